Source: an optimization exercise on an open RTL-to-GDS flow (aim: small area, a short achievable clock period and few clock cycles per item). Production flows keep margins and buffers that such runs may drop.
Function was checked by simulation only, so behaviour that the tests miss may differ from the original.
Runs are listed by start time; runs that overlapped did not see each other's results, and the first one shown may already differ from the original design.
The series may have gaps, and a smaller design here may also do less where the tests do not look.
Power figures rest on the tool's default switching activity, not on a simulated workload.

==> flow/design.v <==
`timescale 1ns / 1ps
`default_nettype none
package vpa_pkg;
    localparam int MAX_BLOCKS_DEF = 16;
    localparam int ADDR_WIDTH_DEF = 16;
    localparam int PARTITIONS_DEF = 4;
    localparam int PART_W    = 14;
    localparam int FIELD_W   = 16;
    localparam int OPC_W     = 3;
    localparam int CNT_OUT_W = 5;
    localparam int CFG_IDX_W = 4;
    localparam logic [OPC_W-1:0] OPC_FIRST   = 3'd0;
    localparam logic [OPC_W-1:0] OPC_BEST    = 3'd1;
    localparam logic [OPC_W-1:0] OPC_WORST   = 3'd2;
    localparam logic [OPC_W-1:0] OPC_RELEASE = 3'd3;
    localparam logic [OPC_W-1:0] OPC_RELOAD  = 3'd4;
    typedef enum logic [2:0] {
        ST_ALLOCATED,
        ST_NO_FIT,
        ST_RELEASED,
        ST_NOT_FOUND,
        ST_TABLE_FULL,
        ST_RELOADED
    } status_t;
    typedef enum logic [0:0] {
        ALU_ADD,
        ALU_SUB
    } alu_op_t;
    typedef struct packed {
        logic zero;
        logic carry;
        logic c_lt_d;
        logic c_gt_d;
    } alu_flags_t;
    typedef struct packed {
        logic [OPC_W-1:0]   opcode;
        logic [FIELD_W-1:0] request_size;
        logic [FIELD_W-1:0] release_address;
    } req_t;
    typedef struct packed {
        status_t              status;
        logic [FIELD_W-1:0]   granted_address;
        logic [CNT_OUT_W-1:0] entries_in_use;
    } rsp_t;
    function automatic logic [PART_W-1:0] part_reset(input int p);
        case (p)
            0:       part_reset = 14'd100;
            1:       part_reset = 14'd200;
            2:       part_reset = 14'd50;
            default: part_reset = '0;
        endcase
    endfunction
endpackage
`default_nettype wire
`timescale 1ns / 1ps
`default_nettype none
module vpa_ram #(
    parameter int WIDTH = 8,
    parameter int DEPTH = 16
) (
    input  wire logic                     clk,
    input  wire logic                     we,
    input  wire logic [$clog2(DEPTH)-1:0] waddr,
    input  wire logic [WIDTH-1:0]         wdata,
    input  wire logic [$clog2(DEPTH)-1:0] raddr,
    output logic      [WIDTH-1:0]         rdata
);
    logic [WIDTH-1:0] mem [DEPTH];
    always_ff @(posedge clk)
    begin
        if (we)
        begin
            mem[waddr] <= wdata;
        end
        rdata <= mem[raddr];
    end
endmodule
`default_nettype wire
`timescale 1ns / 1ps
`default_nettype none
module vpa_alu #(
    parameter int W = 17
) (
    input  wire vpa_pkg::alu_op_t    op,
    input  wire logic [W-1:0]        a,
    input  wire logic [W-1:0]        b,
    input  wire logic [W-1:0]        c,
    input  wire logic [W-1:0]        d,
    output logic      [W:0]          res,
    output vpa_pkg::alu_flags_t      flags
);
    always_comb
    begin
        unique case (op)
            vpa_pkg::ALU_ADD: res = {1'b0, a} + {1'b0, b};
            vpa_pkg::ALU_SUB: res = {1'b0, a} - {1'b0, b};
            default: res = '0;
        endcase
        flags.zero   = (res[W-1:0] == '0);
        flags.carry  = res[W];
        flags.c_lt_d = (c < d);
        flags.c_gt_d = (c > d);
    end
endmodule
`default_nettype wire
`timescale 1ns / 1ps
`default_nettype none
module vpa_seq #(
    parameter int MAX_BLOCKS = vpa_pkg::MAX_BLOCKS_DEF,
    parameter int ADDR_WIDTH = vpa_pkg::ADDR_WIDTH_DEF,
    parameter int PARTITIONS = vpa_pkg::PARTITIONS_DEF,
    parameter int IDX_W      = $clog2(MAX_BLOCKS),
    parameter int SIZE_W     = $clog2(PARTITIONS * (2 ** vpa_pkg::PART_W - 1) + 1),
    parameter int ENT_W      = 1 + SIZE_W + ADDR_WIDTH,
    parameter int OP_W       = 17
) (
    input  wire logic                                       clk,
    input  wire logic                                       rst_n,
    input  wire logic [PARTITIONS-1:0][vpa_pkg::PART_W-1:0] partition_size,
    input  wire logic                                       req_valid,
    output logic                                            req_ready,
    input  wire vpa_pkg::req_t                              req_data,
    output logic                                            rsp_valid,
    input  wire logic                                       rsp_ready,
    output vpa_pkg::rsp_t                                   rsp_data,
    output logic                                            ram_we,
    output logic [IDX_W-1:0]                                ram_waddr,
    output logic [ENT_W-1:0]                                ram_wdata,
    output logic [IDX_W-1:0]                                ram_raddr,
    input  wire logic [ENT_W-1:0]                           ram_rdata,
    output vpa_pkg::alu_op_t                                alu_op,
    output logic [OP_W-1:0]                                 alu_a,
    output logic [OP_W-1:0]                                 alu_b,
    output logic [OP_W-1:0]                                 alu_c,
    output logic [OP_W-1:0]                                 alu_d,
    input  wire logic [OP_W:0]                              alu_res,
    input  wire vpa_pkg::alu_flags_t                        alu_flags
);
    localparam int CNT_W = $clog2(MAX_BLOCKS + 1);
    localparam int PC_W  = $clog2(PARTITIONS + 1);
    localparam int CNT_X = CNT_W + vpa_pkg::CNT_OUT_W;
    typedef enum logic [3:0] {
        S_INIT,
        S_IDLE,
        S_SCAN,
        S_SHIFT,
        S_SPLIT,
        S_MARK,
        S_MERGE,
        S_MERGE_END,
        S_RELOAD,
        S_DONE
    } state_t;
    state_t                state_reg;
    state_t                state_next;
    logic [CNT_W-1:0]      count_reg;
    logic [CNT_W-1:0]      count_next;
    logic [vpa_pkg::OPC_W-1:0]      opcode_reg;
    logic [vpa_pkg::OPC_W-1:0]      opcode_next;
    logic [vpa_pkg::FIELD_W-1:0]    req_size_reg;
    logic [vpa_pkg::FIELD_W-1:0]    req_size_next;
    logic [vpa_pkg::FIELD_W-1:0]    addr_reg;
    logic [vpa_pkg::FIELD_W-1:0]    addr_next;
    logic [CNT_W-1:0]      ptr_reg;
    logic [CNT_W-1:0]      ptr_next;
    logic                  ev_vld_reg;
    logic                  ev_vld_next;
    logic [IDX_W-1:0]      ev_idx_reg;
    logic [IDX_W-1:0]      ev_idx_next;
    logic                  found_reg;
    logic                  found_next;
    logic [IDX_W-1:0]      pick_idx_reg;
    logic [IDX_W-1:0]      pick_idx_next;
    logic [ADDR_WIDTH-1:0] pick_start_reg;
    logic [ADDR_WIDTH-1:0] pick_start_next;
    logic [SIZE_W-1:0]     pick_size_reg;
    logic [SIZE_W-1:0]     pick_size_next;
    logic [SIZE_W-1:0]     pick_rem_reg;
    logic [SIZE_W-1:0]     pick_rem_next;
    logic                  pick_exact_reg;
    logic                  pick_exact_next;
    logic [ADDR_WIDTH-1:0] hold_start_reg;
    logic [ADDR_WIDTH-1:0] hold_start_next;
    logic [SIZE_W-1:0]     hold_size_reg;
    logic [SIZE_W-1:0]     hold_size_next;
    logic                  hold_used_reg;
    logic                  hold_used_next;
    logic [IDX_W-1:0]      wptr_reg;
    logic [IDX_W-1:0]      wptr_next;
    logic [ADDR_WIDTH-1:0] acc_reg;
    logic [ADDR_WIDTH-1:0] acc_next;
    logic [PC_W-1:0]       part_reg;
    logic [PC_W-1:0]       part_next;
    vpa_pkg::status_t               res_status_reg;
    vpa_pkg::status_t               res_status_next;
    logic [vpa_pkg::FIELD_W-1:0]    res_granted_reg;
    logic [vpa_pkg::FIELD_W-1:0]    res_granted_next;
    logic                  rsp_valid_reg;
    logic                  rsp_valid_next;
    vpa_pkg::rsp_t                  rsp_data_reg;
    vpa_pkg::rsp_t                  rsp_data_next;
    logic                  rd_used;
    logic [SIZE_W-1:0]     rd_size;
    logic [ADDR_WIDTH-1:0] rd_start;
    logic [vpa_pkg::PART_W-1:0]     part_sz;
    logic [OP_W-1:0]       req_x;
    logic [OP_W-1:0]       pick_start_x;
    logic [CNT_X-1:0]      cnt_wide;
    logic                  issue;
    logic                  take;
    logic                  better;
    logic                  e_used;
    assign rd_used      = ram_rdata[ENT_W-1];
    assign rd_size      = ram_rdata[ADDR_WIDTH +: SIZE_W];
    assign rd_start     = ram_rdata[ADDR_WIDTH-1:0];
    assign req_x        = OP_W'(req_size_reg);
    assign pick_start_x = OP_W'(pick_start_reg);
    assign cnt_wide     = CNT_X'(count_reg);
    assign req_ready = (state_reg == S_IDLE);
    assign rsp_valid = rsp_valid_reg;
    assign rsp_data  = rsp_data_reg;
    always_comb
    begin
        part_sz = '0;
        for (int p = 0; p < PARTITIONS; p++)
        begin
            if (part_reg == PC_W'(p))
            begin
                part_sz = (state_reg == S_INIT) ? vpa_pkg::part_reset(p) : partition_size[p];
            end
        end
    end
    always_comb
    begin
        alu_op = vpa_pkg::ALU_ADD;
        alu_a  = '0;
        alu_b  = '0;
        alu_c  = '0;
        alu_d  = '0;
        unique case (state_reg)
            S_SCAN:
            begin
                alu_op = vpa_pkg::ALU_SUB;
                if (opcode_reg == vpa_pkg::OPC_RELEASE)
                begin
                    alu_a = OP_W'(rd_start);
                    alu_b = OP_W'(addr_reg);
                end
                else
                begin
                    alu_a = OP_W'(rd_size);
                    alu_b = req_x;
                    alu_c = OP_W'(rd_size);
                    alu_d = OP_W'(pick_size_reg);
                end
            end
            S_SPLIT:
            begin
                alu_a = pick_start_x;
                alu_b = req_x;
            end
            S_MERGE:
            begin
                alu_a = OP_W'(hold_size_reg);
                alu_b = OP_W'(rd_size);
            end
            S_INIT, S_RELOAD:
            begin
                alu_a = OP_W'(acc_reg);
                alu_b = OP_W'(part_sz);
            end
            default:
            begin
                alu_a = '0;
            end
        endcase
    end
    always_comb
    begin
        state_next       = state_reg;
        count_next       = count_reg;
        opcode_next      = opcode_reg;
        req_size_next    = req_size_reg;
        addr_next        = addr_reg;
        ptr_next         = ptr_reg;
        ev_vld_next      = ev_vld_reg;
        ev_idx_next      = ev_idx_reg;
        found_next       = found_reg;
        pick_idx_next    = pick_idx_reg;
        pick_start_next  = pick_start_reg;
        pick_size_next   = pick_size_reg;
        pick_rem_next    = pick_rem_reg;
        pick_exact_next  = pick_exact_reg;
        hold_start_next  = hold_start_reg;
        hold_size_next   = hold_size_reg;
        hold_used_next   = hold_used_reg;
        wptr_next        = wptr_reg;
        acc_next         = acc_reg;
        part_next        = part_reg;
        res_status_next  = res_status_reg;
        res_granted_next = res_granted_reg;
        rsp_valid_next   = rsp_valid_reg;
        rsp_data_next    = rsp_data_reg;
        ram_we           = 1'b0;
        ram_waddr        = '0;
        ram_wdata        = '0;
        ram_raddr        = '0;
        issue            = 1'b0;
        take             = 1'b0;
        better           = 1'b0;
        e_used           = 1'b0;
        if (rsp_valid_reg && rsp_ready)
        begin
            rsp_valid_next = 1'b0;
        end
        unique case (state_reg)
            S_INIT, S_RELOAD:
            begin
                if (part_sz != '0)
                begin
                    if (count_reg < CNT_W'(MAX_BLOCKS))
                    begin
                        ram_we     = 1'b1;
                        ram_waddr  = count_reg[IDX_W-1:0];
                        ram_wdata  = {1'b0, SIZE_W'(part_sz), acc_reg};
                        count_next = count_reg + CNT_W'(1);
                    end
                    acc_next = alu_res[ADDR_WIDTH-1:0];
                end
                if (part_reg == PC_W'(PARTITIONS - 1))
                begin
                    res_status_next  = vpa_pkg::ST_RELOADED;
                    res_granted_next = '0;
                    state_next       = (state_reg == S_INIT) ? S_IDLE : S_DONE;
                end
                else
                begin
                    part_next = part_reg + PC_W'(1);
                end
            end
            S_IDLE:
            begin
                if (req_valid)
                begin
                    opcode_next      = req_data.opcode;
                    req_size_next    = req_data.request_size;
                    addr_next        = req_data.release_address;
                    ptr_next         = '0;
                    ev_vld_next      = 1'b0;
                    found_next       = 1'b0;
                    res_granted_next = '0;
                    if (req_data.opcode == vpa_pkg::OPC_FIRST || req_data.opcode == vpa_pkg::OPC_BEST ||
                        req_data.opcode == vpa_pkg::OPC_WORST)
                    begin
                        if (req_data.request_size == '0)
                        begin
                            res_status_next = vpa_pkg::ST_NO_FIT;
                            state_next      = S_DONE;
                        end
                        else
                        begin
                            state_next = S_SCAN;
                        end
                    end
                    else if (req_data.opcode == vpa_pkg::OPC_RELEASE)
                    begin
                        state_next = S_SCAN;
                    end
                    else if (req_data.opcode == vpa_pkg::OPC_RELOAD)
                    begin
                        count_next = '0;
                        acc_next   = '0;
                        part_next  = '0;
                        state_next = S_RELOAD;
                    end
                    else
                    begin
                        res_status_next = vpa_pkg::ST_NO_FIT;
                        state_next      = S_DONE;
                    end
                end
            end
            S_SCAN:
            begin
                issue = (ptr_reg < count_reg);
                if (issue)
                begin
                    ram_raddr = ptr_reg[IDX_W-1:0];
                    ptr_next  = ptr_reg + CNT_W'(1);
                end
                ev_vld_next = issue;
                ev_idx_next = ptr_reg[IDX_W-1:0];
                if (ev_vld_reg)
                begin
                    if (opcode_reg == vpa_pkg::OPC_RELEASE)
                    begin
                        take = rd_used && alu_flags.zero && !found_reg;
                    end
                    else
                    begin
                        better = (opcode_reg == vpa_pkg::OPC_BEST && alu_flags.c_lt_d) ||
                                 (opcode_reg == vpa_pkg::OPC_WORST && alu_flags.c_gt_d);
                        take   = !rd_used && !alu_flags.carry && (!found_reg || better);
                    end
                    if (take)
                    begin
                        found_next      = 1'b1;
                        pick_idx_next   = ev_idx_reg;
                        pick_start_next = rd_start;
                        pick_size_next  = rd_size;
                        pick_rem_next   = alu_res[SIZE_W-1:0];
                        pick_exact_next = alu_flags.zero;
                    end
                end
                if (!issue && !ev_vld_reg)
                begin
                    if (opcode_reg == vpa_pkg::OPC_RELEASE)
                    begin
                        if (!found_reg)
                        begin
                            res_status_next = vpa_pkg::ST_NOT_FOUND;
                            state_next      = S_DONE;
                        end
                        else
                        begin
                            ptr_next   = '0;
                            wptr_next  = '0;
                            state_next = S_MERGE;
                        end
                    end
                    else if (!found_reg)
                    begin
                        res_status_next = vpa_pkg::ST_NO_FIT;
                        state_next      = S_DONE;
                    end
                    else if (pick_exact_reg)
                    begin
                        state_next = S_MARK;
                    end
                    else if (count_reg == CNT_W'(MAX_BLOCKS))
                    begin
                        res_status_next = vpa_pkg::ST_TABLE_FULL;
                        state_next      = S_DONE;
                    end
                    else
                    begin
                        ptr_next   = count_reg - CNT_W'(1);
                        state_next = S_SHIFT;
                    end
                end
            end
            S_SHIFT:
            begin
                issue = (ptr_reg > CNT_W'(pick_idx_reg));
                if (issue)
                begin
                    ram_raddr = ptr_reg[IDX_W-1:0];
                    ptr_next  = ptr_reg - CNT_W'(1);
                end
                ev_vld_next = issue;
                ev_idx_next = ptr_reg[IDX_W-1:0];
                if (ev_vld_reg)
                begin
                    ram_we    = 1'b1;
                    ram_waddr = ev_idx_reg + IDX_W'(1);
                    ram_wdata = ram_rdata;
                end
                if (!issue && !ev_vld_reg)
                begin
                    state_next = S_SPLIT;
                end
            end
            S_SPLIT:
            begin
                ram_we     = 1'b1;
                ram_waddr  = pick_idx_reg + IDX_W'(1);
                ram_wdata  = {1'b0, pick_rem_reg, alu_res[ADDR_WIDTH-1:0]};
                count_next = count_reg + CNT_W'(1);
                state_next = S_MARK;
            end
            S_MARK:
            begin
                ram_we    = 1'b1;
                ram_waddr = pick_idx_reg;
                ram_wdata = {1'b1, pick_exact_reg ? pick_size_reg : req_x[SIZE_W-1:0],
                             pick_start_reg};
                res_status_next  = vpa_pkg::ST_ALLOCATED;
                res_granted_next = pick_start_x[vpa_pkg::FIELD_W-1:0];
                state_next       = S_DONE;
            end
            S_MERGE:
            begin
                issue = (ptr_reg < count_reg);
                if (issue)
                begin
                    ram_raddr = ptr_reg[IDX_W-1:0];
                    ptr_next  = ptr_reg + CNT_W'(1);
                end
                ev_vld_next = issue;
                ev_idx_next = ptr_reg[IDX_W-1:0];
                if (ev_vld_reg)
                begin
                    e_used = rd_used && (ev_idx_reg != pick_idx_reg);
                    if (ev_idx_reg == '0)
                    begin
                        hold_start_next = rd_start;
                        hold_size_next  = rd_size;
                        hold_used_next  = e_used;
                    end
                    else if (!hold_used_reg && !e_used)
                    begin
                        hold_size_next = alu_res[SIZE_W-1:0];
                    end
                    else
                    begin
                        ram_we          = 1'b1;
                        ram_waddr       = wptr_reg;
                        ram_wdata       = {hold_used_reg, hold_size_reg, hold_start_reg};
                        wptr_next       = wptr_reg + IDX_W'(1);
                        hold_start_next = rd_start;
                        hold_size_next  = rd_size;
                        hold_used_next  = e_used;
                    end
                end
                if (!issue && !ev_vld_reg)
                begin
                    state_next = S_MERGE_END;
                end
            end
            S_MERGE_END:
            begin
                ram_we          = 1'b1;
                ram_waddr       = wptr_reg;
                ram_wdata       = {hold_used_reg, hold_size_reg, hold_start_reg};
                count_next      = CNT_W'(wptr_reg) + CNT_W'(1);
                res_status_next = vpa_pkg::ST_RELEASED;
                state_next      = S_DONE;
            end
            S_DONE:
            begin
                if (!rsp_valid_reg || rsp_ready)
                begin
                    rsp_valid_next                = 1'b1;
                    rsp_data_next.status          = res_status_reg;
                    rsp_data_next.granted_address = res_granted_reg;
                    rsp_data_next.entries_in_use  = cnt_wide[vpa_pkg::CNT_OUT_W-1:0];
                    state_next                    = S_IDLE;
                end
            end
            default:
            begin
                state_next = S_IDLE;
            end
        endcase
    end
    always_ff @(posedge clk or negedge rst_n)
    begin
        if (!rst_n)
        begin
            state_reg       <= S_INIT;
            count_reg       <= '0;
            opcode_reg      <= '0;
            req_size_reg    <= '0;
            addr_reg        <= '0;
            ptr_reg         <= '0;
            ev_vld_reg      <= 1'b0;
            ev_idx_reg      <= '0;
            found_reg       <= 1'b0;
            pick_idx_reg    <= '0;
            pick_start_reg  <= '0;
            pick_size_reg   <= '0;
            pick_rem_reg    <= '0;
            pick_exact_reg  <= 1'b0;
            hold_start_reg  <= '0;
            hold_size_reg   <= '0;
            hold_used_reg   <= 1'b0;
            wptr_reg        <= '0;
            acc_reg         <= '0;
            part_reg        <= '0;
            res_status_reg  <= vpa_pkg::ST_NO_FIT;
            res_granted_reg <= '0;
            rsp_valid_reg   <= 1'b0;
            rsp_data_reg    <= '0;
        end
        else
        begin
            state_reg       <= state_next;
            count_reg       <= count_next;
            opcode_reg      <= opcode_next;
            req_size_reg    <= req_size_next;
            addr_reg        <= addr_next;
            ptr_reg         <= ptr_next;
            ev_vld_reg      <= ev_vld_next;
            ev_idx_reg      <= ev_idx_next;
            found_reg       <= found_next;
            pick_idx_reg    <= pick_idx_next;
            pick_start_reg  <= pick_start_next;
            pick_size_reg   <= pick_size_next;
            pick_rem_reg    <= pick_rem_next;
            pick_exact_reg  <= pick_exact_next;
            hold_start_reg  <= hold_start_next;
            hold_size_reg   <= hold_size_next;
            hold_used_reg   <= hold_used_next;
            wptr_reg        <= wptr_next;
            acc_reg         <= acc_next;
            part_reg        <= part_next;
            res_status_reg  <= res_status_next;
            res_granted_reg <= res_granted_next;
            rsp_valid_reg   <= rsp_valid_next;
            rsp_data_reg    <= rsp_data_next;
        end
    end
endmodule
`default_nettype wire
`timescale 1ns / 1ps
`default_nettype none
module variable_partition_allocator #(
    parameter int MAX_BLOCKS = vpa_pkg::MAX_BLOCKS_DEF,
    parameter int ADDR_WIDTH = vpa_pkg::ADDR_WIDTH_DEF,
    parameter int PARTITIONS = vpa_pkg::PARTITIONS_DEF
) (
    input  wire logic                            clk,
    input  wire logic                            rst_n,
    input  wire logic                            cfg_wen,
    input  wire logic [vpa_pkg::CFG_IDX_W-1:0]   cfg_index,
    input  wire logic [vpa_pkg::PART_W-1:0]      cfg_data,
    input  wire logic                            req_valid,
    output logic                                 req_ready,
    input  wire vpa_pkg::req_t                   req_data,
    output logic                                 rsp_valid,
    input  wire logic                            rsp_ready,
    output vpa_pkg::rsp_t                        rsp_data
);
    localparam int IDX_W  = $clog2(MAX_BLOCKS);
    localparam int SIZE_W = $clog2(PARTITIONS * (2 ** vpa_pkg::PART_W - 1) + 1);
    localparam int ENT_W  = 1 + SIZE_W + ADDR_WIDTH;
    localparam int MAX_AS = (ADDR_WIDTH > SIZE_W) ? ADDR_WIDTH : SIZE_W;
    localparam int OP_W   = (MAX_AS > vpa_pkg::FIELD_W) ? MAX_AS : vpa_pkg::FIELD_W;
    logic [PARTITIONS-1:0][vpa_pkg::PART_W-1:0] partition_size_reg;
    logic             ram_we;
    logic [IDX_W-1:0] ram_waddr;
    logic [ENT_W-1:0] ram_wdata;
    logic [IDX_W-1:0] ram_raddr;
    logic [ENT_W-1:0] ram_rdata;
    vpa_pkg::alu_op_t          alu_op;
    logic [OP_W-1:0]  alu_a;
    logic [OP_W-1:0]  alu_b;
    logic [OP_W-1:0]  alu_c;
    logic [OP_W-1:0]  alu_d;
    logic [OP_W:0]    alu_res;
    vpa_pkg::alu_flags_t       alu_flags;
    always_ff @(posedge clk or negedge rst_n)
    begin
        if (!rst_n)
        begin
            for (int p = 0; p < PARTITIONS; p++)
            begin
                partition_size_reg[p] <= vpa_pkg::part_reset(p);
            end
        end
        else
        begin
            for (int p = 0; p < PARTITIONS; p++)
            begin
                if (cfg_wen && cfg_index == vpa_pkg::CFG_IDX_W'(p))
                begin
                    partition_size_reg[p] <= cfg_data;
                end
            end
        end
    end
    vpa_ram #(
        .WIDTH (ENT_W),
        .DEPTH (MAX_BLOCKS)
    ) u_ram (
        .clk   (clk),
        .we    (ram_we),
        .waddr (ram_waddr),
        .wdata (ram_wdata),
        .raddr (ram_raddr),
        .rdata (ram_rdata)
    );
    vpa_alu #(
        .W (OP_W)
    ) u_alu (
        .op    (alu_op),
        .a     (alu_a),
        .b     (alu_b),
        .c     (alu_c),
        .d     (alu_d),
        .res   (alu_res),
        .flags (alu_flags)
    );
    vpa_seq #(
        .MAX_BLOCKS (MAX_BLOCKS),
        .ADDR_WIDTH (ADDR_WIDTH),
        .PARTITIONS (PARTITIONS),
        .IDX_W      (IDX_W),
        .SIZE_W     (SIZE_W),
        .ENT_W      (ENT_W),
        .OP_W       (OP_W)
    ) u_seq (
        .clk            (clk),
        .rst_n          (rst_n),
        .partition_size (partition_size_reg),
        .req_valid      (req_valid),
        .req_ready      (req_ready),
        .req_data       (req_data),
        .rsp_valid      (rsp_valid),
        .rsp_ready      (rsp_ready),
        .rsp_data       (rsp_data),
        .ram_we         (ram_we),
        .ram_waddr      (ram_waddr),
        .ram_wdata      (ram_wdata),
        .ram_raddr      (ram_raddr),
        .ram_rdata      (ram_rdata),
        .alu_op         (alu_op),
        .alu_a          (alu_a),
        .alu_b          (alu_b),
        .alu_c          (alu_c),
        .alu_d          (alu_d),
        .alu_res        (alu_res),
        .alu_flags      (alu_flags)
    );
endmodule
`default_nettype wire
==> flow/run.sh <==
#!/bin/bash
# synth_recipe.tcl (not shown) runs the flow's synth.tcl, then flattens the netlist and writes it again
# the make line also repeats each setting of config.mk as NAME=value (left out here)
make -C /OpenROAD-flow-scripts/flow DESIGN_CONFIG=/design/flow/config.mk WORK_HOME=/design/flow/orfs CLKGATE_MAP_FILE= SYNTH_SCRIPT=/design/flow/synth_recipe.tcl finish
==> flow/config.mk <==
export PLATFORM = sky130hd
export DESIGN_NAME = variable_partition_allocator
export DESIGN_NICKNAME = variable_partition_allocator
export VERILOG_FILES = /design/flow/design.v
export SDC_FILE = /design/flow/constraint.sdc
export NUM_CORES = 4
export LEC_CHECK = 0
export CAP_MARGIN = 20
export CORE_MARGIN = 2
export CORE_UTILIZATION = 40
export SLEW_MARGIN = 20
==> flow/constraint.sdc <==
create_clock -name core_clock -period 8.0 [get_ports {clk}]
set_input_delay 1.6000 -clock core_clock [delete_from_list [all_inputs] [get_ports {clk}]]
set_output_delay 1.6000 -clock core_clock [all_outputs]
set_load 0.01 [all_outputs]
==> reports/metrics.yaml, run 1 <==
floorplanning:
  core_um2: 91800
  dieArea_um2: 95170
  initial_core_util_pct: 40.40
  rows: 111
  die_h_um: 308.5
  ios: 84
  die_w_um: 308.5
worst_setup_path:
  critPathSlowestCell: "dfrtp_1"
  end_kind: "flip-flop"
  reg2reg_slack_ps: 1110
  critPathLaunchType: "flip-flop"
  crit_chain: "or4b_1 -> nor2_2 -> buf_4 -> a222oi_1 -> o2111a_1 -> nand4b_1 -> o21ai_0 -> xor2_1 -> ha_1 -> a21o_1 -> or3_1 -> o211ai_1 -> o41ai_1 -> a2111oi_2 -> nand3_1 -> nor4_4 -> a21boi_4 -> buf_4 -> mux2_4"
  crit_top_cell: "buf_4"
  crit_type: "reg2reg"
  critical_path_required_ps: 8520
  crit_arrival_ps: 7410
  slowest_delay_ps: 910
  critPathMaxFanout: 29
timing:
  hold_viol_final: 0
  grt_setup_unrepaired: "false"
  timing.final.max_slew_violations: 0
  period_share_pct: 86.08
  setup_violations: 0
  timing.final.crit_period_ps: 6886
  relSlewSlack_pct: 23.61
  setup_tns_ps: 0
  clock_skew_ps: 50.76
  max_clock_freq_mhz: 145.2
  tightest_slew_ps: 1144
synthesis:
  syn_inst: 3087
  synth.largest_area_cell: "edfxtp_1"
  synthAdderAreaFrac_pct: 1.943
  synth-edff-count: 528
  synthMuxAreaShare_pct: 7.813
  synth-xor-area-share_pct: 0.9210
  ys_ff_latch: 825
  postSynth.asyncResetShare_pct: 32.00
  yosys-top-cells-area: "edfxtp_1 43%, dfrtp_1 17%, nand2_1 6.3%, mux2_2 4.4%, a21oi_1 3.0%"
  ys.flop_type: "edfxtp_1"
  synth_area_um2: 37090
  synth_top_area_share_pct: 42.75
  yosysWarnings: 4
  syn_nets: 3202
  synth-simple-area-share_pct: 12.62
  ys_seq_area_share_pct: 62.38
  synth_comb_area_leader: "simple AND/OR/NAND/NOR gates"
  yosys.cell_types.count: 87
  synth_compound_area_share_pct: 11.65
  synth_area_per_cell_um2: 12.01
grt:
  grt_use_total_pct: 23.71
  grt-ovfl-total: 0
  grt_pass1_wl_um: 168100
  grt_pass1_vias: 25440
  grt_max_degree: 144
  antenna_found_initial: 2
route:
  met1Wirelength_um: 48590
  vias: 26250
  dr.max_layer_used: "met5"
  met2_length_um: 52450
  detail-route-antenna-nets: 0
  routed_wl_um: 113800
  viasPerCell: 5.882
  met3_length_um: 8359
  first_pass_iters: 10
  wl_per_cell_um: 25.50
  drc_errors: 0
  drt_iter0_drc: 2870
layout:
  largest_reg_flops: 528
  area_delta_synth_final_pct: 14.57
  register_area_um2: 23130
  layout.nets: 3261
  final_cells: 4463
  drive_gt1_share_pct: 14.47
  multiInputGateArea_um2: 13220
  num-fill-cells: 8233
  finish.utilization_pct: 46.29
  final_cell_area_um2: 42490
  diodes: 0
clocking:
  clock-sinks: 825
  cts_made_buffers: 88
  post_cts_resized: 0
  h-tree-depth: 3
  cts_setup_buffers: 0
  clock_latency_ps: 680
  clk_pin_slew_ps: 60
  cts_tree: "built"
  cts_max_path_buffers: 3
  cts_root_buf: "clkbuf_16"
  hold_buffers: 0
power_and_ir_drop:
  leakage_nw: 16.10
  power_mw: 17.15
  power_density_nw_per_um2: 403.6
  vdd_drop_max_v: 0.0002640
place:
  dpl_cell_area_um2: 39520
  placed_cells: 4295
  gp_congestion: 0.9445
  port_buffers: 83
  dp_hpwl_um: 71180
min_path:
  worstHoldPathType: "reg2reg"
run:
  drv_cap: 0
outcome:
  status: "finished clean"
-- cell usage after synthesis, types with 11 or more instances --
| cell | number |
|---|---|
| and3_1 | 20 |
| nand2b_1 | 26 |
| a21o_1 | 18 |
| edfxtp_1 | 528 |
| a21oi_1 | 219 |
| nand2_1 | 618 |
| a221oi_1 | 18 |
| a22o_1 | 21 |
| nor3_1 | 98 |
| mux2_4 | 33 |
| nand3_1 | 67 |
| nand3b_1 | 14 |
| clkbuf_1 | 128 |
| nor2_1 | 102 |
| o21ai_0 | 81 |
| a22oi_1 | 18 |
| xnor2_1 | 21 |
| a222oi_1 | 47 |
| nand4_1 | 16 |
| o31ai_1 | 21 |
| ha_1 | 56 |
| xor2_1 | 18 |
| a31oi_1 | 15 |
| buf_2 | 45 |
| a211oi_1 | 11 |
| dfxtp_1 | 33 |
| mux2_2 | 146 |
| buf_1 | 15 |
| o22ai_1 | 14 |
| o211ai_1 | 41 |
| mux2i_1 | 60 |
| dfrtp_1 | 254 |
| nor4_1 | 31 |
| inv_1 | 34 |
| nor2b_1 | 17 |
| a32o_1 | 32 |
-- critical path, delay by kind of cell (launching register included) --
family                   cells  cell delay (ps)
XOR/XNOR                     1              190
AO/OA/AOI/OAI                8             2490
flip-flops                   1              910
multiplexers                 1              360
adder cells (fa/ha/maj)      1              300
buffers and inverters        2              560
AND/OR/NAND/NOR              6             1880
-- placed cells by master (no fill, tap or decap), drive strengths merged, types with 37 or more instances in the layout --
master	Yosys	final
nor2	102	102
clkdlybuf4s50	0	82
mux2	185	185
a222oi	47	47
nor3	99	99
edfxtp	528	528
clkinv	0	37
mux2i	60	60
inv	34	39
buf	70	83
o21ai	86	86
clkbuf	128	111
nand2	618	618
dfrtp	254	254
nand3	67	67
a21oi	220	220
o211ai	41	41
ha	56	56
-- cell type report --
type	instances	share of cell area [%]
sequential	825	54.44
multi-input combinational	2030	31.11
timing repair buffer	167	3.563
clock inverter	55	1.487
tap	1243	3.660
clock buffer	109	5.439
inverter	34	0.3003
-- per-layer routing --
layer	vias up	global-route usage [%]
met5	-	0
met1	13220	33.08
met2	1144	37.75
met4	2	8.860
met3	245	3.195
li1	11650	-
-- power by group --
group          switching, mW  internal [mW]  leakage, nW
sequential             0.770           5.55         8.58
combinational           4.42           2.28         6.10
clock                   1.78           2.35         1.42
-- per-stage QoR --
step	setup WS (ps)	hold WS, ps
4_1_cts	1149	482.9
6_report	1114	479.3
3_5_place_dp	1177	468.5
3_3_place_gp	1394	462.0
5_1_grt	592.1	499.3
2_1_floorplan	2455	446.0
-- path summary, 6_finish.rpt --
path	start	endpoint	depth (start not counted)
max	u_seq.state_reg[0]$_DFFE_PN0P_	u_seq.pick_size_reg[6]$_DFFE_PN0P_	19
min	u_seq.rsp_data_reg[3]$_DFFE_PN0P_	u_seq.rsp_data_reg[3]$_DFFE_PN0P_	2
max reg2reg	u_seq.state_reg[0]$_DFFE_PN0P_	u_seq.pick_size_reg[6]$_DFFE_PN0P_	19
min reg2reg	u_seq.rsp_data_reg[3]$_DFFE_PN0P_	u_seq.rsp_data_reg[3]$_DFFE_PN0P_	2
max in group asynchronous	rst_n	u_seq.hold_size_reg[10]$_DFFE_PN0P_	2
min in group asynchronous	rst_n	u_seq.rsp_data_reg[2]$_DFFE_PN0P_	1
-- cell families (layout without fill, tap and decap cells) --
family	count (synthesis)	count (layout)
and+or+nand+nor	1053	1053
DFF	825	825
AOI/OAI and AO/OA	632	632
muxes	249	249
buffers and inverters	232	365
adders and majority gates	57	57
xor gates and xnor gates	39	39
Testbench counts, summed over its fixed seeds: cycles 45,241, items 3,200.
==> run 2, diff against run 1 <==
==> flow/design.v (replaced) <==
`timescale 1ns / 1ps
`default_nettype none
package vpa_pkg;
    localparam int MAX_BLOCKS_DEF = 16;
    localparam int ADDR_WIDTH_DEF = 16;
    localparam int PARTITIONS_DEF = 4;
    localparam int PART_W    = 14;
    localparam int FIELD_W   = 16;
    localparam int OPC_W     = 3;
    localparam int CNT_OUT_W = 5;
    localparam int CFG_IDX_W = 4;
    localparam logic [OPC_W-1:0] OPC_FIRST   = 3'd0;
    localparam logic [OPC_W-1:0] OPC_BEST    = 3'd1;
    localparam logic [OPC_W-1:0] OPC_WORST   = 3'd2;
    localparam logic [OPC_W-1:0] OPC_RELEASE = 3'd3;
    localparam logic [OPC_W-1:0] OPC_RELOAD  = 3'd4;
    typedef enum logic [2:0] {
        ST_ALLOCATED,
        ST_NO_FIT,
        ST_RELEASED,
        ST_NOT_FOUND,
        ST_TABLE_FULL,
        ST_RELOADED
    } status_t;
    typedef enum logic [0:0] {
        ALU_ADD,
        ALU_SUB
    } alu_op_t;
    typedef struct packed {
        logic zero;
        logic carry;
        logic c_lt_d;
        logic c_gt_d;
    } alu_flags_t;
    typedef struct packed {
        logic [OPC_W-1:0]   opcode;
        logic [FIELD_W-1:0] request_size;
        logic [FIELD_W-1:0] release_address;
    } req_t;
    typedef struct packed {
        status_t              status;
        logic [FIELD_W-1:0]   granted_address;
        logic [CNT_OUT_W-1:0] entries_in_use;
    } rsp_t;
    function automatic logic [PART_W-1:0] part_reset(input int p);
        case (p)
            0:       part_reset = 14'd100;
            1:       part_reset = 14'd200;
            2:       part_reset = 14'd50;
            default: part_reset = '0;
        endcase
    endfunction
endpackage
`default_nettype wire
`timescale 1ns / 1ps
`default_nettype none
module variable_partition_allocator (
    input  wire logic                            clk,
    input  wire logic                            rst_n,
    input  wire logic                            cfg_wen,
    input  wire logic [vpa_pkg::CFG_IDX_W-1:0]   cfg_index,
    input  wire logic [vpa_pkg::PART_W-1:0]      cfg_data,
    input  wire logic                            req_valid,
    output logic                                 req_ready,
    input  wire vpa_pkg::req_t                   req_data,
    output logic                                 rsp_valid,
    input  wire logic                            rsp_ready,
    output vpa_pkg::rsp_t                        rsp_data
);
    localparam int N  = 16;
    logic [vpa_pkg::PART_W-1:0] part [4];
    logic        q_valid;
    logic [2:0]  q_op;
    logic [15:0] q_arg;       
    logic [15:0] q_size;
    logic [15:0] q_addr;
    logic        q_worst;     
    logic [15:0]  sz [N];
    logic [15:0]  st [1:N-1];
    logic [N-1:0] used;
    logic [4:0]   cnt;
    logic         init_done;
    logic [1:0]   bw_ph;      
    logic [N-1:0] bw_cand;    
    logic         rl_cont;    
    logic        rsp_v;
    logic [2:0]  rsp_st;
    logic [15:0] rsp_ga;
    assign rsp_valid = rsp_v;
    assign rsp_data  = {rsp_st, rsp_ga, cnt};
    logic is_first, is_best, is_worst, is_alloc, is_rel, is_rld;
    assign q_size   = q_arg;
    assign q_addr   = q_arg;
    assign is_first = (q_op == vpa_pkg::OPC_FIRST);
    assign is_best  = (q_op == vpa_pkg::OPC_BEST);
    assign is_worst = q_worst;
    assign is_alloc = (q_op == vpa_pkg::OPC_FIRST) || (q_op == vpa_pkg::OPC_BEST) ||
                      (q_op == vpa_pkg::OPC_WORST);
    assign is_rel   = (q_op == vpa_pkg::OPC_RELEASE);
    assign is_rld   = (q_op == vpa_pkg::OPC_RELOAD);
    logic [15:0]  stx [0:N+1];     
    logic [15:0]  szx [0:N+1];     
    logic [N+1:0] usx;             
    logic [N-1:0] valid;
    logic [N-1:0] fit;
    logic [N-1:0] exact;
    logic         sz_nz;
    always_comb
    begin
        stx[0] = 16'd0;
        for (int i = 1; i < N; i++)
            stx[i] = st[i];
        stx[N]   = 16'd0;
        stx[N+1] = 16'd0;
        for (int i = 0; i < N; i++)
            szx[i] = sz[i];
        szx[N]   = 16'd0;
        szx[N+1] = 16'd0;
        usx = {2'b00, used};
        sz_nz = (q_size != 16'd0);
        for (int i = 0; i < N; i++)
        begin
            valid[i] = (cnt > 5'(i));
            fit[i]   = !used[i] && (sz[i] >= q_size) && sz_nz;
            exact[i] = (sz[i] == q_size);
        end
    end
    function automatic logic [N-1:0] lowest(input logic [N-1:0] v);
        logic [N-1:0] below;
        below[0] = 1'b0;
        for (int i = 1; i < N; i++)
            below[i] = below[i-1] || v[i-1];
        lowest = v & ~below;
    endfunction
    function automatic logic upper_wins(input logic ca, input logic [15:0] sa,
                                        input logic cb, input logic [15:0] sb,
                                        input logic worst);
        upper_wins = !ca || (cb && (worst ? (sb > sa) : (sb < sa)));
    endfunction
    logic [N-1:0] t_c0;
    logic [7:0]   t_c1;
    logic [15:0]  t_s1 [8];
    logic [7:0]   t_i1;             
    logic [3:0]   t_c2;
    logic [1:0]   t_i2 [4];         
    logic [2:0]   g_win [4];        
    logic [15:0]  t_s2 [4];
    logic [1:0]   t_c3;
    logic [15:0]  t_s3 [2];
    logic [1:0]   t_i3;             
    logic         t_i4;             
    logic [3:0]   t_pick;
    logic [N-1:0] cand_a;
    logic [N-1:0] cand_b;
    always_comb
    begin
        t_c0 = is_worst ? ~used : fit;
        for (int j = 0; j < 8; j++)
        begin
            t_i1[j] = upper_wins(t_c0[2*j], sz[2*j], t_c0[2*j+1], sz[2*j+1], is_worst);
            t_c1[j] = t_c0[2*j] || t_c0[2*j+1];
            t_s1[j] = t_i1[j] ? sz[2*j+1] : sz[2*j];
        end
        for (int j = 0; j < 4; j++)
        begin
            if (upper_wins(t_c1[2*j], t_s1[2*j], t_c1[2*j+1], t_s1[2*j+1], is_worst))
                t_i2[j] = {1'b1, t_i1[2*j+1]};
            else
                t_i2[j] = {1'b0, t_i1[2*j]};
            t_c2[j] = t_c1[2*j] || t_c1[2*j+1];
        end
        for (int j = 0; j < 4; j++)
            t_s2[j] = sz[4*j + int'(g_win[j][1:0])];
        for (int j = 0; j < 2; j++)
        begin
            t_i3[j] = upper_wins(g_win[2*j][2], t_s2[2*j], g_win[2*j+1][2], t_s2[2*j+1], is_worst);
            t_c3[j] = g_win[2*j][2] || g_win[2*j+1][2];
            t_s3[j] = t_i3[j] ? t_s2[2*j+1] : t_s2[2*j];
        end
        t_i4 = upper_wins(t_c3[0], t_s3[0], t_c3[1], t_s3[1], is_worst);
        t_pick = {t_i4, t_i3[t_i4], t_i4 ? g_win[2 + int'(t_i3[1])][1:0] : g_win[int'(t_i3[0])][1:0]};
        cand_a = fit;
        for (int i = 0; i < N; i++)
            cand_b[i] = (t_pick == 4'(i));
    end
    logic [N-1:0] a_oh;       
    logic [N-1:0] a_above;    
    logic         a_found;
    logic         a_exact;
    logic [15:0]  a_start;
    logic [15:0]  a_size;
    logic [15:0]  a_nstart;
    logic [15:0]  a_rem;
    logic         a_full;
    logic         a_split;
    always_comb
    begin
        a_oh = lowest(bw_cand);
        a_above[0] = 1'b0;
        for (int i = 1; i < N; i++)
            a_above[i] = a_above[i-1] || bw_cand[i-1];
        a_start = 16'd0;
        a_size  = 16'd0;
        a_exact = 1'b0;
        a_found = 1'b0;
        for (int i = 0; i < N; i++)
        begin
            if (a_oh[i])
            begin
                a_start = a_start | stx[i];
                a_size  = a_size | sz[i];
                a_exact = a_exact | exact[i];
                a_found = a_found | fit[i];
            end
        end
        a_nstart = a_start + q_size;
        a_rem    = a_size - q_size;
        a_full   = (cnt == 5'd16);
        a_split  = a_found && !a_exact && !a_full;
    end
    logic [N-1:0] match;
    logic         r_found;
    logic [N-1:0] pd;           
    logic [N-1:0] pd1;          
    logic         pd_more;      
    logic [N-1:0] rsel;         
    logic         m_l;          
    logic         m_rr;         
    logic         m_r;          
    logic [N-1:0] m_head;       
    logic [N-1:0] m_above;      
    logic [N-1:0] m_osel;
    logic [15:0]  m_szm, m_szo;
    logic [15:0]  m_sum;
    logic         m_n;          
    always_comb
    begin
        for (int i = 0; i < N; i++)
            match[i] = used[i] && (stx[i] == q_addr);
        r_found = |match;
        pd[0] = 1'b0;
        for (int i = 1; i < N; i++)
            pd[i] = !used[i-1] && !used[i] && valid[i];
        pd1[0] = 1'b0;
        pd_more = 1'b0;
        for (int i = 1; i < N; i++)
        begin
            pd1[i]  = pd1[i-1] || pd[i];
            pd_more = pd_more || (pd1[i-1] && pd[i]);
        end
        m_l  = 1'b0;
        m_rr = 1'b0;
        for (int i = 0; i < N; i++)
        begin
            rsel[i] = rl_cont ? (pd[i] && !pd1[i-(i>0)] ) : match[i];
        end
        rsel[0] = rl_cont ? 1'b0 : match[0];
        for (int i = 1; i < N; i++)
            if (match[i] && !used[i-1])
                m_l = 1'b1;
        for (int i = 0; i < N - 1; i++)
            if (match[i] && !used[i+1] && valid[i+1])
                m_rr = 1'b1;
        if (rl_cont)
        begin
            m_l  = 1'b1;
            m_rr = 1'b0;
        end
        m_r = m_rr && !m_l;
        for (int i = 0; i < N; i++)
            m_osel[i] = (m_l && i + 1 < N && rsel[(i + 1 < N) ? i + 1 : 0]) ||
                        (m_r && i > 0 && rsel[(i > 0) ? i - 1 : 0]);
        m_szm = 16'd0;
        m_szo = 16'd0;
        for (int i = 0; i < N; i++)
        begin
            if (rsel[i])
                m_szm = m_szm | szx[i];
            if (m_osel[i])
                m_szo = m_szo | szx[i];
        end
        m_sum = m_szm + m_szo;
        for (int i = 0; i < N; i++)
            m_head[i] = m_l ? ((i + 1 < N) ? rsel[(i + 1 < N) ? i + 1 : 0] : 1'b0) : rsel[i];
        m_above[0] = 1'b0;
        for (int i = 1; i < N; i++)
            m_above[i] = m_above[i-1] || m_head[i-1];
        m_n = m_l || m_r;
    end
    logic [15:0] ps [4];        
    logic [15:0] rl_sz [4];
    logic [15:0] rl_st [4];
    logic [4:0]  rl_cnt;
    always_comb
    begin
        ps[0] = 16'd0;
        ps[1] = 16'(part[0]);
        ps[2] = ps[1] + 16'(part[1]);
        ps[3] = ps[2] + 16'(part[2]);
        for (int j = 0; j < 4; j++)
        begin
            rl_sz[j] = 16'd0;
            rl_st[j] = 16'd0;
        end
        rl_cnt = 5'd0;
        for (int q = 0; q < 4; q++)
        begin
            if (part[q] != '0)
            begin
                for (int j = 0; j < 4; j++)
                begin
                    if (rl_cnt == 5'(j))
                    begin
                        rl_sz[j] = 16'(part[q]);
                        rl_st[j] = ps[q];
                    end
                end
                rl_cnt = rl_cnt + 5'd1;
            end
        end
    end
    logic        go;           
    logic        done;         
    logic [2:0]  r_status;
    logic [15:0] r_ga;
    logic        do_alloc;
    logic        do_rel;
    logic        do_rld;
    logic        r_act;
    always_comb
    begin
        go       = q_valid && (!rsp_v || rsp_ready);
        done     = 1'b1;
        r_status = vpa_pkg::ST_NO_FIT;
        r_ga     = 16'd0;
        r_act    = r_found || rl_cont;
        if (is_alloc)
        begin
            if (bw_ph != 2'd2)
                done = 1'b0;
            if (!a_found)
                r_status = vpa_pkg::ST_NO_FIT;
            else if (!a_exact && a_full)
                r_status = vpa_pkg::ST_TABLE_FULL;
            else
            begin
                r_status = vpa_pkg::ST_ALLOCATED;
                r_ga     = a_start;
            end
        end
        else if (is_rel)
        begin
            r_status = r_act ? vpa_pkg::ST_RELEASED : vpa_pkg::ST_NOT_FOUND;
            if (rl_cont ? pd_more : (r_found && (|pd || (m_l && m_rr))))
                done = 1'b0;
        end
        else if (is_rld)
            r_status = vpa_pkg::ST_RELOADED;
        do_alloc = go && is_alloc && done && a_found && (a_exact || !a_full);
        do_rel   = go && is_rel && r_act;
        do_rld   = (go && is_rld) || !init_done;
    end
    assign req_ready = !q_valid || (go && done);
    always_ff @(posedge clk or negedge rst_n)
    begin
        if (!rst_n)
        begin
            for (int p = 0; p < 4; p++)
                part[p] <= vpa_pkg::part_reset(p);
        end
        else if (cfg_wen)
        begin
            for (int p = 0; p < 4; p++)
                if (cfg_index == 4'(p))
                    part[p] <= cfg_data;
        end
    end
    always_ff @(posedge clk or negedge rst_n)
    begin
        if (!rst_n)
        begin
            q_valid   <= 1'b0;
            rsp_v     <= 1'b0;
            bw_ph     <= 2'd0;
            rl_cont   <= 1'b0;
            init_done <= 1'b0;
        end
        else
        begin
            init_done <= 1'b1;
            if (req_ready)
                q_valid <= req_valid;
            if (rsp_v && rsp_ready)
                rsp_v <= 1'b0;
            if (go && done)
                rsp_v <= 1'b1;
            if (go)
            begin
                bw_ph   <= (!is_alloc || bw_ph == 2'd2) ? 2'd0 : is_first ? 2'd2 : bw_ph + 2'd1;
                rl_cont <= is_rel && r_act && !done;
            end
        end
    end
    always_ff @(posedge clk)
    begin
        if (req_ready)
        begin
            q_op   <= req_data.opcode;
            q_arg  <= (req_data.opcode == vpa_pkg::OPC_RELEASE) ? req_data.release_address :
                                                                     req_data.request_size;
            q_worst <= (req_data.opcode == vpa_pkg::OPC_WORST);
        end
        if (go && done)
        begin
            rsp_st <= r_status;
            rsp_ga <= r_ga;
        end
        if (go)
            bw_cand <= (bw_ph == 2'd0) ? cand_a : cand_b;
        if (go && bw_ph == 2'd0)
            for (int j = 0; j < 4; j++)
                g_win[j] <= {t_c2[j], t_i2[j]};
    end
    always_ff @(posedge clk)
    begin
        if (do_rld)
        begin
            used <= '0;
            for (int i = 0; i < N; i++)
                sz[i] <= (i < 4) ? rl_sz[i] : 16'd0;
            for (int i = 1; i < 4; i++)
                st[i] <= rl_st[i];
            cnt <= rl_cnt;
        end
        else if (do_alloc)
        begin
            for (int i = 0; i < N; i++)
            begin
                if (a_oh[i])
                begin
                    used[i] <= 1'b1;
                    if (a_split)
                        sz[i] <= q_size;
                end
                else if (a_split && a_above[i])
                begin
                    if (a_oh[i-(i>0)])
                    begin
                        used[i] <= 1'b0;
                        sz[i]   <= a_rem;
                    end
                    else
                    begin
                        used[i] <= usx[i-(i>0)];
                        sz[i]   <= szx[i-(i>0)];
                    end
                end
            end
            if (a_split)
            begin
                for (int i = 1; i < N; i++)
                begin
                    if (a_above[i])
                        st[i] <= a_oh[i-1] ? a_nstart : stx[i-1];
                end
                cnt <= cnt + 5'd1;
            end
        end
        else if (do_rel)
        begin
            for (int i = 0; i < N; i++)
            begin
                if (m_head[i])
                begin
                    used[i] <= 1'b0;
                    sz[i]   <= m_sum;
                end
                else if (m_above[i])
                begin
                    used[i] <= m_n ? usx[i+1] : usx[i];
                    sz[i]   <= m_n ? szx[i+1] : szx[i];
                end
            end
            for (int i = 1; i < N; i++)
            begin
                if (m_above[i])
                    st[i] <= m_n ? stx[i+1] : stx[i];
            end
            cnt <= cnt - 5'(m_n);
        end
    end
endmodule
`default_nettype wire
--- a/flow/config.mk
+++ b/flow/config.mk
@@ -9,3 +9,5 @@
 export CORE_MARGIN = 2
-export CORE_UTILIZATION = 40
+export CORE_UTILIZATION = 35
+export MIN_ROUTING_LAYER = met2
+export PLACE_DENSITY = 0.45
 export SLEW_MARGIN = 20
==> run 2 against run 1 <==
- the flow now stops in global routing
- synthesized area rose by 83%
- synthesized cell count grew to 2.8 times the previous value
==> reports/metrics.yaml, run 2 <==
clocking:
  clock-sinks: 646  # -22%
  h-tree-depth: 3  # unchanged
  cts_max_path_buffers: 3  # unchanged
  cts_made_buffers: 88  # unchanged
  hold_buffers: 0  # unchanged
  cts_root_buf: "clkbuf_16"
place:
  dpl_cell_area_um2: 76330  # +93%
  pre_cts_ws_ps: -344.0  # -1521 ps
  port_buffers: 83  # unchanged
  gp_congestion: 1.232  # +30%
  dp_hpwl_um: 370900  # +420%
grt:
  grt_pass1_wl_um: 781500
  grt_use_total_pct: 83.09
  grt_pass1_vias: 123000
  grt_max_degree: 178
  grt-ovfl-total: 308
synthesis:
  syn_nets: 9171  # +190%
  yosys-top-cells-area: "edfxtp_1 17%, ha_1 11%, dfxtp_1 6.1%, nand2_1 5.5%, mux2i_1 4.9%"
  ys_ff_latch: 646  # -22%
  ys.flop_type: "edfxtp_1"
  synth.largest_area_cell: "edfxtp_1"
  synth_area_um2: 67930  # +83%
  yosys.cell_types.count: 109  # +25%
  syn_inst: 8524  # +180%
  postSynth.asyncResetShare_pct: 9.598  # -22 points
  synth_top_cells_by_count: "997 x nand2_1, 724 x nor2_1, 646 x a21oi_1"
  ys_seq_area_share_pct: 25.05  # -37 points
  synth_top_area_share_pct: 16.62  # -26 points
  yosysMostFrequentCell: "nand2_1"
  synth-edff-count: 376  # -29%
  yosysWarnings: 14  # +10
  synth_area_per_cell_um2: 7.970  # -34%
outcome:
  error_line: "[ERROR GRT-0116] Global routing finished with congestion. Check the congestion regions in the DRC Viewer."
  haltStage: "global routing"
  status: "stopped before the end"
floorplanning:
  ios: 84  # unchanged
  die_w_um: 444.6  # +44%
  die_h_um: 444.6  # +44%
  initial_core_util_pct: 35.24  # -5.2 points
  rows: 161  # +45%
[run 2: changes by cell type after synthesis, sizes merged, moves of 152 or more]
cell / change
nand2: +381
inv: +230
dfxtp: +175
o21ai: +540
edfxtp: -152
mux2i: +273
o211ai: +272
a21oi: +427
dfrtp: -201
nor2: +624
clkbuf: +431
a211oi: +195
ha: +527
[run 2: worst max-delay path by stage]
stage                                    endpoint  slack [ps]  cells past startpoint
after CTS                   g_win[3][0]$_DFFE_PP_          50                     27
after detailed placement    g_win[3][0]$_DFFE_PP_        -340                     27
after global placement      g_win[3][0]$_DFFE_PP_        -590                     28
after floorplan           sz[2][14]$_SDFFCE_PN0P_        1000                     31
[run 2: kinds of logic after synthesis]
family	share of synthesized area (%)
AOI/OAI and AO/OA	27.27
and+or+nand+nor	17.68
buffers and inverters	5.874
DFF	25.05
adders and majority gates	10.94
muxes	9.100
xor gates and xnor gates	4.074
other	0.005520
[run 2: layer usage]
layer | GRT overflow | GRT usage [%]
met5 | 44 | 71.14
met4 | 20 | 66.36
met1 | - | -
met3 | 224 | 90.73
met2 | 20 | 86.14
[run 2: repair_timing]
action	in CTS
setup buffers	1
endpoints found under the setup margin	2
gates resized for setup	4
[run 2: stage by stage]
| step | std cells | TNS [ps] |
|---|---|---|
| floorplan | 8524 | 0 |
| global placement | 11160 | -774.0 |
| detailed placement | 11170 | -344.0 |
| CTS | 11330 | 0 |
[run 2: power groups by stage]
| stage | sequential (mW) | combinational [mW] | clock [mW] |
|---|---|---|---|
| 3_3_place_gp | 5.04 | 17.7 | 0 |
| 3_5_place_dp | 5.06 | 17.8 | 0 |
| 2_1_floorplan | 4.61 | 8.94 | 0 |
| 4_1_cts | 4.99 | 17.9 | 4.43 |
Testbench counts for the RTL of run 2, summed over its fixed seeds: cycles 6,344, items 3,200.
==> run 3, diff against run 2 <==
--- a/flow/config.mk
+++ b/flow/config.mk
@@ -7,7 +7,8 @@
 export LEC_CHECK = 0
+export ABC_AREA = 1
 export CAP_MARGIN = 20
 export CORE_MARGIN = 2
-export CORE_UTILIZATION = 35
-export MIN_ROUTING_LAYER = met2
-export PLACE_DENSITY = 0.45
+export CORE_UTILIZATION = 30
+export PLACE_DENSITY = 0.4
+export SETUP_SLACK_MARGIN = 0.3
 export SLEW_MARGIN = 20
==> run 3 against run 2 <==
- the run now finishes clean
- synthesized cell count rose by 18%
- synthesized area fell by 0.45%
==> reports/metrics.yaml, run 3 <==
layout:
  regMostFlops: "sz"
  area_delta_synth_final_pct: 15.78
  layout.nets: 10910
  layout_commonest_cell: "nand2_1"
  final_cell_mix: "2334 x nand2_1, 1216 x o21ai_0, 927 x inv_1"
  final_cells: 13340
  drive_gt1_share_pct: 9.644
  num-fill-cells: 24610
  largest_reg_flops: 256
timing:
  timing.final.max_slew_violations: 0
  tightest_slew_ps: 1397
  period_share_pct: 93.49
  grt_setup_unrepaired: "false"
  clock_skew_ps: 40.36
  hold_viol_final: 0
  relSlewSlack_pct: 5.983
  timing.final.crit_period_ps: 7479
  setup_tns_ps: 0
  setup_violations: 0
  max_clock_freq_mhz: 133.7
synthesis:
  synth.largest_area_cell: "edfxtp_1"
  syn_nets: 10700  # +17%
  yosys.cell_types.count: 71  # -35%
  ys_ff_latch: 646  # unchanged
  synth_area_um2: 67630  # -0.45%
  yosysWarnings: 14  # unchanged
  syn_inst: 10050  # +18%
  synth-edff-count: 376  # unchanged
  yosys-top-cells-area: "edfxtp_1 17%, nand2_1 13%, ha_1 11%, o21ai_0 9.1%, dfxtp_1 6.2%"
  postSynth.asyncResetShare_pct: 9.598  # unchanged
  synth_area_per_cell_um2: 6.727  # -16%
  yosysMostFrequentCell: "nand2_1"
  synth_top_area_share_pct: 16.70  # +0.075 points
  ys_seq_area_share_pct: 25.16  # +0.11 points
  synth_top_cells_by_count: "2341 x nand2_1, 1223 x o21ai_0, 947 x inv_1"
  ys.flop_type: "edfxtp_1"
worst_setup_path:
  reg2reg_slack_ps: 520
  critical_path_required_ps: 8490
  crit_top_cell: "nand2_1"
  slowest_delay_ps: 470
  ff2ff_path_depth: 36
  r2r_end: "sz[1][6]$_DFFE_PP_"
  crit_type: "reg2reg"
  reg2reg_from: "q_arg[9]$_DFFE_PP_"
  critPathSlowestCell: "fa_1"
  critPathMaxFanout: 16
  end_kind: "flip-flop"
  crit_arrival_ps: 7970
  critPathLaunchType: "flip-flop"
grt:
  grt_pass1_vias: 77870
  grt_use_total_pct: 39.64
  grt_pass1_wl_um: 641900
  grt_max_degree: 127
  antenna_found_initial: 18
  grt-ovfl-total: 0
min_path:
  worstHoldPathType: "reg2reg"
  min-delay-start: "bw_ph[0]$_DFFE_PN0P_"
  whs_endpoint: "bw_ph[0]$_DFFE_PN0P_"
  hold_depth: 1
power_and_ir_drop:
  netSwitchingPower_mw: 16.21
  vdd_drop_max_v: 0.0004358
  leakage_nw: 32.92
  power_density_nw_per_um2: 352.3
  pwr-share-comb_pct: 66.4
  clock_power_share_pct: 16.3
  p_seq_share_pct: 17.3
  p_int_mw: 11.37
  p_sw_share_pct: 58.77
clocking:
  clk_pin_slew_ps: 70
  cts_tree: "built"
  clock-sinks: 646  # unchanged
  cts_max_path_buffers: 3  # unchanged
  cts_root_buf: "clkbuf_16"
  h-tree-depth: 3  # unchanged
  cts_made_buffers: 95  # +8.0%
  hold_buffers: 0  # unchanged
  clock_latency_ps: 790
place:
  gp_congestion: 1.039  # -16%
  dp_hpwl_um: 371900  # +0.26%
  port_buffers: 83  # unchanged
  placed_cells: 13140  # +18%
floorplanning:
  core_um2: 224500
  dieArea_um2: 229200
  ios: 84  # unchanged
  rows: 174  # +8.1%
  die_w_um: 478.8  # +7.7%
  die_h_um: 478.8  # +7.7%
  initial_core_util_pct: 30.13  # -5.1 points
run:
  drv_cap: 0
route:
  routed_wl_um: 473600
  drt_iter0_drc: 11070
  first_pass_iters: 7
  viasPerCell: 6.227
  wl_per_cell_um: 35.52
  detail-route-antenna-nets: 0
  drc_errors: 0
  vias: 83040
outcome:
  status: "finished clean"
==> run 3: worst max-delay path by stage <==
stage	cells past startpoint	slack, ps	from	end
after CTS	39	370	g_win[0][1]$_DFFE_PP_	bw_cand[5]$_DFFE_PP_
after global placement	39	370	q_arg[4]$_DFFE_PP_	sz[7][14]$_SDFFE_PN0P_
after detailed placement	39	390	g_win[0][1]$_DFFE_PP_	bw_cand[13]$_DFFE_PP_
after global routing	40	340	q_arg[9]$_DFFE_PP_	sz[1][12]$_DFFE_PP_
after floorplan	41	1970	q_arg[0]$_DFFE_PP_	sz[1][12]$_DFFE_PP_
final	36	520	q_arg[9]$_DFFE_PP_	sz[1][6]$_DFFE_PP_
==> run 3: critical path, delay by kind of cell (launching register included) <==
family          cells  cell delay [ps]
fa+ha+maj           2              720
xor+xnor            1               90
compound gates     13             2670
buf+inv             6             1310
simple gates       14             1900
flops               1              420
==> run 3: area by class of cell <==
type	instances	area (um2)	share of cell area [%]
clock inverter	39	347.8	0.4442
clock buffer	137	2758	3.522
sequential	646	17020	21.73
inverter	996	3764	4.807
antenna	5	12.51	0.01598
tap	2992	3744	4.781
multi-input combinational	7786	44530	56.87
timing repair buffer	734	6130	7.829
==> run 3: power by group through the flow <==
stage               Combinational [mW]  Sequential, mW  Clock [mW]
floorplan                         8.27            4.56           0
global placement                  17.6            4.83           0
detailed placement                17.6            4.82           0
CTS                               17.7            4.76        4.53
global route                      18.9            4.78        4.62
finish                            18.3            4.78        4.48
==> run 3: logic make-up after synthesis <==
family | count (synthesis) | synth area share, %
muxes | 16 | 0.2664
xor gates and xnor gates | 100 | 1.295
adders and majority gates | 589 | 10.96
buffers and inverters | 1622 | 9.400
other | 1 | 0.005545
AOI/OAI and AO/OA | 3479 | 31.20
and+or+nand+nor | 3601 | 21.71
DFF | 646 | 25.16
==> run 3: repair_timing <==
item                                    in CTS  in global routing
endpoints found under the setup margin       0                102
setup buffers                                0                  8
resized for setup                            0                 26
==> run 3: routing by layer <==
| metal | GRT usage [%] | up-vias | share of wire (%) | wire (um) |
|---|---|---|---|---|
| met4 | 26.07 | 8 | 7.8 | 36830 |
| met5 | 0 | - | 0.012 | 56 |
| met2 | 61.52 | 4955 | 43 | 205700 |
| met1 | 50.44 | 40760 | 40 | 189900 |
| li1 | - | 36200 | - | - |
| met3 | 6.893 | 1113 | 8.7 | 41130 |
==> run 3: stage by stage <==
step                setup slack [ps]  instance area (um2)  power, mW  hold WS, ps  utilization [%]
global route                   344.5                78290      28.31        547.6            34.88
CTS                            374.9                78140      26.98        501.2            34.81
detailed placement             394.3                75030      22.44        490.2            33.43
floorplan                       1968                67630      12.84        451.6                -
global placement               366.7                75030      22.41        477.6            33.43
finish                         520.9                78300      27.59        508.4            34.88
==> run 4, diff against run 3 <==
--- a/flow/config.mk
+++ b/flow/config.mk
@@ -7,3 +7,2 @@
 export LEC_CHECK = 0
-export ABC_AREA = 1
 export CAP_MARGIN = 20
==> run 4 against run 3 <==
- maximum frequency is 2.8% lower
- non-clock buffer count up 2
- first-iteration DRC count fell by 3.1%
- combinational power is essentially flat
- power rose by 1.2%
- clock-buffer cell count is 6 lower
- clock power up 6.7%
- flip-flop and latch count is the same
- final area is 1.6% higher
- cell count down 12%
- register-to-register slack lost 210 ps
==> reports/metrics.yaml, run 4 <==
layout:
  final_cell_area_um2: 79550  # +1.6%
  area_delta_synth_final_pct: 17.09
  layout_commonest_cell: "nand2_1"
  num-fill-cells: 23450  # -4.7%
  final_cell_mix: "991 x nand2_1, 717 x nor2_1, 631 x a21oi_1"
  layout.nets: 9272  # -15%
  drive_gt1_share_pct: 13.87  # +4.2 points
  final_cells: 11710  # -12%
  register_area_um2: 17020  # about the same
  multiInputGateArea_um2: 47840  # +7.4%
  largest_reg_flops: 256  # unchanged
  regMostFlops: "sz"
synthesis:
  synth_area_per_cell_um2: 7.970  # +18%
  synth_top_area_share_pct: 16.62  # -0.075 points
  yosys.cell_types.count: 109  # +54%
  syn_nets: 9171  # -14%
  syn_inst: 8524  # -15%
  postSynth.asyncResetShare_pct: 9.598  # unchanged
  yosys-top-cells-area: "edfxtp_1 17%, ha_1 11%, dfxtp_1 6.1%, nand2_1 5.5%, mux2i_1 4.9%"
  ys_seq_area_share_pct: 25.05  # -0.11 points
  ys_ff_latch: 646  # unchanged
  ys.flop_type: "edfxtp_1"
  synth_top_cells_by_count: "997 x nand2_1, 724 x nor2_1, 646 x a21oi_1"
  yosysWarnings: 14  # unchanged
  synth.largest_area_cell: "edfxtp_1"
  synth-edff-count: 376  # unchanged
  synth_area_um2: 67930  # +0.45%
  yosysMostFrequentCell: "nand2_1"
timing:
  timing.final.max_slew_violations: 0  # unchanged
  hold_viol_final: 0  # unchanged
  max_clock_freq_mhz: 130.0  # -2.8%
  tightest_slew_ps: 1223  # -174.8 ps
  relSlewSlack_pct: 18.00  # +12 points
  timing.final.crit_period_ps: 7693  # +213.9 ps
  setup_tns_ps: 0  # unchanged
  setup_violations: 0  # unchanged
  clock_skew_ps: 68.79  # +28.43 ps
  period_share_pct: 96.16  # +2.7 points
  grt_setup_unrepaired: "true"
place:
  gp_congestion: 1.028  # -1.0%
  dp_hpwl_um: 357200  # -4.0%
  dpl_cell_area_um2: 75830  # +1.1%
  placed_cells: 11510  # -12%
  port_buffers: 83  # unchanged
clocking:
  h-tree-depth: 3  # unchanged
  cts_made_buffers: 93  # -2.1%
  cts_tree: "built"
  cts_max_path_buffers: 3  # unchanged
  clock-sinks: 646  # unchanged
  cts_root_buf: "clkbuf_16"
  clk_pin_slew_ps: 60  # about the same
  hold_buffers: 0  # unchanged
  clock_latency_ps: 820  # +30 ps
worst_setup_path:
  ff2ff_path_depth: 25  # -31%
  crit_type: "reg2reg"
  critical_path_required_ps: 8550  # +60 ps
  crit_arrival_ps: 8240  # +270 ps
  r2r_end: "g_win[2][0]$_DFFE_PP_"
  reg2reg_from: "q_arg[13]$_DFFE_PP_"
  reg2reg_slack_ps: 310  # -210 ps
  critPathLaunchType: "flip-flop"
  critPathMaxFanout: 18  # +2
  end_kind: "flip-flop"
min_path:
  min-delay-start: "bw_ph[0]$_DFFE_PN0P_"
  whs_endpoint: "bw_ph[0]$_DFFE_PN0P_"
  worstHoldPathType: "reg2reg"
  hold_depth: 1  # unchanged
grt:
  grt_use_total_pct: 39.28  # -0.36 points
  grt_max_degree: 107  # -16%
  grt_pass1_wl_um: 632600  # -1.5%
  antenna_found_initial: 18  # unchanged
  grt_pass1_vias: 71640  # -8.0%
  grt-ovfl-total: 0  # unchanged
power_and_ir_drop:
  power_density_nw_per_um2: 351.0  # -0.38%
  p_seq_share_pct: 18.5  # +1.2 points
  pwr-share-comb_pct: 64.3  # -2.1 points
  p_sw_share_pct: 56.29  # -2.5 points
  clock_power_share_pct: 17.1  # +0.8 points
  leakage_nw: 30.42  # -7.6%
  p_int_mw: 12.20  # +7.3%
  netSwitchingPower_mw: 15.71  # -3.1%
  vdd_drop_max_v: 0.0004928  # +13%
floorplanning:
  die_h_um: 479.9  # +0.22%
  rows: 174  # unchanged
  initial_core_util_pct: 30.21  # +0.077 points
  die_w_um: 479.9  # +0.22%
  ios: 84  # unchanged
  core_um2: 224900  # +0.19%
  dieArea_um2: 230300  # +0.45%
route:
  detail-route-antenna-nets: 0  # unchanged
  wl_per_cell_um: 40.05  # +13%
  drc_errors: 0  # unchanged
  routed_wl_um: 468900  # -1.0%
  viasPerCell: 6.518  # +4.7%
  drt_iter0_drc: 10720  # -3.1%
  vias: 76310  # -8.1%
  first_pass_iters: 9  # +2
run:
  drv_cap: 0  # unchanged
outcome:
  status: "finished clean"
==> run 4: cell count changes after synthesis, sizes merged, moves of 111 or more <==
cell    change
xnor2     +136
a222oi    +111
o221ai    -163
a21oi     -179
mux2i     +333
nand2    -1358
inv       -716
o22ai     -162
o21ai     -654
==> run 4: cells by family (layout without fill, tap and decap cells) <==
| group | count (synthesis) | count (layout) | share of synthesized area (%) |
|---|---|---|---|
| compound gates | 2807 | 2807 | 27.27 |
| xor+xnor | 316 | 316 | 4.074 |
| fa+ha+maj | 591 | 591 | 10.94 |
| buf+inv | 996 | 1177 | 5.874 |
| flops | 646 | 646 | 25.05 |
| mux | 522 | 522 | 9.100 |
| other cells | 1 | 11 | 0.005520 |
| simple gates | 2645 | 2645 | 17.68 |
==> run 4: routing by layer <==
layer / vias to the layer above / wire, um / GRT usage (%)
li1: 32450 / - / -
met1: 38190 / 189600 / 50.26
met2: 4528 / 204200 / 60.70
met3: 1135 / 42290 / 8.550
met4: 8 / 32730 / 22.80
met5: - / 61 / 0
==> run 4: power groups by stage <==
stage / Sequential (mW) / Combinational [mW] / Clock [mW]
floorplan: 4.61 / 8.94 / 0
global placement: 5.18 / 17.3 / 0
detailed placement: 5.17 / 17.3 / 0
CTS: 5.11 / 17.4 / 4.81
global route: 5.16 / 18.5 / 4.91
finish: 5.18 / 18.0 / 4.78
==> run 4: worst max path at each step <==
stage | startpoint | endpoint | slack, ps | depth (start not counted)
floorplan | q_arg[0]$_DFFE_PP_ | sz[2][14]$_SDFFCE_PN0P_ | 1000 | 31
global placement | g_win[3][0]$_DFFE_PP_ | bw_cand[14]$_DFFE_PP_ | 20 | 24
detailed placement | g_win[3][0]$_DFFE_PP_ | bw_cand[14]$_DFFE_PP_ | 70 | 24
CTS | g_win[3][0]$_DFFE_PP_ | bw_cand[14]$_DFFE_PP_ | 310 | 25
global route | q_arg[8]$_DFFE_PP_ | sz[8][15]$_SDFFE_PN0P_ | 240 | 30
finish | q_arg[13]$_DFFE_PP_ | g_win[2][0]$_DFFE_PP_ | 310 | 25
==> run 4: critical path: stages, from the launching register on <==
cell and delay (ps):
edfxtp_1 380, buf_12 200, buf_4 400, inv_1 340, ha_1 400, nand4_1 250, nor2_1 240, nand4_1 240
o21bai_1 240, a41oi_1 520, a2bb2oi_1 220, or4_1 570, o311ai_4 150, buf_4 310, mux2i_1 280, ha_1 290
a21o_1 190, a21o_1 170, a21oi_1 400, nor2_1 80, a211oi_1 420, o31ai_1 160, mux2_2 300, o21ai_0 160
buf_4 150, mux2_2 320
==> run 4: through the flow <==
step	utilization [%]	worst slack, ps	hold slack [ps]	power, mW
floorplan	-	1001	456.7	13.55
global placement	33.71	22.06	484.9	22.46
detailed placement	33.72	69.52	481.2	22.49
CTS	35.24	305.4	492.4	27.31
global route	35.36	240.8	535.8	28.61
finish	35.37	307.0	490.8	27.92
==> run 4: final cells by class <==
cell class | instances | area share (%)
diodes | 10 | 0.03146
multi-input cells | 6882 | 60.14
inverters | 266 | 1.269
repair buffers | 736 | 8.182
clock inverters | 44 | 0.7676
flip-flops and latches | 646 | 21.40
well taps | 2992 | 4.706
clock buffers | 131 | 3.509
==> run 4: what timing repair did <==
item	4_1_cts	5_1_grt
setup buffers	0	16
pin swaps	0	3
endpoints found under the setup margin	75	104
gates resized for setup	7	24
==> run 5, diff against run 4 <==
--- a/flow/config.mk
+++ b/flow/config.mk
@@ -7,2 +7,3 @@
 export LEC_CHECK = 0
+export ABC_AREA = 1
 export CAP_MARGIN = 20
@@ -11,3 +12,3 @@
 export PLACE_DENSITY = 0.4
-export SETUP_SLACK_MARGIN = 0.3
+export SETUP_SLACK_MARGIN = 1.0
 export SLEW_MARGIN = 20
==> run 5 against run 4 <==
- final area fell by 0.15%
- worst setup slack improved by 840 ps
- first-iteration DRC count rose by 2.1%
- global-route usage rose by 0.37 points
- die area fell by 0.44%
- flip-flop and latch count did not move
- wire length rose by 1.2%
- maximum frequency rose by 12%
- highest routed layer unchanged
- power barely moved
- core utilization barely moved
- clock skew fell by 25 ps
==> reports/metrics.yaml, run 5 <==
outcome:
  status: "finished clean"
grt:
  grt_pass1_vias: 78040  # +8.9%
  antenna_found_initial: 19  # +1
  grt_max_degree: 127  # +19%
  grt-ovfl-total: 0  # unchanged
  grt_pass1_wl_um: 642000  # +1.5%
  grt_use_total_pct: 39.65  # +0.37 points
timing:
  period_share_pct: 85.67  # -10 points
  clock_skew_ps: 43.33  # -25.47 ps
  fin_ws_ps: 1146  # +839.2 ps
  tightest_slew_ps: 1389  # +166.4 ps
  setup_violations: 0  # unchanged
  timing.final.max_slew_violations: 0  # unchanged
  relSlewSlack_pct: 6.547  # -11 points
  max_clock_freq_mhz: 145.9  # +12%
  holdWs_ps: 505.7  # +14.88 ps
  setup_tns_ps: 0  # unchanged
  timing.final.crit_period_ps: 6854  # -839.2 ps
  grt_setup_unrepaired: "false"
  hold_viol_final: 0  # unchanged
place:
  placed_cells: 13140  # +14%
  port_buffers: 83  # unchanged
  gp_congestion: 1.039  # +1.1%
  pre_cts_ws_ps: 394.3  # +324.8 ps
  dp_hpwl_um: 371900  # +4.1%
  dpl_cell_area_um2: 75030  # -1.0%
synthesis:
  ys.flop_type: "edfxtp_1"
  syn_nets: 10700  # +17%
  ys_seq_area_share_pct: 25.16  # +0.11 points
  postSynth.asyncResetShare_pct: 9.598  # unchanged
  yosys-top-cells-area: "edfxtp_1 17%, nand2_1 13%, ha_1 11%, o21ai_0 9.1%, dfxtp_1 6.2%"
  synth_area_um2: 67630  # -0.45%
  synth_top_area_share_pct: 16.70  # +0.075 points
  synth-edff-count: 376  # unchanged
  synth_top_cells_by_count: "2341 x nand2_1, 1223 x o21ai_0, 947 x inv_1"
  ys_ff_latch: 646  # unchanged
  yosys.cell_types.count: 71  # -35%
  synth_area_per_cell_um2: 6.727  # -16%
  synth.largest_area_cell: "edfxtp_1"
  yosysWarnings: 14  # unchanged
  yosysMostFrequentCell: "nand2_1"
  syn_inst: 10050  # +18%
clocking:
  cts_root_buf: "clkbuf_16"
  h-tree-depth: 3  # unchanged
  cts_made_buffers: 95  # +2.2%
  clock-sinks: 646  # unchanged
  clk_pin_slew_ps: 70  # about the same
  cts_max_path_buffers: 3  # unchanged
  clock_latency_ps: 790  # -30 ps
  cts_tree: "built"
  hold_buffers: 0  # unchanged
worst_setup_path:
  crit_arrival_ps: 7350  # -890 ps
  slowest_delay_ps: 460  # -110 ps
  path_depth: 36  # +44%
  cp_top_family: "compound AO/OA/AOI/OAI gates"
  critPathSlowestCell: "fa_1"
  end_kind: "flip-flop"
  critical_path_required_ps: 8500  # -50 ps
  crit_type: "reg2reg"
  critPathBufInv: 6  # +1
  critPathLaunchType: "flip-flop"
  reg2reg_slack_ps: 1150  # +840 ps
  crit_top_cell: "nand2_1"
  ff2ff_path_depth: 36  # +44%
  critPathMaxFanout: 22  # +4
  r2r_end: "sz[1][6]$_DFFE_PP_"
  reg2reg_from: "q_arg[3]$_DFFE_PP_"
layout:
  final_cell_area_um2: 79420  # -0.15%
  layout_commonest_cell: "nand2_1"
  regMostFlops: "sz"
  area_delta_synth_final_pct: 17.44
  largest_reg_flops: 256  # unchanged
  final_cells: 13380  # +14%
  final_cell_mix: "2318 x nand2_1, 1196 x o21ai_0, 913 x inv_1"
  layout.nets: 10950  # +18%
  finish.utilization_pct: 35.38  # about the same
  num-fill-cells: 24550  # +4.7%
  drive_gt1_share_pct: 11.15  # -2.7 points
floorplanning:
  core_um2: 224500  # -0.19%
  ios: 84  # unchanged
  rows: 174  # unchanged
  initial_core_util_pct: 30.13  # -0.077 points
  die_h_um: 478.8  # -0.22%
  die_w_um: 478.8  # -0.22%
  dieArea_um2: 229200  # -0.44%
route:
  drt_iter0_drc: 10950  # +2.1%
  viasPerCell: 6.219  # -4.6%
  detail-route-antenna-nets: 0  # unchanged
  wl_per_cell_um: 35.47  # -11%
  first_pass_iters: 7  # -2
  drc_errors: 0  # unchanged
  vias: 83210  # +9.0%
  routed_wl_um: 474600  # +1.2%
min_path:
  whs_endpoint: "bw_ph[0]$_DFFE_PN0P_"
  hold_depth: 1  # unchanged
  worstHoldPathType: "reg2reg"
  min-delay-start: "bw_ph[0]$_DFFE_PN0P_"
run:
  drv_cap: 0  # unchanged
power_and_ir_drop:
  leakage_nw: 33.29  # +9.4%
  power_mw: 27.93  # about the same
  power_density_nw_per_um2: 351.7  # +0.21%
  vdd_drop_max_v: 0.0004253  # -14%
run 5: metal layers:
metal  vias up  track usage (%)  share of wire [%]
met3      1173            6.778                8.5
met5         -                0             0.0057
met1     40840            50.49                 40
met2      4913            61.43                 43
met4         6            26.41                8.0
li1      36280                -                  -
run 5: how the worst max path moves through the flow:
stage               slack (ps)                       to                   from
floorplan                 1970      sz[1][12]$_DFFE_PP_     q_arg[0]$_DFFE_PP_
global placement           370   sz[7][14]$_SDFFE_PN0P_     q_arg[4]$_DFFE_PP_
detailed placement         390    bw_cand[13]$_DFFE_PP_  g_win[0][1]$_DFFE_PP_
CTS                       1000  sz[13][15]$_SDFFE_PN0P_   bw_cand[1]$_DFFE_PP_
global route               970      sz[1][12]$_DFFE_PP_     q_arg[0]$_DFFE_PP_
finish                    1150       sz[1][6]$_DFFE_PP_     q_arg[3]$_DFFE_PP_
run 5: area by class of cell:
class | count | area (um2) | area share, %
Timing Repair inverter | 2 | 12.51 | 0.01575
Clock buffer | 137 | 2758 | 3.472
Timing Repair Buffer | 777 | 6616 | 8.331
Inverter | 996 | 3827 | 4.819
Multi-Input combinational cell | 7787 | 45090 | 56.77
Tap cell | 2992 | 3744 | 4.714
Antenna cell | 4 | 10.01 | 0.01260
Sequential cell | 646 | 17020 | 21.43
Clock inverter | 39 | 347.8 | 0.4380
run 5: cell families after synthesis:
kind of cell | count (synthesis) | share of synthesized area (%)
and+or+nand+nor | 3601 | 21.71
AOI/OAI and AO/OA | 3479 | 31.20
buffers and inverters | 1622 | 9.400
DFF | 646 | 25.16
adders and majority gates | 589 | 10.96
xor gates and xnor gates | 100 | 1.295
muxes | 16 | 0.2664
other | 1 | 0.005545
run 5: timing repair:
item,4_1_cts,5_1_grt
gates resized for setup,49,179
gates cloned,0,3
pin swaps,1,18
setup buffers,17,35
endpoints found under the setup margin,182,226
run 5: report_power, final:
part / switching [mW] / internal [mW]
combinational: 13.7 / 4.92
sequential: 0.613 / 4.17
clock: 2.03 / 2.47
total: 16.4 / 11.6
==> run 6, diff against run 5 <==
--- a/flow/config.mk
+++ b/flow/config.mk
@@ -12,3 +12,4 @@
 export PLACE_DENSITY = 0.4
-export SETUP_SLACK_MARGIN = 1.0
+export SETUP_SLACK_MARGIN = 0.6
 export SLEW_MARGIN = 20
+export TNS_END_PERCENT = 100
==> run 6 against run 5 <==
- clock skew fell by 4.4 ps
- hold slack barely moved
- non-clock buffer count fell by 28
- die area did not move
- synthesized cell count did not move
- sequential share of layout area rose by 0.23 points
- still clean
- first-iteration DRC count fell by 0.99%
- register-to-register slack got worse by 460 ps
- cell count fell by 0.19%
- final area fell by 1.1%
==> reports/metrics.yaml, run 6 <==
synthesis:
  yosysWarnings: 14  # unchanged
  ys_seq_area_share_pct: 25.16  # unchanged
  synth_compound_area_share_pct: 31.20  # unchanged
  yosysMostFrequentCell: "nand2_1"
  synthAdderAreaFrac_pct: 10.96  # unchanged
  yosys.cell_types.count: 71  # unchanged
  syn_nets: 10700  # unchanged
  ys_ff_latch: 646  # unchanged
  synth_area_um2: 67630  # unchanged
  synth_top_area_share_pct: 16.70  # unchanged
  synth.largest_area_cell: "edfxtp_1"
  syn_inst: 10050  # unchanged
  synth-xor-area-share_pct: 1.295  # unchanged
  ys.flop_type: "edfxtp_1"
  yosys-top-cells-area: "edfxtp_1 17%, nand2_1 13%, ha_1 11%, o21ai_0 9.1%, dfxtp_1 6.2%"
  postSynth.asyncResetShare_pct: 9.598  # unchanged
  synthMuxAreaShare_pct: 0.2664  # unchanged
  synth_area_per_cell_um2: 6.727  # unchanged
  synth_top_cells_by_count: "2341 x nand2_1, 1223 x o21ai_0, 947 x inv_1"
  synth-simple-area-share_pct: 21.71  # unchanged
  synth-edff-count: 376  # unchanged
  synth_comb_area_leader: "compound AO/OA/AOI/OAI gates"
worst_setup_path:
  reg2reg_from: "q_arg[14]$_DFFE_PP_"
  critPathSlowestCell: "nor2_1"
  r2r_end: "g_win[1][0]$_DFFE_PP_"
  critPathLaunchType: "flip-flop"
  end_kind: "flip-flop"
  critical_path_required_ps: 8460  # -40 ps
  ff2ff_path_depth: 29  # -19%
  startpoint: "q_arg[14]$_DFFE_PP_"
  crit_arrival_ps: 7770  # +420 ps
  crit_end: "g_win[1][0]$_DFFE_PP_"
  reg2reg_slack_ps: 690  # -460 ps
  slowest_delay_ps: 690  # +230 ps
  critPathMaxFanout: 16  # -27%
  crit_top_cell: "buf_4"
  crit_type: "reg2reg"
timing:
  hold_viol_final: 0  # unchanged
  grt_setup_unrepaired: "true"
  period_share_pct: 91.42  # +5.7 points
  setup_tns_ps: 0  # unchanged
  setup_violations: 0  # unchanged
  tightest_slew_ps: 1313  # -76.35 ps
  relSlewSlack_pct: 11.68  # +5.1 points
  clock_skew_ps: 38.88  # -4.446 ps
  max_clock_freq_mhz: 136.7  # -6.3%
  timing.final.crit_period_ps: 7314  # +460.0 ps
  timing.final.max_slew_violations: 0  # unchanged
layout:
  layout.nets: 10920  # -0.28%
  layout_commonest_cell: "nand2_1"
  final_cell_mix: "2331 x nand2_1, 1210 x o21ai_0, 924 x inv_1"
  largest_reg_flops: 256  # unchanged
  register_area_um2: 17020  # unchanged
  multiInputGateArea_um2: 44630  # -1.0%
  area_delta_synth_final_pct: 16.17
  drive_gt1_share_pct: 9.987  # -1.2 points
  num-fill-cells: 24600  # +0.20%
  regMostFlops: "sz"
power_and_ir_drop:
  leakage_nw: 33.04  # -0.76%
  vdd_drop_max_v: 0.0004303  # +1.2%
  power_density_nw_per_um2: 351.7  # about the same
  power_mw: 27.63  # -1.1%
floorplanning:
  die_w_um: 478.8  # unchanged
  dieArea_um2: 229200  # unchanged
  core_um2: 224500  # unchanged
  initial_core_util_pct: 30.13  # unchanged
  ios: 84  # unchanged
  rows: 174  # unchanged
  die_h_um: 478.8  # unchanged
outcome:
  status: "finished clean"
clocking:
  cts_made_buffers: 95  # unchanged
  clk_pin_slew_ps: 60  # about the same
  cts_tree: "built"
  clock_latency_ps: 780  # about the same
  cts_max_path_buffers: 3  # unchanged
  clock-sinks: 646  # unchanged
  hold_buffers: 0  # unchanged
  h-tree-depth: 3  # unchanged
  cts_root_buf: "clkbuf_16"
place:
  port_buffers: 83  # unchanged
  gp_congestion: 1.039  # unchanged
  dp_hpwl_um: 371900  # unchanged
min_path:
  worstHoldPathType: "reg2reg"
grt:
  antenna_found_initial: 16  # -3
  grt_use_total_pct: 39.65  # about the same
  grt-ovfl-total: 0  # unchanged
  grt_pass1_wl_um: 642000  # about the same
  grt_pass1_vias: 77910  # -0.17%
  grt_max_degree: 127  # unchanged
run:
  drv_cap: 0  # unchanged
route:
  vias: 82810  # -0.49%
  routed_wl_um: 473500  # -0.23%
  drc_errors: 0  # unchanged
  detail-route-antenna-nets: 0  # unchanged
  viasPerCell: 6.200  # -0.30%
  wl_per_cell_um: 35.46  # about the same
  first_pass_iters: 11  # +4
  drt_iter0_drc: 10840  # -0.99%
run 6: cell counts after synthesis:
Identical to the previous run, type by type.
run 6: power breakdown:
group | internal (mW) | leakage (nW) | switching [mW]
Combinational | 4.77 | 25.5 | 13.6
Clock | 2.47 | 1.54 | 2.02
Sequential | 4.17 | 5.96 | 0.601
Total | 11.4 | 33.0 | 16.2
run 6: final cells by class:
class                   instances  share of cell area (%)
inverters                     996                   4.800
clock buffers                 137                   3.510
clock inverters                39                  0.4427
diodes                         10                 0.03185
well taps                    2992                   4.765
repair buffers                749                   7.981
multi-input cells            7786                   56.81
flip-flops and latches        646                   21.66
run 6: repair_timing:
action / CTS / global route
pin swaps: 0 / 1
endpoints found under the setup margin: 44 / 130
resized for setup: 13 / 50
endpoints found under the hold margin: 0 / 0
setup buffers: 3 / 20
run 6: kinds of logic (layout without fill, tap and decap cells):
kind of cell    count (synthesis)  count (layout)
buf+inv                      1622            1921
mux                            16              16
simple gates                 3601            3601
xor+xnor                      100             100
fa+ha+maj                     589             589
other cells                     1              11
flops                         646             646
compound gates               3479            3479
run 6: worst min path at each step:
stage                           startpoint                endpoint  slack [ps]  cells past startpoint
global route        part[0][2]$_DFFE_PN1P_  part[0][2]$_DFFE_PN1P_         550                      2
global placement      bw_ph[0]$_DFFE_PN0P_    bw_ph[0]$_DFFE_PN0P_         480                      1
detailed placement    bw_ph[0]$_DFFE_PN0P_    bw_ph[0]$_DFFE_PN0P_         490                      1
CTS                   bw_ph[0]$_DFFE_PN0P_    bw_ph[0]$_DFFE_PN0P_         500                      1
finish                bw_ph[0]$_DFFE_PN0P_    bw_ph[0]$_DFFE_PN0P_         510                      1
floorplan             bw_ph[0]$_DFFE_PN0P_    bw_ph[0]$_DFFE_PN0P_         450                      1
run 6: critical path, delay by kind of cell (launching register included):
family,cells,cell delay (ps)
compound gates,9,1630
fa+ha+maj,2,480
buf+inv,8,1820
flops,1,410
simple gates,10,2580
run 6: per-stage QoR:
stage | hold slack [ps] | setup WS (ps) | instances | util, % | instance area (um2)
after detailed placement | 490.2 | 394.3 | 13140 | 33.43 | 75030
after CTS | 501.2 | 604.7 | 13320 | 34.84 | 78190
final | 505.9 | 686.2 | 13360 | 35.00 | 78560
after global placement | 477.6 | 366.7 | 13140 | 33.43 | 75030
after global routing | 547.6 | 589.6 | 13350 | 34.99 | 78540
after floorplan | 451.6 | 1968 | 10050 | - | 67630
run 6: per-layer routing:
metal | wire length (um) | vias to the layer above | part of all wire [%] | global-route usage (%)
met5 | 56 | - | 0.012 | 0
met4 | 37220 | 8 | 7.9 | 26.29
met3 | 41940 | 1144 | 8.9 | 6.884
met2 | 205100 | 4877 | 43 | 61.41
met1 | 189200 | 40570 | 40 | 50.47
li1 | - | 36210 | - | -
==> run 7, diff against run 6 <==
--- a/flow/config.mk
+++ b/flow/config.mk
@@ -12,4 +12,3 @@
 export PLACE_DENSITY = 0.4
-export SETUP_SLACK_MARGIN = 0.6
+export SETUP_SLACK_MARGIN = 1.5
 export SLEW_MARGIN = 20
-export TNS_END_PERCENT = 100
==> run 7 against run 6 <==
- critical path depth did not move
- sequential share of layout area decreased by 0.70 points
- hold slack worse by 3.0 ps
- die area did not move
- power rose by 4.3%
- flip-flop and latch count unchanged
- non-clock buffer count is 104 higher
- largest power group unchanged
- wire length is 0.93% higher
==> reports/metrics.yaml, run 7 <==
outcome:
  status: "finished clean"
worst_setup_path:
  end_kind: "flip-flop"
  critPathBufInv: 6  # -2
  slowest_delay_ps: 440  # -250 ps
  cp_top_family: "compound AO/OA/AOI/OAI gates"
  critical_path_required_ps: 8480  # +20 ps
  crit_type: "reg2reg"
  critPathLaunchType: "flip-flop"
  critPathMaxFanout: 24  # +8
  crit_arrival_ps: 7100  # -670 ps
  critPathSlowestCell: "edfxtp_1"
layout:
  layout.nets: 11030  # +0.97%
  multiInputGateArea_um2: 45880  # +2.8%
  final_cells: 13460  # +0.79%
  area_delta_synth_final_pct: 20.03
  final_cell_area_um2: 81180  # +3.3%
  regMostFlops: "sz"
  drive_gt1_share_pct: 13.20  # +3.2 points
  finish.utilization_pct: 36.17  # +1.2 points
  layout_commonest_cell: "nand2_1"
  largest_reg_flops: 256  # unchanged
  num-fill-cells: 24440  # -0.63%
  final_cell_mix: "2294 x nand2_1, 1151 x o21ai_0, 899 x inv_1"
  register_area_um2: 17020  # unchanged
power_and_ir_drop:
  power_mw: 28.82  # +4.3%
  leakage_nw: 33.96  # +2.8%
  vdd_drop_max_v: 0.0004284  # -0.44%
  power_density_nw_per_um2: 355.0  # +0.94%
timing:
  relSlewSlack_pct: 24.80  # +13 points
  tightest_slew_ps: 1116  # -196.4 ps
  max_clock_freq_mhz: 151.0  # +10%
  setup_violations: 0  # unchanged
  timing.final.max_slew_violations: 0  # unchanged
  period_share_pct: 82.80  # -8.6 points
  hold_viol_final: 0  # unchanged
  fin_ws_ps: 1376  # +689.8 ps
  setup_tns_ps: 0  # unchanged
  clock_skew_ps: 45.57  # +6.686 ps
  holdWs_ps: 502.9  # -2.978 ps
  timing.final.crit_period_ps: 6624  # -689.8 ps
  grt_setup_unrepaired: "true"
synthesis:
  syn_inst: 10050  # unchanged
  synth_area_um2: 67630  # unchanged
  postSynth.asyncResetShare_pct: 9.598  # unchanged
  yosysMostFrequentCell: "nand2_1"
  ys.flop_type: "edfxtp_1"
  synth_top_cells_by_count: "2341 x nand2_1, 1223 x o21ai_0, 947 x inv_1"
  syn_nets: 10700  # unchanged
  synth-edff-count: 376  # unchanged
  synth.largest_area_cell: "edfxtp_1"
  ys_ff_latch: 646  # unchanged
  yosys.cell_types.count: 71  # unchanged
  ys_seq_area_share_pct: 25.16  # unchanged
  synth_top_area_share_pct: 16.70  # unchanged
  synth_area_per_cell_um2: 6.727  # unchanged
  yosys-top-cells-area: "edfxtp_1 17%, nand2_1 13%, ha_1 11%, o21ai_0 9.1%, dfxtp_1 6.2%"
  yosysWarnings: 14  # unchanged
grt:
  grt_pass1_wl_um: 645400  # +0.52%
  grt_pass1_vias: 78510  # +0.77%
  antenna_found_initial: 21  # +5
  grt-ovfl-total: 0  # unchanged
  grt_max_degree: 127  # unchanged
  grt_use_total_pct: 39.85  # +0.21 points
clocking:
  cts_max_path_buffers: 3  # unchanged
  clk_pin_slew_ps: 70  # about the same
  cts_tree: "built"
  clock-sinks: 646  # unchanged
  cts_made_buffers: 95  # unchanged
  cts_root_buf: "clkbuf_16"
  clock_latency_ps: 790  # about the same
  h-tree-depth: 3  # unchanged
floorplanning:
  die_w_um: 478.8  # unchanged
  die_h_um: 478.8  # unchanged
  rows: 174  # unchanged
  ios: 84  # unchanged
  core_um2: 224500  # unchanged
  initial_core_util_pct: 30.13  # unchanged
  dieArea_um2: 229200  # unchanged
min_path:
  worstHoldPathType: "reg2reg"
route:
  wl_per_cell_um: 35.51  # +0.14%
  detail-route-antenna-nets: 0  # unchanged
  drt_iter0_drc: 11500  # +6.1%
  vias: 83810  # +1.2%
  routed_wl_um: 477900  # +0.93%
  drc_errors: 0  # unchanged
  first_pass_iters: 7  # -4
  viasPerCell: 6.227  # +0.42%
run:
  drv_cap: 0  # unchanged
place:
  gp_congestion: 1.039  # unchanged
  port_buffers: 83  # unchanged
  dp_hpwl_um: 371900  # unchanged
  placed_cells: 13140  # unchanged
  pre_cts_ws_ps: 394.3  # unchanged
  dpl_cell_area_um2: 75030  # unchanged
run 7: final cells by class:
type / count / area share, %
well taps: 2992 / 4.612
flip-flops and latches: 646 / 20.96
repair buffers: 853 / 9.245
multi-input cells: 7786 / 56.52
clock inverters: 39 / 0.4285
inverters: 996 / 4.786
diodes: 9 / 0.02774
repair inverters: 2 / 0.01541
clock buffers: 137 / 3.397
run 7: where the power goes:
group / total [mW] / switching, mW / internal, mW / leakage, nW
clock: 4.49 / 2.03 / 2.47 / 1.54
sequential: 4.79 / 0.624 / 4.17 / 5.96
combinational: 19.5 / 14.1 / 5.45 / 26.5
run 7: cells by family (layout without fill, tap and decap cells):
kind of cell             after synthesis  after routing  share of synthesized area (%)
other                                  1             10                       0.005545
adder cells (fa/ha/maj)              589            589                          10.96
buffers and inverters               1622           2027                          9.400
XOR/XNOR                             100            100                          1.295
flip-flops                           646            646                          25.16
AO/OA/AOI/OAI                       3479           3479                          31.20
AND/OR/NAND/NOR                     3601           3601                          21.71
multiplexers                          16             16                         0.2664
run 7: what timing repair did:
action,4_1_cts,5_1_grt
cloned,3,5
resized for setup,232,289
setup endpoints to repair,528,411
setup buffers,71,52
hold buffers,0,0
pin swaps,17,56
run 7: layer usage:
layer  track usage, %  part of all wire [%]  vias up
met5                0                0.0027        -
met2            61.61                    43     5054
met4            26.65                   8.0        2
met1            50.88                    40    41110
met3            6.711                   8.8     1195
li1                 -                     -    36450
run 7: worst reg2reg max path: cells and delay by family (launching register included):
kind	cells	cell delay [ps]
AOI/OAI and AO/OA	11	2120
adders and majority gates	2	760
buffers and inverters	6	1510
DFF	1	440
and+or+nand+nor	10	1510
run 7: path summary, 6_finish.rpt:
path | cells past startpoint | endpoint | slack (ps) | start
hold / removal | 1 | bw_ph[0]$_DFFE_PN0P_ | 500 | bw_ph[0]$_DFFE_PN0P_
max in group asynchronous | 2 | q_valid$_DFFE_PN0P_ | 6230 | rst_n
setup reg to reg | 29 | g_win[1][0]$_DFFE_PP_ | 1380 | q_arg[3]$_DFFE_PP_
setup / recovery | 29 | g_win[1][0]$_DFFE_PP_ | 1380 | q_arg[3]$_DFFE_PP_
min in group asynchronous | 1 | part[0][7]$_DFFE_PN0P_ | 670 | rst_n
hold reg to reg | 1 | bw_ph[0]$_DFFE_PN0P_ | 500 | bw_ph[0]$_DFFE_PN0P_
==> run 8, diff against run 7 <==
--- a/flow/config.mk
+++ b/flow/config.mk
@@ -12,3 +12,3 @@
 export PLACE_DENSITY = 0.4
-export SETUP_SLACK_MARGIN = 1.5
+export SETUP_SLACK_MARGIN = 2.0
 export SLEW_MARGIN = 20
==> run 8 against run 7 <==
- now fails the layout checks on capacitance limit, slew limit
- power is 6.5% higher
- highest routed layer unchanged
- synthesized area unchanged
- die area is the same
- hold slack worse by 15 ps
- register-to-register slack got worse by 70 ps
- cell count grew 1.4%
- final area rose by 8.3%
- clock-buffer cell count shrank 2
- first-iteration DRC count increased by 3.1%
- critical endpoint is now sz[2][10]$_DFFE_PP_
- flip-flop and latch count unchanged
- core utilization increased by 3.0 points
- worst setup slack got worse by 69 ps
==> reports/metrics.yaml, run 8 <==
outcome:
  status: "complete, but fails checks"
  so.violations: "capacitance limit, slew limit"
grt:
  grt_max_degree: 144  # +13%
  grt_pass1_wl_um: 659100  # +2.1%
  grt-ovfl-total: 0  # unchanged
  antenna_found_initial: 30  # +43%
  grt_use_total_pct: 40.72  # +0.87 points
  grt_pass1_vias: 78870  # +0.46%
route:
  routed_wl_um: 497000  # +4.0%
  met1Wirelength_um: 196100  # +2.8%
  dr.max_layer_used: "met5"
  viasPerCell: 6.327  # +1.6%
  drt_iter0_drc: 11850  # +3.1%
  first_pass_iters: 7  # unchanged
  detail-route-antenna-nets: 0  # unchanged
  drc_errors: 0  # unchanged
  met3_length_um: 48500  # +15%
  met2_length_um: 208400  # +0.82%
  vias: 86370  # +3.1%
  wl_per_cell_um: 36.41  # +2.5%
synthesis:
  synth-edff-count: 376  # unchanged
  postSynth.asyncResetShare_pct: 9.598  # unchanged
  synth_top_cells_by_count: "2341 x nand2_1, 1223 x o21ai_0, 947 x inv_1"
  yosys.cell_types.count: 71  # unchanged
  synth.largest_area_cell: "edfxtp_1"
  syn_nets: 10700  # unchanged
  yosysWarnings: 14  # unchanged
  synth_top_area_share_pct: 16.70  # unchanged
  synth_area_per_cell_um2: 6.727  # unchanged
  yosys-top-cells-area: "edfxtp_1 17%, nand2_1 13%, ha_1 11%, o21ai_0 9.1%, dfxtp_1 6.2%"
  ys_seq_area_share_pct: 25.16  # unchanged
  syn_inst: 10050  # unchanged
  yosysMostFrequentCell: "nand2_1"
  ys.flop_type: "edfxtp_1"
  ys_ff_latch: 646  # unchanged
  synth_area_um2: 67630  # unchanged
worst_setup_path:
  critPathBufInv: 12  # +6
  end_kind: "flip-flop"
  cp_top_family: "buffers and inverters"
  crit_arrival_ps: 7220  # +120 ps
  crit_type: "reg2reg"
  critical_path_required_ps: 8530  # +50 ps
  slowest_delay_ps: 530  # +90 ps
  critPathMaxFanout: 11  # -54%
  startpoint: "q_arg[14]$_DFFE_PP_"
  crit_top_cell: "buf_6"
  critPathSlowestCell: "edfxtp_1"
  critPathLaunchType: "flip-flop"
  reg2reg_from: "q_arg[14]$_DFFE_PP_"
place:
  gp_congestion: 1.071  # +3.1%
  dp_hpwl_um: 372900  # +0.27%
  dpl_cell_area_um2: 74820  # -0.28%
  port_buffers: 83  # unchanged
  placed_cells: 13080  # -0.52%
clocking:
  h-tree-depth: 3  # unchanged
  clock_latency_ps: 820  # +30 ps
  cts_made_buffers: 95  # unchanged
  cts_tree: "built"
  cts_max_path_buffers: 3  # unchanged
  cts_root_buf: "clkbuf_16"
  clock-sinks: 646  # unchanged
  clk_pin_slew_ps: 60  # about the same
timing:
  tightest_slew_ps: 1651  # +534.3 ps
  setup_tns_ps: 0  # unchanged
  hold_viol_final: 0  # unchanged
  timing.final.max_slew_violations: 5  # +5
  clock_skew_ps: 61.45  # +15.88 ps
  max_clock_freq_mhz: 149.4  # -1.0%
  period_share_pct: 83.66  # +0.86 points
  grt_setup_unrepaired: "true"
  relSlewSlack_pct: -11.20  # -36 points
  timing.final.crit_period_ps: 6693  # +68.91 ps
  setup_violations: 0  # unchanged
floorplanning:
  ios: 84  # unchanged
  dieArea_um2: 229200  # unchanged
  rows: 174  # unchanged
  die_w_um: 478.8  # unchanged
  core_um2: 224500  # unchanged
  initial_core_util_pct: 30.13  # unchanged
  die_h_um: 478.8  # unchanged
run:
  drv_cap: 1  # +1
power_and_ir_drop:
  power_mw: 30.70  # +6.5%
  power_density_nw_per_um2: 349.2  # -1.6%
  vdd_drop_max_v: 0.0002753  # -36%
  leakage_nw: 36.34  # +7.0%
min_path:
  min-delay-start: "bw_ph[0]$_DFFE_PN0P_"
  worstHoldPathType: "reg2reg"
layout:
  num-fill-cells: 23580  # -3.5%
  final_cell_area_um2: 87910  # +8.3%
  area_delta_synth_final_pct: 30.00
  final_cell_mix: "2185 x nand2_1, 975 x o21ai_0, 879 x inv_1"
  drive_gt1_share_pct: 19.49  # +6.3 points
  final_cells: 13650  # +1.4%
  layout_commonest_cell: "nand2_1"
  largest_reg_flops: 256  # unchanged
  regMostFlops: "sz"
  layout.nets: 11210  # +1.6%
[run 8: per-stage QoR]
stage                     hold WS, ps  setup slack (ps)  util, %
after global routing            495.5              1293    39.15
after global placement          480.2            -352.3    33.34
after CTS                       488.7              1587    36.46
after detailed placement        481.2            -420.9    33.34
final                           488.0              1307    39.17
after floorplan                 451.6              2012        -
[run 8: path summary, 6_finish.rpt]
kind / end / slack (ps) / cells after the start
worst max-delay path: sz[2][10]$_DFFE_PP_ / 1310 / 42
worst min-delay path: bw_ph[0]$_DFFE_PN0P_ / 490 / 1
worst max register to register: sz[2][10]$_DFFE_PP_ / 1310 / 42
worst min register to register: bw_ph[0]$_DFFE_PN0P_ / 490 / 1
max in group asynchronous: init_done$_DFF_PN0_ / 6250 / 2
min in group asynchronous: part[1][8]$_DFFE_PN0P_ / 650 / 1
[run 8: final cells by class]
cell class / count / area [um2] / area share, %
clock buffers: 135 / 2731 / 3.107
flip-flops and latches: 646 / 17020 / 19.36
repair buffers: 1024 / 10620 / 12.08
multi-input cells: 7787 / 49200 / 55.96
diodes: 17 / 42.54 / 0.04839
repair inverters: 9 / 81.33 / 0.09251
well taps: 2992 / 3744 / 4.258
inverters: 996 / 4034 / 4.588
clock inverters: 44 / 440.4 / 0.5010
[run 8: layer usage]
layer  GRT usage (%)  vias to the layer above
li1                -                    36890
met3           8.471                     1480
met4           27.21                       12
met5               0                        -
met1           52.51                    42470
met2           61.11                     5513
[run 8: power breakdown]
| part | internal [mW] | switching, mW |
|---|---|---|
| sequential | 4.17 | 0.666 |
| clock | 2.55 | 2.03 |
| combinational | 6.22 | 15.1 |
[run 8: repair_timing]
| item | CTS | global route |
|---|---|---|
| resized for setup | 592 | 1033 |
| hold buffers | 0 | 0 |
| setup endpoints to repair | 831 | 788 |
| pin swaps | 108 | 388 |
| cloned | 11 | 24 |
| setup buffers | 146 | 197 |
[run 8: cells by family after synthesis]
family	synth area share, %
other cells	0.005545
xor+xnor	1.295
mux	0.2664
flops	25.16
compound gates	31.20
simple gates	21.71
fa+ha+maj	10.96
buf+inv	9.400

-- port drivers added, routing unchanged --
Ports are ideal in the flow. The routed layouts listed here were re-timed in OpenROAD. Step 1, drivers: a clkbuf_16 drives clk and a buf_2 each remaining input, both assumed. Step 2 also shifts input and output timing later by t, the mid clock arrival at the registers, as if the neighbouring blocks saw the same clock. a / b / c = ideal ports / drivers / drivers and shift; a / b = the first two.
run	t, ns	slack for setup (ns)	hold slack, ns
run 1	0.728	1.114 / 1.114 / 1.114	0.479 / 0.479 / 0.479
run 3	0.857	0.521 / 0.521 / 0.521	0.508 / 0.508 / 0.508
run 4	0.877	0.307 / 0.307 / 0.307	0.491 / 0.491 / 0.491
run 5	0.861	1.146 / 1.146 / 1.146	0.506 / 0.506 / 0.506
run 6	0.857	0.686 / 0.686 / 0.686	0.506 / 0.506 / 0.506
run 7	0.861	1.376 / 1.376 / 1.376	0.503 / 0.503 / 0.503
run 8	0.884	1.307 / 1.307 / 1.307	0.488 / 0.488 / 0.488
